What follows belongs to an exercise in optimizing a design on an open flow for small area and a short achievable clock period; a production flow would make more cautious choices. In this exercise RTL edits were held to simulation tests only and were not proved equivalent to the original. The runs stand in the order in which they began. Some may have run side by side, so a run need not build on the results above it, and the first need not be the original design. Not every run is shown, and edits may drop behaviour that the tests do not exercise. No activity file was given, so power comes from the tool's default toggle rates.

File: design/flow/config.mk
export PLATFORM = sky130hd
export DESIGN_NAME = execCore
export DESIGN_NICKNAME = execCore
export VERILOG_FILES = /design/flow/design.v
export SDC_FILE = /design/flow/constraint.sdc
export NUM_CORES = 4
export LEC_CHECK = 0
export CAP_MARGIN = 20
export CORE_MARGIN = 2
export CORE_UTILIZATION = 40
export SLEW_MARGIN = 20
File: design/flow/constraint.sdc
create_clock -name core_clock -period 5.5 [get_ports {clk}]
set_input_delay 1.1000 -clock core_clock [delete_from_list [all_inputs] [get_ports {clk}]]
set_output_delay 1.1000 -clock core_clock [all_outputs]
set_load 0.01 [all_outputs]
File: design/flow/design.v
`timescale 1ns/1ps
package corePkg;
  localparam int DATA_W     = 32;
  localparam int REG_ADDR_W = 5;
  typedef logic [DATA_W-1:0]     wordT;    
  typedef logic [REG_ADDR_W-1:0] regIdxT;  
  typedef logic [5:0]            codeT;    
  typedef enum logic [3:0] {
    ALU_ADDU = 4'b0000,
    ALU_SUBU = 4'b0001,
    ALU_ADD  = 4'b0010,
    ALU_SUB  = 4'b0011,
    ALU_OR   = 4'b0100,
    ALU_AND  = 4'b0101,
    ALU_XOR  = 4'b0110,
    ALU_NOR  = 4'b0111,
    ALU_SLTU = 4'b1000,
    ALU_SLT  = 4'b1001,
    ALU_SLL  = 4'b1010,
    ALU_SRL  = 4'b1011,
    ALU_SRA  = 4'b1100,
    ALU_LUI  = 4'b1101
  } aluOpT;
  typedef enum logic [2:0] {
    BR_NONE = 3'd0,
    BR_EQ   = 3'd1,
    BR_NE   = 3'd2,
    BR_LEZ  = 3'd3,
    BR_GTZ  = 3'd4
  } brKindT;
  localparam codeT OP_RTYPE = 6'b000000;
  localparam codeT OP_BEQ   = 6'b000100;
  localparam codeT OP_BNE   = 6'b000101;
  localparam codeT OP_BLEZ  = 6'b000110;
  localparam codeT OP_BGTZ  = 6'b000111;
  localparam codeT OP_ADDI  = 6'b001000;
  localparam codeT OP_ADDIU = 6'b001001;
  localparam codeT OP_SLTI  = 6'b001010;
  localparam codeT OP_SLTIU = 6'b001011;
  localparam codeT OP_ANDI  = 6'b001100;
  localparam codeT OP_ORI   = 6'b001101;
  localparam codeT OP_XORI  = 6'b001110;
  localparam codeT OP_LUI   = 6'b001111;
  localparam codeT FN_SLL  = 6'b000000;
  localparam codeT FN_SRL  = 6'b000010;
  localparam codeT FN_SRA  = 6'b000011;
  localparam codeT FN_ADD  = 6'b100000;
  localparam codeT FN_ADDU = 6'b100001;
  localparam codeT FN_SUB  = 6'b100010;
  localparam codeT FN_SUBU = 6'b100011;
  localparam codeT FN_AND  = 6'b100100;
  localparam codeT FN_OR   = 6'b100101;
  localparam codeT FN_XOR  = 6'b100110;
  localparam codeT FN_NOR  = 6'b100111;
  localparam codeT FN_SLT  = 6'b101010;
  localparam codeT FN_SLTU = 6'b101011;
endpackage
`timescale 1ns/1ps
module regFile (
  input  logic            clk,
  input  logic            reset,
  input  corePkg::regIdxT rdAddrA,
  input  corePkg::regIdxT rdAddrB,
  output corePkg::wordT   rdDataA,
  output corePkg::wordT   rdDataB,
  input  logic            wbValid,
  input  logic            wbRegWrite,
  input  corePkg::regIdxT wbDest,
  input  corePkg::wordT   wbData
);
  corePkg::wordT regs [0:2**corePkg::REG_ADDR_W-1];
  logic wrEn;
  assign wrEn = wbValid && wbRegWrite && (wbDest != '0);  
  always_ff @(posedge clk or posedge reset)
  begin
    if (reset)
    begin
      for (int i = 0; i < 2**corePkg::REG_ADDR_W; i++)
        regs[i] <= '0;
    end
    else if (wrEn)
      regs[wbDest] <= wbData;
  end
  always_comb
  begin
    if (rdAddrA == '0)
      rdDataA = '0;
    else if (wrEn && (wbDest == rdAddrA))
      rdDataA = wbData;
    else
      rdDataA = regs[rdAddrA];
    if (rdAddrB == '0)
      rdDataB = '0;
    else if (wrEn && (wbDest == rdAddrB))
      rdDataB = wbData;
    else
      rdDataB = regs[rdAddrB];
  end
endmodule
`timescale 1ns/1ps
module instrDecoder (
  input  logic            clk,
  input  logic            reset,
  input  logic            instrValid,
  input  corePkg::wordT   instr,
  input  corePkg::wordT   pc,
  output corePkg::regIdxT rdAddrA,
  output corePkg::regIdxT rdAddrB,
  input  corePkg::wordT   rdDataA,
  input  corePkg::wordT   rdDataB,
  output logic            decValid,
  output corePkg::aluOpT  decAluOp,
  output corePkg::regIdxT decRs,
  output corePkg::regIdxT decRt,
  output corePkg::regIdxT decDest,
  output logic            decRegWrite,
  output corePkg::wordT   decImm,
  output logic            decUseImm,
  output corePkg::wordT   decShamt,
  output logic            decUseShamt,
  output corePkg::brKindT decBrKind,
  output corePkg::wordT   decPc,
  output corePkg::wordT   decRsData,
  output corePkg::wordT   decRtData
);
  logic   validQ;
  corePkg::wordT   instrQ;
  corePkg::wordT   pcQ;
  corePkg::codeT   opcode;
  corePkg::codeT   funct;
  corePkg::regIdxT rd;
  logic   signExt;
  logic   useRd;
  always_ff @(posedge clk or posedge reset)
  begin
    if (reset)
    begin
      validQ <= 1'b0;
      instrQ <= '0;
      pcQ    <= '0;
    end
    else
    begin
      validQ <= instrValid;
      instrQ <= instr;
      pcQ    <= pc;
    end
  end
  assign opcode  = instrQ[31:26];
  assign funct   = instrQ[5:0];
  assign rd      = instrQ[15:11];
  assign rdAddrA = instrQ[25:21];
  assign rdAddrB = instrQ[20:16];
  always_comb
  begin
    decAluOp    = corePkg::ALU_ADDU;
    decRegWrite = 1'b0;
    decUseImm   = 1'b1;
    decUseShamt = 1'b0;
    decBrKind   = corePkg::BR_NONE;
    signExt      = 1'b1;
    useRd        = 1'b0;
    case (opcode)
      corePkg::OP_RTYPE:
      begin
        useRd        = 1'b1;
        decUseImm   = 1'b0;
        decRegWrite = 1'b1;
        case (funct)
          corePkg::FN_ADDU: decAluOp = corePkg::ALU_ADDU;
          corePkg::FN_SUBU: decAluOp = corePkg::ALU_SUBU;
          corePkg::FN_ADD:  decAluOp = corePkg::ALU_ADD;
          corePkg::FN_SUB:  decAluOp = corePkg::ALU_SUB;
          corePkg::FN_OR:   decAluOp = corePkg::ALU_OR;
          corePkg::FN_AND:  decAluOp = corePkg::ALU_AND;
          corePkg::FN_XOR:  decAluOp = corePkg::ALU_XOR;
          corePkg::FN_NOR:  decAluOp = corePkg::ALU_NOR;
          corePkg::FN_SLTU: decAluOp = corePkg::ALU_SLTU;
          corePkg::FN_SLT:  decAluOp = corePkg::ALU_SLT;
          corePkg::FN_SLL:  decAluOp = corePkg::ALU_SLL;
          corePkg::FN_SRL:  decAluOp = corePkg::ALU_SRL;
          corePkg::FN_SRA:  decAluOp = corePkg::ALU_SRA;
          default: decRegWrite = 1'b0;  
        endcase
        decUseShamt = (funct == corePkg::FN_SLL) || (funct == corePkg::FN_SRL) || (funct == corePkg::FN_SRA);
      end
      corePkg::OP_ADDI:  {decAluOp, decRegWrite} = {corePkg::ALU_ADD, 1'b1};
      corePkg::OP_ADDIU: {decAluOp, decRegWrite} = {corePkg::ALU_ADDU, 1'b1};
      corePkg::OP_SLTI:  {decAluOp, decRegWrite} = {corePkg::ALU_SLT, 1'b1};
      corePkg::OP_SLTIU: {decAluOp, decRegWrite} = {corePkg::ALU_SLTU, 1'b1};
      corePkg::OP_ANDI:  {decAluOp, decRegWrite, signExt} = {corePkg::ALU_AND, 2'b10};
      corePkg::OP_ORI:   {decAluOp, decRegWrite, signExt} = {corePkg::ALU_OR, 2'b10};
      corePkg::OP_XORI:  {decAluOp, decRegWrite, signExt} = {corePkg::ALU_XOR, 2'b10};
      corePkg::OP_LUI:   {decAluOp, decRegWrite, signExt} = {corePkg::ALU_LUI, 2'b10};
      corePkg::OP_BEQ:   decBrKind = corePkg::BR_EQ;
      corePkg::OP_BNE:   decBrKind = corePkg::BR_NE;
      corePkg::OP_BLEZ:  decBrKind = corePkg::BR_LEZ;
      corePkg::OP_BGTZ:  decBrKind = corePkg::BR_GTZ;
      default:  decUseImm = 1'b0;  
    endcase
  end
  assign decValid  = validQ;
  assign decRs     = rdAddrA;
  assign decRt     = rdAddrB;
  assign decDest   = useRd ? rd : rdAddrB;
  assign decImm    = signExt ? {{16{instrQ[15]}}, instrQ[15:0]} : {16'b0, instrQ[15:0]};
  assign decShamt  = {27'b0, instrQ[10:6]};
  assign decPc     = pcQ;
  assign decRsData = rdDataA;
  assign decRtData = rdDataB;
endmodule
`timescale 1ns/1ps
module aluUnit (
  input  corePkg::wordT  a,
  input  corePkg::wordT  b,
  input  corePkg::aluOpT op,
  output corePkg::wordT  result
);
  logic [4:0] shAmt;
  assign shAmt = a[4:0];
  always_comb
  begin
    case (op)
      corePkg::ALU_ADDU: result = a + b;
      corePkg::ALU_SUBU: result = a - b;
      corePkg::ALU_ADD:  result = a + b;    
      corePkg::ALU_SUB:  result = a - b;
      corePkg::ALU_OR:   result = a | b;
      corePkg::ALU_AND:  result = a & b;
      corePkg::ALU_XOR:  result = a ^ b;
      corePkg::ALU_NOR:  result = ~(a | b);
      corePkg::ALU_SLTU: result = (a < b) ? 32'd1 : 32'd0;
      corePkg::ALU_SLT:  result = ($signed(a) < $signed(b)) ? 32'd1 : 32'd0;
      corePkg::ALU_SLL:  result = b << shAmt;
      corePkg::ALU_SRL:  result = b >> shAmt;
      corePkg::ALU_SRA:  result = corePkg::wordT'($signed(b) >>> shAmt);  
      corePkg::ALU_LUI:  result = {b[15:0], 16'b0};
      default:  result = a + b;
    endcase
  end
endmodule
`timescale 1ns/1ps
module executeStage (
  input  logic          clk,
  input  logic          reset,
  input  logic            decValid,
  input  corePkg::aluOpT  decAluOp,
  input  corePkg::regIdxT decRs,
  input  corePkg::regIdxT decRt,
  input  corePkg::regIdxT decDest,
  input  logic            decRegWrite,
  input  corePkg::wordT   decImm,
  input  logic            decUseImm,
  input  corePkg::wordT   decShamt,
  input  logic            decUseShamt,
  input  corePkg::brKindT decBrKind,
  input  corePkg::wordT   decPc,
  input  corePkg::wordT   decRsData,
  input  corePkg::wordT   decRtData,
  output logic            wbValid,
  output logic            wbRegWrite,
  output corePkg::regIdxT wbDest,
  output corePkg::wordT   wbData,
  output logic          branchValid,
  output logic          branchTaken,
  output corePkg::wordT branchTarget
);
  logic   exValid;
  corePkg::aluOpT  exAluOp;
  corePkg::regIdxT exRs;
  corePkg::regIdxT exRt;
  corePkg::regIdxT exDest;
  logic   exRegWrite;
  corePkg::wordT   exImm;
  logic   exUseImm;
  corePkg::wordT   exShamt;
  logic   exUseShamt;
  corePkg::brKindT exBrKind;
  corePkg::wordT   exPc;
  corePkg::wordT   exRsData;
  corePkg::wordT   exRtData;
  logic   wbValidQ;
  logic   wbWriteQ;
  corePkg::regIdxT wbDestQ;
  corePkg::wordT   wbDataQ;
  logic   fwdOk;
  corePkg::wordT   opRs;
  corePkg::wordT   opRt;
  corePkg::wordT   aluResult;
  corePkg::wordT   cmpDiff;
  logic   taken;
  always_ff @(posedge clk or posedge reset)
  begin
    if (reset)
    begin
      {exValid, exRegWrite, exUseImm, exUseShamt} <= '0;
      {exRs, exRt, exDest} <= '0;
      {exImm, exShamt, exPc, exRsData, exRtData} <= '0;
      exAluOp  <= corePkg::ALU_ADDU;
      exBrKind <= corePkg::BR_NONE;
    end
    else
    begin
      {exValid, exRegWrite, exUseImm, exUseShamt} <=
        {decValid, decRegWrite, decUseImm, decUseShamt};
      {exRs, exRt, exDest} <= {decRs, decRt, decDest};
      {exImm, exShamt, exPc} <= {decImm, decShamt, decPc};
      {exRsData, exRtData} <= {decRsData, decRtData};
      exAluOp  <= decAluOp;
      exBrKind <= decBrKind;
    end
  end
  assign fwdOk = wbWriteQ && (wbDestQ != '0);
  assign opRs  = (fwdOk && (wbDestQ == exRs)) ? wbDataQ : exRsData;
  assign opRt  = (fwdOk && (wbDestQ == exRt)) ? wbDataQ : exRtData;
  aluUnit i_alu (
    .a      (exUseShamt ? exShamt : opRs),
    .b      (exUseImm ? exImm : opRt),
    .op     (exAluOp),
    .result (aluResult)
  );
  assign cmpDiff = opRs - (((exBrKind == corePkg::BR_LEZ) || (exBrKind == corePkg::BR_GTZ)) ? '0 : opRt);
  always_comb
  begin
    case (exBrKind)
      corePkg::BR_EQ:   taken = (cmpDiff == '0);
      corePkg::BR_NE:   taken = (cmpDiff != '0);
      corePkg::BR_LEZ:  taken = (cmpDiff == '0) || cmpDiff[31];
      corePkg::BR_GTZ:  taken = (cmpDiff != '0) && !cmpDiff[31];
      default: taken = 1'b0;
    endcase
  end
  always_ff @(posedge clk or posedge reset)
  begin
    if (reset)
    begin
      {wbValidQ, wbWriteQ, branchValid, branchTaken} <= '0;
      wbDestQ      <= '0;
      wbDataQ      <= '0;
      branchTarget <= '0;
    end
    else
    begin
      wbValidQ     <= exValid;
      wbWriteQ     <= exValid && exRegWrite;
      wbDestQ      <= exDest;
      wbDataQ      <= aluResult;
      branchValid  <= exValid && (exBrKind != corePkg::BR_NONE);
      branchTaken  <= exValid && taken;
      branchTarget <= exPc + 32'd4 + {exImm[29:0], 2'b00};
    end
  end
  assign wbValid    = wbValidQ;
  assign wbRegWrite = wbWriteQ;
  assign wbDest     = wbDestQ;
  assign wbData     = wbDataQ;
endmodule
`timescale 1ns/1ps
module execCore (
  input  logic            clk,
  input  logic            reset,
  input  logic            instrValid,
  input  corePkg::wordT   instr,
  input  corePkg::wordT   pc,
  output logic            resultValid,
  output corePkg::regIdxT resultReg,
  output corePkg::wordT   resultData,
  output logic            branchValid,
  output logic            branchTaken,
  output corePkg::wordT   branchTarget
);
  logic            decValid;
  corePkg::aluOpT  decAluOp;
  corePkg::regIdxT decRs;
  corePkg::regIdxT decRt;
  corePkg::regIdxT decDest;
  logic            decRegWrite;
  corePkg::wordT   decImm;       
  logic            decUseImm;
  corePkg::wordT   decShamt;     
  logic            decUseShamt;
  corePkg::brKindT decBrKind;
  corePkg::wordT   decPc;
  corePkg::wordT   decRsData;
  corePkg::wordT   decRtData;
  logic            wbValid;
  logic            wbRegWrite;   
  corePkg::regIdxT wbDest;
  corePkg::wordT   wbData;
  corePkg::regIdxT rdAddrA;
  corePkg::regIdxT rdAddrB;
  corePkg::wordT   rdDataA;
  corePkg::wordT   rdDataB;
  instrDecoder i_decoder (
    .clk         (clk),
    .reset       (reset),
    .instrValid  (instrValid),
    .instr       (instr),
    .pc          (pc),
    .rdAddrA     (rdAddrA),
    .rdAddrB     (rdAddrB),
    .rdDataA     (rdDataA),
    .rdDataB     (rdDataB),
    .decValid    (decValid),
    .decAluOp    (decAluOp),
    .decRs       (decRs),
    .decRt       (decRt),
    .decDest     (decDest),
    .decRegWrite (decRegWrite),
    .decImm      (decImm),
    .decUseImm   (decUseImm),
    .decShamt    (decShamt),
    .decUseShamt (decUseShamt),
    .decBrKind   (decBrKind),
    .decPc       (decPc),
    .decRsData   (decRsData),
    .decRtData   (decRtData)
  );
  regFile i_regFile (
    .clk        (clk),
    .reset      (reset),
    .rdAddrA    (rdAddrA),
    .rdAddrB    (rdAddrB),
    .rdDataA    (rdDataA),
    .rdDataB    (rdDataB),
    .wbValid    (wbValid),
    .wbRegWrite (wbRegWrite),
    .wbDest     (wbDest),
    .wbData     (wbData)
  );
  executeStage i_execute (
    .clk          (clk),
    .reset        (reset),
    .decValid     (decValid),
    .decAluOp     (decAluOp),
    .decRs        (decRs),
    .decRt        (decRt),
    .decDest      (decDest),
    .decRegWrite  (decRegWrite),
    .decImm       (decImm),
    .decUseImm    (decUseImm),
    .decShamt     (decShamt),
    .decUseShamt  (decUseShamt),
    .decBrKind    (decBrKind),
    .decPc        (decPc),
    .decRsData    (decRsData),
    .decRtData    (decRtData),
    .wbValid      (wbValid),
    .wbRegWrite   (wbRegWrite),
    .wbDest       (wbDest),
    .wbData       (wbData),
    .branchValid  (branchValid),
    .branchTaken  (branchTaken),
    .branchTarget (branchTarget)
  );
  assign resultValid = wbRegWrite;  
  assign resultReg   = wbDest;
  assign resultData  = wbData;
endmodule
File: design/flow/run.sh
#!/bin/bash
# synth_recipe.tcl (not shown) runs the flow's synth.tcl, then flattens the netlist and writes it again
# the make line also repeats each setting of config.mk as NAME=value (left out here)
make -C /OpenROAD-flow-scripts/flow DESIGN_CONFIG=/design/flow/config.mk WORK_HOME=/design/flow/orfs CLKGATE_MAP_FILE= SYNTH_SCRIPT=/design/flow/synth_recipe.tcl finish
==> impl_results.rst, run 1 <==
.. list-table::
   :header-rows: 1

   * - Metric
     - Value
   * - Clock latency at the later pin of the worst-skew pair
     - 0.86 ns
   * - Largest voltage drop on the vdd net
     - 0.238 mV
   * - Drt first-iter violations
     - 10,700
   * - Clock-pin slew of the registers on the worst-case setup and hold paths
     - 0.06 ns
   * - Placer Congestion
     - 1.04
   * - Worst setup SP type
     - flip-flop
   * - Register area share after synthesis
     - 44.9%
   * - Max H-tree Level
     - 4
   * - Proportion of power drawn by the clock network
     - 43.8%
   * - Die W
     - 424 um
   * - Count of different cell masters after synthesis
     - 97
   * - Pre-antenna DRT Iters
     - 10
   * - Hold buffer count at cts
     - 0
   * - Fin worst setup slack
     - 0.192 ns
   * - WL per Instance
     - 38.5 um
   * - Cell class contributing the biggest share of worst-path delay
     - compound AO/OA/AOI/OAI gates
   * - Dominant cell type by area after synthesis
     - dfrtp_1
   * - Number of buffers added by the clock tree synthesis step
     - 145
   * - Share of the cycle needed by the critical path after routing
     - 96.5%
   * - Share of final-layout standard cells stronger than drive strength 1
     - 26.5%
   * - Vias in the first global route
     - 63,200
   * - HPWL after detailed placement
     - 230,000 um
   * - Transition time of the tightest slew-check pin
     - 1.29 ns
   * - Clk buf depth
     - 3
   * - Final count of pins violating max slew
     - 0
   * - Biggest area contributors in the synthesized netlist
     - dfrtp_1 45%, mux2_2 15%, a22oi_1 6.3%
   * - Async S/R FF share, synth
     - 100%
   * - Number of synthesized flops with an enable pin
     - 0
   * - Endpoint arrival time on the critical path
     - 6.03 ns
   * - Overall Global Routing Usage
     - 38.5%
   * - Overall power after layout
     - 0.0236 W
   * - Critical Setup Path Class
     - reg2reg
   * - Sum of negative setup slack
     - 0 ns
   * - Reg2Reg Setup Slack
     - 0.19 ns
   * - Leakage power figure
     - 37.9 nW
   * - Number of instances in the synthesized netlist
     - 6,641
   * - Number of routed nets with antenna violations
     - 0
   * - Count of final setup violators
     - 0
   * - Max-cap violation count
     - 0
   * - Root buffer selected by CTS
     - clkbuf_16
   * - Gr ovfl total
     - 0
   * - Number of I/O pins
     - 139
   * - Max_slew headroom
     - 13.8%
   * - Final hold violation count
     - 0
   * - Int Power
     - 0.0167 W
   * - FF+latch count, synth
     - 1,269
   * - Total die area
     - 0.180 sq mm
   * - Minimum clock period after layout
     - 5.31 ns
   * - Worst clock skew
     - 0.0420 ns
   * - FP Rows
     - 154
   * - RSZ-0062 raised after global routing
     - no
   * - Mean instance size in the synthesized netlist
     - 10.6 sq um
   * - Maximum fanout encountered on the critical timing path
     - 6
   * - Clk sink count
     - 1,269
   * - Maximum frequency from static timing analysis
     - 188 MHz
   * - Critical Path Sink Type
     - flip-flop
   * - Routed via count divided by cell count
     - 7.15
   * - CTS tree
     - done
   * - Cell with the largest stage delay on the worst path
     - or4_4
   * - Pin count of the biggest net entering global routing
     - 155
   * - Chip height
     - 424 um
   * - Core area
     - 0.176 sq mm
   * - Yosys warns
     - 5
   * - Proportion of power drawn by combinational gates
     - 13.9%
   * - Netlist Area Pre-Place
     - 0.0707 sq mm
   * - Drt total wl
     - 356,000 um
   * - Switching share of power
     - 29.3%
   * - Nets@finish
     - 7,029
   * - Global-route wire length before repair
     - 494,000 um
   * - Slowest stage delay, CP
     - 0.53 ns
   * - Effective utilization at floorplan
     - 40.2%
   * - Synth Net Count
     - 6,901
   * - Post-placement worst setup slack
     - -0.204 ns
   * - Most used cell, CP
     - buf_4
   * - Power per standard cell area
     - 286 mW/mm^2
   * - Post-route DRC
     - 0
   * - Run status
     - timing/DRC/antenna clean
   * - Total buffers and inverters traversed by the critical path
     - 8
   * - Total number of vias
     - 66,100
   * - Part of the total power dissipated in sequential elements
     - 42.2%
   * - Switching power
     - 0.00693 W
   * - Leading register cell type out of synthesis
     - dfrtp_1
   * - Number of antenna violations at the first check in global routing
     - 25
   * - CP Cell Sequence
     - or4_4 > buf_4 > o211a_1 > buf_4 > nand3_1 > nand2_1 > o21bai_4 > clkinv_1 > buf_4 > ha_1 > inv_1 > o311a_1 > o41ai_1 > buf_4 > a21oi_1 > buf_4 > o31ai_1 > buf_4 > a21oi_2 > a2111o_1 > o221ai_1 > o21ai_1 > a221o_1 > a211o_1
   * - Portion of synthesized cell area occupied by the leading cell type
     - 44.9%
   * - Count of input and output buffers
     - 138
   * - Worst hold path class
     - reg2reg
   * - Worst EP required
     - 6.22 ns
   * - Synth-to-Final Area Change
     - 17.0%
## final timing paths
kind                                 startpoint                      to  cells past startpoint
min reg2reg                    i_decoder.pcQ[4]       i_execute.exPc[4]                      0
min in group asynchronous                 reset     i_decoder.instrQ[8]                      2
max reg2reg                i_execute.wbDestQ[0]   i_execute.wbDataQ[31]                     24
max in group asynchronous                 reset  i_regFile.regs[19][21]                      4
max                        i_execute.wbDestQ[0]   i_execute.wbDataQ[31]                     24
min                            i_decoder.pcQ[4]       i_execute.exPc[4]                      0
## sequential cells by signal (all words and copies together), names as in the netlist, 17 cells and up
name / cells
i_execute.branchTarget: 32
i_regFile.regs: 992
i_execute.wbDataQ: 32
i_decoder.pcQ: 32
i_decoder.instrQ: 32
i_execute.exImm: 17
i_execute.exPc: 32
i_execute.exRsData: 32
i_execute.exRtData: 32
## placed cells by master, fill, tap and decap left out, drive strengths merged, types with 44 or more instances in the layout
master | synthesis | routed
mux2i | 205 | 205
a221oi | 203 | 203
o21ai | 246 | 246
clkdlybuf4s50 | 0 | 138
a22o | 125 | 125
a211oi | 45 | 45
a222oi | 69 | 69
dfrtp | 1269 | 1269
ha | 189 | 189
nand4 | 145 | 145
clkinv | 1 | 44
nand3 | 149 | 149
nor4 | 63 | 63
nor2 | 345 | 345
a22oi | 597 | 597
nand2 | 343 | 343
mux2 | 960 | 960
inv | 157 | 160
nor3 | 76 | 76
a21oi | 241 | 241
clkbuf | 531 | 194
xnor2 | 47 | 47
buf | 84 | 457
## worst register-to-register path, cell delays in order, from the launching register on
cell and delay [ns]:
dfrtp_1 0.37, or4_4 0.53, buf_4 0.17, o211a_1 0.25
buf_4 0.15, nand3_1 0.08, nand2_1 0.13, o21bai_4 0.19
clkinv_1 0.14, buf_4 0.19, ha_1 0.32, inv_1 0.08
o311a_1 0.13, o41ai_1 0.24, buf_4 0.16, a21oi_1 0.08
buf_4 0.17, o31ai_1 0.24, buf_4 0.18, a21oi_2 0.08
a2111o_1 0.43, o221ai_1 0.13, o21ai_1 0.14, a221o_1 0.36
a211o_1 0.26
## Yosys cell counts (19+ instances only)
cell type  instances
a31oi_1           30
buf_2             22
mux2i_1          203
inv_1            154
buf_1             50
a21oi_1          241
o22ai_1           21
nand4_1          145
o21a_1            19
o211ai_1          28
a221oi_1         203
dfrtp_1         1269
a22oi_1          597
ha_1             189
xor2_1            20
xnor2_1           47
nor3_1            76
a21o_1            37
a221o_1           27
nor2_1           344
o21ai_0          239
nand2b_1          38
a222oi_1          69
mux2_2           958
nor2b_1           37
a22o_1           125
nor4_1            63
nand2_1          343
a211oi_1          44
o21bai_1          28
o221ai_1          26
nand3_1          149
clkbuf_1         521
## cell families (layout without fill, tap and decap cells)
family	after synthesis	count (layout)	synth area share, %
xor+xnor	67	67	0.830
fa+ha+maj	193	193	3.46
mux	1168	1168	18.3
other cells	0	22	0
buf+inv	773	1016	4.28
compound gates	1878	1878	19.5
simple gates	1293	1293	8.75
flops	1269	1269	44.9
## power by group through the flow
stage	clock (W)	combinational (W)	sequential, W
after floorplan	0	0.00173	0.0100
after global placement	0	0.00314	0.0101
after detailed placement	0	0.00316	0.0101
after CTS	0.0104	0.00318	0.00997
after global routing	0.0108	0.00345	0.0100
final	0.0104	0.00330	0.00998
## timing repair
item                       CTS  global route
pin swaps                    0             4
resized for setup            7            23
setup buffers                0             2
setup endpoints to repair    2            12
cloned                       0             1
## cell type report
| class | instances | area (sq um) |
|---|---|---|
| Multi-Input combinational cell | 4599 | 36800 |
| Inverter | 158 | 604 |
| Clock buffer | 193 | 4020 |
| Antenna cell | 22 | 55.1 |
| Timing Repair Buffer | 596 | 5460 |
| Clock inverter | 69 | 1030 |
| Fill cell | 16200 | 93200 |
| Tap cell | 2340 | 2930 |
| Sequential cell | 1269 | 31800 |
## layer usage
layer | GRT usage, % | vias up | wire (um)
li1 | - | 25600 | -
met1 | 45.8 | 32800 | 125000
met2 | 55.6 | 5728 | 147000
met3 | 16.8 | 1970 | 51000
met4 | 26.6 | 24 | 32600
met5 | 0.714 | - | 314
## metrics by stage
stage | utilization, % | hold slack [ns] | std cells | instance area [sq um]
after CTS | 46.9 | 0.332 | 9220 | 82400
after floorplan | - | 0.331 | 6641 | 70700
after global placement | 43.9 | 0.333 | 8955 | 77300
after global routing | 47.0 | 0.327 | 9226 | 82600
final | 47.0 | 0.332 | 9246 | 82700
after detailed placement | 44.0 | 0.335 | 8958 | 77300
==> inputs of run 2 (changes only) <==
==> design/flow/design.v (replaced) <==
`timescale 1ns/1ps
package corePkg;
  localparam int DATA_W     = 32;
  localparam int REG_ADDR_W = 5;
  localparam int NUM_REGS   = 32;
  typedef logic [DATA_W-1:0]     wordT;    
  typedef logic [REG_ADDR_W-1:0] regIdxT;  
  typedef logic [5:0]            codeT;    
  localparam codeT OP_RTYPE = 6'b000000;
  localparam codeT OP_BEQ   = 6'b000100;
  localparam codeT OP_BNE   = 6'b000101;
  localparam codeT OP_BLEZ  = 6'b000110;
  localparam codeT OP_BGTZ  = 6'b000111;
  localparam codeT OP_ADDI  = 6'b001000;
  localparam codeT OP_ADDIU = 6'b001001;
  localparam codeT OP_SLTI  = 6'b001010;
  localparam codeT OP_SLTIU = 6'b001011;
  localparam codeT OP_ANDI  = 6'b001100;
  localparam codeT OP_ORI   = 6'b001101;
  localparam codeT OP_XORI  = 6'b001110;
  localparam codeT OP_LUI   = 6'b001111;
  localparam codeT FN_SLL  = 6'b000000;
  localparam codeT FN_SRL  = 6'b000010;
  localparam codeT FN_SRA  = 6'b000011;
  localparam codeT FN_ADD  = 6'b100000;
  localparam codeT FN_ADDU = 6'b100001;
  localparam codeT FN_SUB  = 6'b100010;
  localparam codeT FN_SUBU = 6'b100011;
  localparam codeT FN_AND  = 6'b100100;
  localparam codeT FN_OR   = 6'b100101;
  localparam codeT FN_XOR  = 6'b100110;
  localparam codeT FN_NOR  = 6'b100111;
  localparam codeT FN_SLT  = 6'b101010;
  localparam codeT FN_SLTU = 6'b101011;
  typedef struct packed {
    logic sub;      
    logic selSum;   
    logic selAnd;
    logic selOr;    
    logic selXor;
    logic selNor;
    logic selSlt;   
    logic selSltu;  
    logic selSll;
    logic selSrl;
    logic selSra;
    logic selTgt;   
    logic brEq;
    logic brNe;
    logic brLez;
    logic brGtz;
  } exCtlT;
endpackage
`timescale 1ns/1ps
module regFile (
  input  logic            clk,
  input  logic            reset,
  input  corePkg::regIdxT rdAddrA,
  input  logic            rdEnA,
  input  corePkg::regIdxT rdAddrB,
  input  logic            rdEnB,
  output corePkg::wordT   rdDataA,
  output corePkg::wordT   rdDataB,
  input  logic            wrEn,      
  input  corePkg::regIdxT wrAddr,
  input  corePkg::wordT   wrData
);
  localparam int N = corePkg::NUM_REGS;
  corePkg::wordT regs [1:N-1];
  logic [N-1:1]  regValid;
  logic [N-1:1]  wrSel;
  logic [N-1:1]  selA;
  logic [N-1:1]  selB;
  logic          bypA;
  logic          bypB;
  assign bypA = rdEnA && wrEn && (wrAddr == rdAddrA);
  assign bypB = rdEnB && wrEn && (wrAddr == rdAddrB);
  for (genvar i = 1; i < N; i++)
  begin : g_reg
    assign wrSel[i] = wrEn && (wrAddr == i);
    assign selA[i]  = rdEnA && !bypA && regValid[i] && (rdAddrA == i);
    assign selB[i]  = rdEnB && !bypB && regValid[i] && (rdAddrB == i);
    always_ff @(posedge clk)
    begin
      if (wrSel[i])
        regs[i] <= wrData;
    end
    always_ff @(posedge clk or posedge reset)
    begin
      if (reset)
        regValid[i] <= 1'b0;
      else if (wrSel[i])
        regValid[i] <= 1'b1;
    end
  end
  always_comb
  begin
    rdDataA = bypA ? wrData : '0;
    rdDataB = bypB ? wrData : '0;
    for (int i = 1; i < N; i++)
    begin
      rdDataA = rdDataA | (regs[i] & {corePkg::DATA_W{selA[i]}});
      rdDataB = rdDataB | (regs[i] & {corePkg::DATA_W{selB[i]}});
    end
  end
endmodule
`timescale 1ns/1ps
module instrDecoder (
  input  corePkg::wordT   instr,
  output corePkg::exCtlT  ctl,
  output logic            regWrite,   
  output corePkg::regIdxT dest,
  output logic            useRs,      
  output logic            useRt,      
  output logic            useImm,     
  output logic            useShamt,   
  output corePkg::wordT   immVal      
);
  corePkg::codeT opcode;
  corePkg::codeT funct;
  logic          isR;
  logic          isI;
  assign opcode = instr[31:26];
  assign funct  = instr[5:0];
  assign isR    = (opcode == corePkg::OP_RTYPE);
  assign isI    = (opcode[5:3] == 3'b001);
  always_comb
  begin
    ctl      = '0;
    regWrite = 1'b0;
    useShamt = 1'b0;
    if (isR)
    begin
      regWrite = 1'b1;
      case (funct)
        corePkg::FN_ADD, corePkg::FN_ADDU: ctl.selSum = 1'b1;
        corePkg::FN_SUB, corePkg::FN_SUBU: {ctl.selSum, ctl.sub} = 2'b11;
        corePkg::FN_AND:  ctl.selAnd = 1'b1;
        corePkg::FN_OR:   ctl.selOr  = 1'b1;
        corePkg::FN_XOR:  ctl.selXor = 1'b1;
        corePkg::FN_NOR:  ctl.selNor = 1'b1;
        corePkg::FN_SLT:  {ctl.selSlt, ctl.sub} = 2'b11;
        corePkg::FN_SLTU: {ctl.selSltu, ctl.sub} = 2'b11;
        corePkg::FN_SLL:  {ctl.selSll, useShamt} = 2'b11;
        corePkg::FN_SRL:  {ctl.selSrl, useShamt} = 2'b11;
        corePkg::FN_SRA:  {ctl.selSra, useShamt} = 2'b11;
        default: regWrite = 1'b0;  
      endcase
    end
    else
    begin
      case (opcode)
        corePkg::OP_ADDI, corePkg::OP_ADDIU: {ctl.selSum, regWrite} = 2'b11;
        corePkg::OP_SLTI:  {ctl.selSlt, ctl.sub, regWrite} = 3'b111;
        corePkg::OP_SLTIU: {ctl.selSltu, ctl.sub, regWrite} = 3'b111;
        corePkg::OP_ANDI:  {ctl.selAnd, regWrite} = 2'b11;
        corePkg::OP_ORI, corePkg::OP_LUI: {ctl.selOr, regWrite} = 2'b11;
        corePkg::OP_XORI:  {ctl.selXor, regWrite} = 2'b11;
        corePkg::OP_BEQ:   {ctl.selTgt, ctl.brEq}  = 2'b11;
        corePkg::OP_BNE:   {ctl.selTgt, ctl.brNe}  = 2'b11;
        corePkg::OP_BLEZ:  {ctl.selTgt, ctl.brLez} = 2'b11;
        corePkg::OP_BGTZ:  {ctl.selTgt, ctl.brGtz} = 2'b11;
        default: ;  
      endcase
    end
  end
  assign dest   = isR ? instr[15:11] : instr[20:16];
  assign useImm = isI;
  assign useRs  = !useShamt && !(opcode == corePkg::OP_LUI);
  assign useRt  = !isI;
  always_comb
  begin
    if (opcode == corePkg::OP_LUI)
      immVal = {instr[15:0], 16'b0};
    else if (opcode[2])
      immVal = {16'b0, instr[15:0]};             
    else
      immVal = {{16{instr[15]}}, instr[15:0]};   
  end
endmodule
`timescale 1ns/1ps
module aluUnit (
  input  corePkg::wordT  a,
  input  corePkg::wordT  b,
  input  corePkg::wordT  tgt,
  input  corePkg::exCtlT ctl,
  output corePkg::wordT  result,
  output logic           taken
);
  corePkg::wordT bx;
  logic [33:0]   sumFull;
  corePkg::wordT sum;
  logic          carry;
  logic          lt;
  logic [4:0]    shAmt;
  corePkg::wordT shl;
  corePkg::wordT shr;
  logic          eq;
  logic          zero;
  assign bx      = b ^ {32{ctl.sub}};
  assign sumFull = {1'b0, a, 1'b1} + {1'b0, bx, ctl.sub};
  assign sum     = sumFull[32:1];
  assign carry   = sumFull[33];
  assign lt      = ctl.selSlt ? ((a[31] != b[31]) ? a[31] : sum[31]) : !carry;
  assign shAmt = a[4:0];
  assign shl   = b << shAmt;
  assign shr   = corePkg::wordT'($signed({ctl.selSra & b[31], b}) >>> shAmt);
  always_comb
  begin
    result = ({32{ctl.selSum}} & sum)
           | ({32{ctl.selAnd}} & (a & b))
           | ({32{ctl.selOr}}  & (a | b))
           | ({32{ctl.selXor}} & (a ^ b))
           | ({32{ctl.selNor}} & ~(a | b))
           | ({32{ctl.selSll}} & shl)
           | ({32{ctl.selSrl | ctl.selSra}} & shr)
           | ({32{ctl.selTgt}} & tgt);
    result[0] = result[0] | ((ctl.selSlt | ctl.selSltu) & lt);
  end
  assign eq    = (a == b);
  assign zero  = (a == '0);
  assign taken = (ctl.brEq & eq) | (ctl.brNe & !eq)
               | (ctl.brLez & (a[31] | zero)) | (ctl.brGtz & !a[31] & !zero);
endmodule
`timescale 1ns/1ps
module executeStage (
  input  logic            clk,
  input  logic            reset,
  input  logic            decResult,    
  input  logic            decBranch,    
  input  logic            decWrite,     
  input  corePkg::regIdxT decDest,
  input  corePkg::exCtlT  decCtl,
  input  logic            decFwdA,      
  input  logic            decFwdB,
  input  corePkg::wordT   decA,
  input  corePkg::wordT   decB,
  input  corePkg::wordT   decTgt,
  output logic            exWrite,
  output corePkg::regIdxT exDest,
  output logic            wbResult,
  output logic            wbWrite,
  output corePkg::regIdxT wbDest,
  output corePkg::wordT   wbData,       
  output logic            wbBranch,
  output logic            wbTaken
);
  logic            exResult;
  logic            exBranch;
  corePkg::exCtlT  exCtl;
  logic            exFwdA;
  logic            exFwdB;
  corePkg::wordT   exA;
  corePkg::wordT   exB;
  corePkg::wordT   exTgt;
  corePkg::wordT   opA;
  corePkg::wordT   opB;
  corePkg::wordT   aluResult;
  logic            taken;
  always_ff @(posedge clk or posedge reset)
  begin
    if (reset)
      {exResult, exBranch, exWrite} <= '0;
    else
      {exResult, exBranch, exWrite} <= {decResult, decBranch, decWrite};
  end
  always_ff @(posedge clk)
  begin
    exDest <= decDest;
    exCtl  <= decCtl;
    exFwdA <= decFwdA;
    exFwdB <= decFwdB;
    exA    <= decA;
    exB    <= decB;
    exTgt  <= decTgt;
  end
  assign opA = exFwdA ? wbData : exA;
  assign opB = exFwdB ? wbData : exB;
  aluUnit i_alu (
    .a      (opA),
    .b      (opB),
    .tgt    (exTgt),
    .ctl    (exCtl),
    .result (aluResult),
    .taken  (taken)
  );
  always_ff @(posedge clk or posedge reset)
  begin
    if (reset)
      {wbResult, wbWrite, wbBranch, wbTaken} <= '0;
    else
      {wbResult, wbWrite, wbBranch, wbTaken} <= {exResult, exWrite, exBranch, exBranch & taken};
  end
  always_ff @(posedge clk)
  begin
    wbDest <= exDest;
    wbData <= aluResult;
  end
endmodule
`timescale 1ns/1ps
module execCore (
  input  logic            clk,
  input  logic            reset,
  input  logic            instrValid,
  input  corePkg::wordT   instr,
  input  corePkg::wordT   pc,
  output logic            resultValid,
  output corePkg::regIdxT resultReg,
  output corePkg::wordT   resultData,
  output logic            branchValid,
  output logic            branchTaken,
  output corePkg::wordT   branchTarget
);
  logic            validQ;
  corePkg::wordT   instrQ;
  corePkg::wordT   pcQ;
  corePkg::exCtlT  decCtl;
  logic            decRegWrite;
  corePkg::regIdxT decDest;
  logic            useRs;
  logic            useRt;
  logic            useImm;
  logic            useShamt;
  corePkg::wordT   immVal;
  corePkg::regIdxT rs;
  corePkg::regIdxT rt;
  corePkg::wordT   rdDataA;
  corePkg::wordT   rdDataB;
  corePkg::wordT   decA;
  corePkg::wordT   decB;
  corePkg::wordT   decTgt;
  logic            decFwdA;
  logic            decFwdB;
  logic [30:0]     tgtHi;
  logic            exWrite;
  corePkg::regIdxT exDest;
  logic            wbResult;
  logic            wbWrite;
  corePkg::regIdxT wbDest;
  corePkg::wordT   wbData;
  logic            wbBranch;
  logic            wbTaken;
  always_ff @(posedge clk or posedge reset)
  begin
    if (reset)
      validQ <= 1'b0;
    else
      validQ <= instrValid;
  end
  always_ff @(posedge clk)
  begin
    instrQ <= instr;
    pcQ    <= pc;
  end
  assign rs = instrQ[25:21];
  assign rt = instrQ[20:16];
  instrDecoder i_decoder (
    .instr    (instrQ),
    .ctl      (decCtl),
    .regWrite (decRegWrite),
    .dest     (decDest),
    .useRs    (useRs),
    .useRt    (useRt),
    .useImm   (useImm),
    .useShamt (useShamt),
    .immVal   (immVal)
  );
  regFile i_regFile (
    .clk     (clk),
    .reset   (reset),
    .rdAddrA (rs),
    .rdEnA   (useRs),
    .rdAddrB (rt),
    .rdEnB   (useRt),
    .rdDataA (rdDataA),
    .rdDataB (rdDataB),
    .wrEn    (wbWrite),
    .wrAddr  (wbDest),
    .wrData  (wbData)
  );
  assign decA    = rdDataA | (useShamt ? {27'b0, instrQ[10:6]} : '0);
  assign decB    = rdDataB | (useImm ? immVal : '0);
  assign tgtHi   = {pcQ[31:2], 1'b1} + {{14{instrQ[15]}}, instrQ[15:0], 1'b1};
  assign decTgt  = {tgtHi[30:1], pcQ[1:0]};
  assign decFwdA = useRs && exWrite && (exDest == rs);
  assign decFwdB = useRt && exWrite && (exDest == rt);
  executeStage i_execute (
    .clk       (clk),
    .reset     (reset),
    .decResult (validQ && decRegWrite),
    .decBranch (validQ && decCtl.selTgt),
    .decWrite  (validQ && decRegWrite && (decDest != '0)),
    .decDest   (decDest),
    .decCtl    (decCtl),
    .decFwdA   (decFwdA),
    .decFwdB   (decFwdB),
    .decA      (decA),
    .decB      (decB),
    .decTgt    (decTgt),
    .exWrite   (exWrite),
    .exDest    (exDest),
    .wbResult  (wbResult),
    .wbWrite   (wbWrite),
    .wbDest    (wbDest),
    .wbData    (wbData),
    .wbBranch  (wbBranch),
    .wbTaken   (wbTaken)
  );
  assign resultValid  = wbResult;  
  assign resultReg    = wbDest;
  assign resultData   = wbData;
  assign branchValid  = wbBranch;
  assign branchTaken  = wbTaken;
  assign branchTarget = wbData;
endmodule
==> impl_results.rst, run 2 <==
.. list-table::
   :header-rows: 1

   * - Metric
     - Value
   * - Synth Net Count
     - 4,774
   * - Chip height
     - 386 um
   * - RSZ-0062 raised after global routing
     - no
   * - Max_slew headroom
     - 12.1%
   * - Largest family of logic cells by synthesized area
     - compound AO/OA/AOI/OAI gates
   * - Worst EP required
     - 6.18 ns
   * - Worst hold path class
     - reg2reg
   * - Final hold violation count
     - 0
   * - Effective utilization at floorplan
     - 40.2%
   * - Ranking of synthesized cells by instance count
     - 992 x edfxtp_1, 693 x a22oi_1, 256 x clkbuf_1
   * - Register with the most flip-flops
     - i_regFile.regs
   * - Pre-antenna DRT Iters
     - 13
   * - Routed metal-1 wire length
     - 97,600 um
   * - Placer Congestion
     - 1.01
   * - Maximum fanout encountered on the critical timing path
     - 5
   * - Hold buffer count at cts
     - 0
   * - Complex-gate fraction of the synthesized area
     - 19.0%
   * - Async S/R FF share, synth
     - 3.06%
   * - Topmost layer with routed signal wires
     - met5
   * - Number of antenna violations at the first check in global routing
     - 22
   * - Dominant cell type by area after synthesis
     - edfxtp_1
   * - Count of final setup violators
     - 0
   * - Post-synthesis share of cell area spent on full adders, half adders and majority gates
     - 2.74%
   * - Number of I/O pins
     - 139
   * - Critical Path Sink Type
     - flip-flop
   * - Synth-to-Final Area Change
     - 15.6%
   * - Maximum frequency from static timing analysis
     - 216 MHz
   * - Worst clock skew
     - 0.0493 ns
   * - Mean instance size in the synthesized netlist
     - 12.7 sq um
   * - FP Rows
     - 140
   * - Power per standard cell area
     - 317 mW/mm^2
   * - Final count of pins violating max slew
     - 0
   * - Yosys warns
     - 6
   * - Sum of negative setup slack
     - 0 ns
   * - Clk buf depth
     - 3
   * - Xor-xnor portion of the synthesized cell area
     - 1.36%
   * - Clock latency at the later pin of the worst-skew pair
     - 0.83 ns
   * - Max FFs per register
     - 992
   * - Critical Setup Path Class
     - reg2reg
   * - Transition time of the tightest slew-check pin
     - 1.31 ns
   * - Minimum clock period after layout
     - 4.63 ns
   * - Leading cell type in the layout, fill and taps excluded
     - edfxtp_1
   * - Amount of wire on met2 after detailed routing
     - 120,000 um
   * - Drt first-iter violations
     - 11,600
   * - Portion of synthesized cell area occupied by the leading cell type
     - 51.1%
   * - WL per Instance
     - 43.9 um
   * - Global-route wire length before repair
     - 394,000 um
   * - Share of the cycle needed by the critical path after routing
     - 84.2%
   * - Run status
     - timing/DRC/antenna clean
   * - Overall Global Routing Usage
     - 38.5%
   * - Gr ovfl total
     - 0
   * - Routed via count divided by cell count
     - 7.48
   * - HPWL after detailed placement
     - 174,000 um
   * - Number of instances in the synthesized netlist
     - 4,580
   * - Nets@finish
     - 4,863
   * - Clk sink count
     - 1,276
   * - Area fraction in and, or, nand and nor cells after synthesis
     - 8.70%
   * - Count of input and output buffers
     - 138
   * - Endpoint arrival time on the critical path
     - 5.31 ns
   * - Met3 WL post-DR
     - 49,800 um
   * - Number of synthesized flops with an enable pin
     - 992
   * - Leading register cell type out of synthesis
     - edfxtp_1
   * - Max-cap violation count
     - 0
   * - Root buffer selected by CTS
     - clkbuf_16
   * - Post-CTS setup repair buffer count
     - 0
   * - CTS tree
     - done
   * - Leakage power figure
     - 26.1 nW
   * - Final instance area
     - 0.0674 sq mm
   * - Worst setup SP type
     - flip-flop
   * - Worst Hold Margin
     - 0.337 ns
   * - Post-cts gate resize count
     - 0
   * - Drt total wl
     - 295,000 um
   * - Placed Instance Area
     - 0.0625 sq mm
   * - Count of different cell masters after synthesis
     - 86
   * - Post-route DRC
     - 0
   * - Share of final-layout standard cells stronger than drive strength 1
     - 12.0%
   * - Share of cell area taken by muxes after synthesis
     - 3.67%
   * - Die W
     - 386 um
   * - Biggest area contributors in the synthesized netlist
     - edfxtp_1 51%, a22oi_1 8.9%, dfxtp_1 8.4%
   * - Most used cells in the layout excluding fill and tap cells
     - 992 x edfxtp_1, 693 x a22oi_1, 240 x dfxtp_1
   * - Most instantiated library cell after synthesis
     - edfxtp_1
   * - Max H-tree Level
     - 4
   * - Vias in the first global route
     - 47,100
   * - Netlist Area Pre-Place
     - 0.0583 sq mm
   * - Total die area
     - 0.149 sq mm
   * - Number of buffers added by the clock tree synthesis step
     - 137
   * - Register area share after synthesis
     - 61.1%
   * - Core area
     - 0.145 sq mm
   * - FF+latch count, synth
     - 1,276
   * - Number of routed nets with antenna violations
     - 0
   * - Total number of vias
     - 50,300
   * - Overall power after layout
     - 0.0214 W
   * - Clock-pin slew of the registers on the worst-case setup and hold paths
     - 0.06 ns
   * - Pin count of the biggest net entering global routing
     - 58
   * - Utilization after layout
     - 46.4%
   * - Largest voltage drop on the vdd net
     - 0.396 mV
run 2: cell count changes after synthesis, sizes merged, moves of 63 or more:
cell / previous run / this run
dfxtp: 0 / 245
a221oi: 203 / 130
a21oi: 241 / 111
clkbuf: 531 / 256
edfxtp: 0 / 992
ha: 189 / 126
mux2: 960 / 19
dfrtp: 1269 / 39
o21ai: 246 / 83
inv: 157 / 90
a22oi: 597 / 693
nand2: 343 / 147
nor2: 345 / 211
run 2: through the flow:
step / setup WS (ns) / std cells
2_1_floorplan: 1.53 / 4580
3_3_place_gp: 1.02 / 6442
3_5_place_dp: 0.969 / 6445
4_1_cts: 0.926 / 6696
5_1_grt: 0.724 / 6711
6_report: 0.870 / 6724
run 2: logic make-up after synthesis:
family	after synthesis
compound gates	1454
flops	1276
simple gates	958
buf+inv	465
mux	210
fa+ha+maj	127
xor+xnor	90
run 2: worst max-delay path: stages (launching register included):
cell	delay, ns
dfxtp_1	1.06
ha_1	0.43
o21ai_0	0.33
nor4b_1	0.09
o21ai_1	0.09
a21oi_1	0.32
a221oi_1	0.89
o221ai_1	0.27
o41ai_1	0.64
nor2_1	0.12
a211oi_1	0.26
run 2: final cells by class:
cell class,instances,area (sq um)
fillers,12900,77800
well taps,1917,2400
diodes,26,65.1
multi-input cells,2839,21200
repair buffers,324,2920
inverters,91,342
flip-flops and latches,1276,35700
clock buffers,183,3770
clock inverters,68,1050
run 2: worst paths after layout:
kind	depth (start not counted)	endpoint	slack, ns	from
max	10	i_execute.exTgt[31]	0.87	instrQ[5]
min	0	i_execute.exTgt[1]	0.34	pcQ[1]
max reg2reg	10	i_execute.exTgt[31]	0.87	instrQ[5]
min reg2reg	0	i_execute.exTgt[1]	0.34	pcQ[1]
max in group asynchronous	3	i_regFile.regValid[21]	4.35	reset
min in group asynchronous	3	i_regFile.regValid[24]	0.74	reset
run 2: per-layer routing:
metal | global-route usage [%] | vias to the layer above
li1 | - | 18900
met1 | 45.7 | 24300
met2 | 55.0 | 5473
met3 | 17.7 | 1651
met4 | 27.2 | 26
met5 | 1.40 | -
run 2: report_power, final:
part / switching, W / internal, W / total (W)
registers: 0.000138 / 0.0104 / 0.0106
clock network: 0.00423 / 0.00567 / 0.00990
logic: 0.000573 / 0.000292 / 0.000866
total: 0.00494 / 0.0164 / 0.0214
==> inputs of run 3 (changes only) <==
--- a/design/flow/design.v
+++ b/design/flow/design.v
@@ -55,14 +55,15 @@
 module regFile (
   input  logic            clk,
   input  logic            reset,
-  input  corePkg::regIdxT rdAddrA,
-  input  logic            rdEnA,
-  input  corePkg::regIdxT rdAddrB,
-  input  logic            rdEnB,
+  input  corePkg::regIdxT nxtAddrA,
+  input  logic            nxtEnA,
+  input  logic            nxtBypA,    
+  input  corePkg::regIdxT nxtAddrB,
+  input  logic            nxtEnB,
+  input  logic            nxtBypB,
   output corePkg::wordT   rdDataA,
   output corePkg::wordT   rdDataB,
-  input  logic            wrEn,      
-  input  corePkg::regIdxT wrAddr,
+  input  corePkg::regIdxT wrAddr,     
   input  corePkg::wordT   wrData
 );
   localparam int N = corePkg::NUM_REGS;
@@ -73,13 +74,9 @@
   logic [N-1:1]  selB;
   logic          bypA;
   logic          bypB;
-  assign bypA = rdEnA && wrEn && (wrAddr == rdAddrA);
-  assign bypB = rdEnB && wrEn && (wrAddr == rdAddrB);
   for (genvar i = 1; i < N; i++)
   begin : g_reg
-    assign wrSel[i] = wrEn && (wrAddr == i);
-    assign selA[i]  = rdEnA && !bypA && regValid[i] && (rdAddrA == i);
-    assign selB[i]  = rdEnB && !bypB && regValid[i] && (rdAddrB == i);
+    assign wrSel[i] = (wrAddr == i);
     always_ff @(posedge clk)
     begin
       if (wrSel[i])
@@ -92,6 +89,16 @@
       else if (wrSel[i])
         regValid[i] <= 1'b1;
     end
+    always_ff @(posedge clk)
+    begin
+      selA[i] <= nxtEnA && !nxtBypA && (nxtAddrA == i) && (regValid[i] || wrSel[i]);
+      selB[i] <= nxtEnB && !nxtBypB && (nxtAddrB == i) && (regValid[i] || wrSel[i]);
+    end
+  end
+  always_ff @(posedge clk)
+  begin
+    bypA <= nxtEnA && nxtBypA;
+    bypB <= nxtEnB && nxtBypB;
   end
   always_comb
   begin
@@ -181,43 +188,38 @@
 `timescale 1ns/1ps
 module aluUnit (
   input  corePkg::wordT  a,
-  input  corePkg::wordT  b,
-  input  corePkg::wordT  tgt,
+  input  corePkg::wordT  bx,
+  input  logic [4:0]     shAmt,
   input  corePkg::exCtlT ctl,
   output corePkg::wordT  result,
   output logic           taken
 );
-  corePkg::wordT bx;
   logic [33:0]   sumFull;
   corePkg::wordT sum;
   logic          carry;
   logic          lt;
-  logic [4:0]    shAmt;
   corePkg::wordT shl;
   corePkg::wordT shr;
   logic          eq;
   logic          zero;
-  assign bx      = b ^ {32{ctl.sub}};
   assign sumFull = {1'b0, a, 1'b1} + {1'b0, bx, ctl.sub};
   assign sum     = sumFull[32:1];
   assign carry   = sumFull[33];
-  assign lt      = ctl.selSlt ? ((a[31] != b[31]) ? a[31] : sum[31]) : !carry;
-  assign shAmt = a[4:0];
-  assign shl   = b << shAmt;
-  assign shr   = corePkg::wordT'($signed({ctl.selSra & b[31], b}) >>> shAmt);
+  assign lt      = ctl.selSlt ? ((a[31] == bx[31]) ? a[31] : sum[31]) : !carry;
+  assign shl   = bx << shAmt;
+  assign shr   = corePkg::wordT'($signed({ctl.selSra & bx[31], bx}) >>> shAmt);
   always_comb
   begin
     result = ({32{ctl.selSum}} & sum)
-           | ({32{ctl.selAnd}} & (a & b))
-           | ({32{ctl.selOr}}  & (a | b))
-           | ({32{ctl.selXor}} & (a ^ b))
-           | ({32{ctl.selNor}} & ~(a | b))
+           | ({32{ctl.selAnd}} & (a & bx))
+           | ({32{ctl.selOr}}  & (a | bx))
+           | ({32{ctl.selXor}} & (a ^ bx))
+           | ({32{ctl.selNor}} & ~(a | bx))
            | ({32{ctl.selSll}} & shl)
-           | ({32{ctl.selSrl | ctl.selSra}} & shr)
-           | ({32{ctl.selTgt}} & tgt);
+           | ({32{ctl.selSrl | ctl.selSra}} & shr);
     result[0] = result[0] | ((ctl.selSlt | ctl.selSltu) & lt);
   end
-  assign eq    = (a == b);
+  assign eq    = (a == bx);
   assign zero  = (a == '0);
   assign taken = (ctl.brEq & eq) | (ctl.brNe & !eq)
                | (ctl.brLez & (a[31] | zero)) | (ctl.brGtz & !a[31] & !zero);
@@ -234,12 +236,14 @@
   input  logic            decFwdA,      
   input  logic            decFwdB,
   input  corePkg::wordT   decA,
-  input  corePkg::wordT   decB,
-  input  corePkg::wordT   decTgt,
+  input  corePkg::wordT   decBx,        
+  input  logic [33:0]     decTgt,       
+  input  logic [4:0]      decShamt,
   output logic            exWrite,
   output corePkg::regIdxT exDest,
+  output corePkg::regIdxT wbWrDest,     
+  output corePkg::wordT   wbWrData,
   output logic            wbResult,
-  output logic            wbWrite,
   output corePkg::regIdxT wbDest,
   output corePkg::wordT   wbData,       
   output logic            wbBranch,
@@ -248,13 +252,12 @@
   logic            exResult;
   logic            exBranch;
   corePkg::exCtlT  exCtl;
-  logic            exFwdA;
-  logic            exFwdB;
   corePkg::wordT   exA;
-  corePkg::wordT   exB;
+  corePkg::wordT   exBx;
+  logic [33:0]     exTgtPart;
+  logic [14:0]     tgtHi;
   corePkg::wordT   exTgt;
-  corePkg::wordT   opA;
-  corePkg::wordT   opB;
+  logic [4:0]      exShamt;
   corePkg::wordT   aluResult;
   logic            taken;
   always_ff @(posedge clk or posedge reset)
@@ -268,33 +271,39 @@
   begin
     exDest <= decDest;
     exCtl  <= decCtl;
-    exFwdA <= decFwdA;
-    exFwdB <= decFwdB;
-    exA    <= decA;
-    exB    <= decB;
-    exTgt  <= decTgt;
+    exA    <= decFwdA ? aluResult : decA;
+    exBx   <= decFwdB ? (aluResult ^ {32{decCtl.sub}}) : decBx;
+    exTgtPart <= decTgt;
+    exShamt <= decShamt;
   end
-  assign opA = exFwdA ? wbData : exA;
-  assign opB = exFwdB ? wbData : exB;
   aluUnit i_alu (
-    .a      (opA),
-    .b      (opB),
-    .tgt    (exTgt),
+    .a      (exA),
+    .bx     (exBx),
+    .shAmt  (exShamt),
     .ctl    (exCtl),
     .result (aluResult),
     .taken  (taken)
   );
+  assign tgtHi = {exTgtPart[33:20], 1'b1} + {{14{exTgtPart[19]}}, exTgtPart[18]};
+  assign exTgt = {tgtHi[14:1], exTgtPart[17:0]};
   always_ff @(posedge clk or posedge reset)
   begin
     if (reset)
-      {wbResult, wbWrite, wbBranch, wbTaken} <= '0;
+    begin
+      {wbResult, wbBranch, wbTaken} <= '0;
+      wbWrDest <= '0;
+    end
     else
-      {wbResult, wbWrite, wbBranch, wbTaken} <= {exResult, exWrite, exBranch, exBranch & taken};
+    begin
+      {wbResult, wbBranch, wbTaken} <= {exResult, exBranch, exBranch & taken};
+      wbWrDest <= exWrite ? exDest : '0;
+    end
   end
   always_ff @(posedge clk)
   begin
-    wbDest <= exDest;
-    wbData <= aluResult;
+    wbWrData <= aluResult;
+    wbDest   <= exDest;
+    wbData   <= exCtl.selTgt ? exTgt : aluResult;
   end
 endmodule
 `timescale 1ns/1ps
@@ -323,19 +332,25 @@
   logic            useShamt;
   corePkg::wordT   immVal;
   corePkg::regIdxT rs;
+  corePkg::regIdxT nxtRs;
+  corePkg::regIdxT nxtRt;
+  logic            nxtUseRs;
+  logic            nxtUseRt;
   corePkg::regIdxT rt;
   corePkg::wordT   rdDataA;
   corePkg::wordT   rdDataB;
   corePkg::wordT   decA;
   corePkg::wordT   decB;
-  corePkg::wordT   decTgt;
+  corePkg::wordT   decBx;
+  logic [33:0]     decTgt;     
   logic            decFwdA;
   logic            decFwdB;
-  logic [30:0]     tgtHi;
+  logic [17:0]     tgtLo;
   logic            exWrite;
   corePkg::regIdxT exDest;
   logic            wbResult;
-  logic            wbWrite;
+  corePkg::regIdxT wbWrDest;
+  corePkg::wordT   wbWrData;
   corePkg::regIdxT wbDest;
   corePkg::wordT   wbData;
   logic            wbBranch;
@@ -365,23 +380,30 @@
     .useShamt (useShamt),
     .immVal   (immVal)
   );
+  assign nxtRs    = instr[25:21];
+  assign nxtRt    = instr[20:16];
+  assign nxtUseRs = !((instr[31:26] == corePkg::OP_RTYPE) && (instr[5:2] == 4'b0000) && (instr[1:0] != 2'b01))
+                 && !(instr[31:26] == corePkg::OP_LUI);
+  assign nxtUseRt = !(instr[31:29] == 3'b001);
   regFile i_regFile (
-    .clk     (clk),
-    .reset   (reset),
-    .rdAddrA (rs),
-    .rdEnA   (useRs),
-    .rdAddrB (rt),
-    .rdEnB   (useRt),
+    .clk      (clk),
+    .reset    (reset),
+    .nxtAddrA (nxtRs),
+    .nxtEnA   (nxtUseRs),
+    .nxtBypA  (exWrite && (exDest == nxtRs)),
+    .nxtAddrB (nxtRt),
+    .nxtEnB   (nxtUseRt),
+    .nxtBypB  (exWrite && (exDest == nxtRt)),
     .rdDataA (rdDataA),
     .rdDataB (rdDataB),
-    .wrEn    (wbWrite),
-    .wrAddr  (wbDest),
-    .wrData  (wbData)
+    .wrAddr  (wbWrDest),
+    .wrData  (wbWrData)
   );
-  assign decA    = rdDataA | (useShamt ? {27'b0, instrQ[10:6]} : '0);
+  assign decA    = rdDataA;
   assign decB    = rdDataB | (useImm ? immVal : '0);
-  assign tgtHi   = {pcQ[31:2], 1'b1} + {{14{instrQ[15]}}, instrQ[15:0], 1'b1};
-  assign decTgt  = {tgtHi[30:1], pcQ[1:0]};
+  assign decBx   = decB ^ {32{decCtl.sub}};
+  assign tgtLo   = {pcQ[17:2], 1'b1} + {instrQ[15:0], 1'b1};
+  assign decTgt  = {pcQ[31:18], instrQ[15], tgtLo[17:1], pcQ[1:0]};
   assign decFwdA = useRs && exWrite && (exDest == rs);
   assign decFwdB = useRt && exWrite && (exDest == rt);
   executeStage i_execute (
@@ -395,12 +417,14 @@
     .decFwdA   (decFwdA),
     .decFwdB   (decFwdB),
     .decA      (decA),
-    .decB      (decB),
+    .decBx     (decBx),
     .decTgt    (decTgt),
+    .decShamt  (instrQ[10:6]),
     .exWrite   (exWrite),
     .exDest    (exDest),
+    .wbWrDest  (wbWrDest),
+    .wbWrData  (wbWrData),
     .wbResult  (wbResult),
-    .wbWrite   (wbWrite),
     .wbDest    (wbDest),
     .wbData    (wbData),
     .wbBranch  (wbBranch),
--- a/design/flow/config.mk
+++ b/design/flow/config.mk
@@ -8,4 +8,8 @@
 export CAP_MARGIN = 20
 export CORE_MARGIN = 2
 export CORE_UTILIZATION = 40
+export CTS_CLUSTER_DIAMETER = 60
+export CTS_CLUSTER_SIZE = 30
+export SETUP_SLACK_MARGIN = 2.0
 export SLEW_MARGIN = 20
+export TNS_END_PERCENT = 100
==> impl_results.rst, run 3 <==
.. list-table::
   :header-rows: 1

   * - Metric
     - Value
   * - Run status
     - timing/DRC/antenna clean
   * - Register area
     - 0.0379 sq mm
   * - Effective utilization at floorplan
     - 40.3%
   * - Share of final-layout standard cells stronger than drive strength 1
     - 13.6%
   * - R2r startpoint
     - i_execute.exBx[23]
   * - Root buffer selected by CTS
     - clkbuf_16
   * - Minimum clock period after layout
     - 3.50 ns
   * - Mean instance size in the synthesized netlist
     - 12.9 sq um
   * - Crit path from
     - i_execute.exBx[23]
   * - Worst hold path depth
     - 0
   * - Sum of negative setup slack
     - 0 ns
   * - Share of the cycle needed by the critical path after routing
     - 63.6%
   * - Netlist Area Pre-Place
     - 0.0611 sq mm
   * - Drt first-iter violations
     - 11,100
   * - Count of input and output buffers
     - 138
   * - Drt total wl
     - 297,000 um
   * - Critical Path Sink Type
     - flip-flop
   * - Synth Net Count
     - 4,917
   * - Biggest area contributors in the synthesized netlist
     - edfxtp_1 49%, dfxtp_1 11%, a22oi_1 8.0%
   * - Register area share after synthesis
     - 61.9%
   * - WL per Instance
     - 42.7 um
   * - Worst clock skew
     - 0.0781 ns
   * - Startpoint of the most critical hold path
     - pcQ[1]
   * - Number of buffers added by the clock tree synthesis step
     - 101
   * - Top Registers
     - i_regFile.regs (992), i_execute.exTgtPart (34)
   * - Portion of synthesized cell area occupied by the leading cell type
     - 48.8%
   * - Max FFs per register
     - 992
   * - Synth-to-Final Area Change
     - 13.6%
   * - Maximum fanout encountered on the critical timing path
     - 11
   * - Clk buf depth
     - 3
   * - CTS tree
     - done
   * - Largest voltage drop on the vdd net
     - 0.284 mV
   * - Worst Hold Margin
     - 0.332 ns
   * - Register with the most flip-flops
     - i_regFile.regs
   * - FP Rows
     - 143
   * - Total die area
     - 0.156 sq mm
   * - FF+latch count, synth
     - 1,381
   * - Power per standard cell area
     - 308 mW/mm^2
   * - Transition time of the tightest slew-check pin
     - 1.30 ns
   * - Final hold violation count
     - 0
   * - Most used cells in the layout excluding fill and tap cells
     - 992 x edfxtp_1, 648 x a22oi_1, 263 x dfxtp_1
   * - Length in cells of the worst reg-to-reg path
     - 12
   * - Endpoint arrival time on the critical path
     - 4.20 ns
   * - Maximum frequency from static timing analysis
     - 286 MHz
   * - Clock latency at the later pin of the worst-skew pair
     - 0.81 ns
   * - Vias in the first global route
     - 48,000
   * - Yosys warns
     - 6
   * - Number of antenna violations at the first check in global routing
     - 17
   * - Pre-antenna DRT Iters
     - 9
   * - RSZ-0062 raised after global routing
     - yes
   * - Number of I/O pins
     - 139
   * - Max-cap violation count
     - 0
   * - HPWL after detailed placement
     - 179,000 um
   * - Nets@finish
     - 4,994
   * - Dominant cell type by area after synthesis
     - edfxtp_1
   * - Overall Global Routing Usage
     - 36.9%
   * - Overall power after layout
     - 0.0214 W
   * - Number of fill cells in the layout
     - 13,600
   * - Count of different cell masters after synthesis
     - 87
   * - Count of final setup violators
     - 0
   * - Max_slew headroom
     - 12.9%
   * - Number of instances in the synthesized netlist
     - 4,754
   * - Gr ovfl total
     - 0
   * - Async S/R FF share, synth
     - 3.11%
   * - Hold buffer count at cts
     - 0
   * - Total number of vias
     - 51,400
   * - Total area of multi-input combinational cells
     - 0.0215 sq mm
   * - Max H-tree Level
     - 3
   * - Ranking of synthesized cells by instance count
     - 992 x edfxtp_1, 648 x a22oi_1, 346 x dfxtp_1
   * - Number of routed nets with antenna violations
     - 0
   * - Most instantiated library cell after synthesis
     - edfxtp_1
   * - Number of synthesized flops with an enable pin
     - 992
   * - Chip height
     - 395 um
   * - Worst EP required
     - 6.20 ns
   * - Clk sink count
     - 1,381
   * - Die W
     - 395 um
   * - Core area
     - 0.152 sq mm
   * - Worst setup SP type
     - flip-flop
   * - Post-route DRC
     - 0
   * - Pin count of the biggest net entering global routing
     - 56
   * - Final count of pins violating max slew
     - 0
   * - Clock-pin slew of the registers on the worst-case setup and hold paths
     - 0.09 ns
   * - Placer Congestion
     - 1.04
   * - Leading register cell type out of synthesis
     - edfxtp_1
   * - Critical Setup Path Class
     - reg2reg
   * - Global-route wire length before repair
     - 400,000 um
   * - Worst hold path class
     - reg2reg
   * - Routed via count divided by cell count
     - 7.39
   * - Leakage power figure
     - 24.4 nW
   * - Leading cell type in the layout, fill and taps excluded
     - edfxtp_1
run 3: changes by cell type in the layout (fill, tap and decap cells not counted), moves of 70 or more:
cell      before  now
nand3_1      161   89
a221oi_1     129  224
nor3_1        25  135
dfxtp_2        5   75
a222oi_1     106    1
a22o_1       111  208
mux2i_1      186  106
run 3: area by class of cell:
type	instances	area share, %
antenna	12	0.0433
multi-input combinational	2865	31.0
clock buffer	104	3.66
timing repair buffer	346	4.46
inverter	136	0.742
clock inverter	85	1.82
tap	2030	3.66
sequential	1381	54.6
run 3: what timing repair did:
item | in CTS | in global routing
pin swaps | 2 | 2
endpoints found under the hold margin | 0 | 0
resized for setup | 9 | 32
setup endpoints to repair | 50 | 51
setup buffers | 5 | 5
run 3: logic make-up after synthesis:
family	after synthesis	share of synthesized area (%)
xor gates and xnor gates	89	1.28
AOI/OAI and AO/OA	1533	19.0
adders and majority gates	96	2.00
and+or+nand+nor	945	7.91
DFF	1381	61.9
muxes	202	4.43
buffers and inverters	508	3.54
run 3: worst paths after layout:
kind	end	slack, ns
max in group asynchronous	i_execute.wbTaken	4.21
worst max-delay path	i_execute.wbData[30]	2.00
min in group asynchronous	i_regFile.regValid[31]	0.77
worst min-delay path	i_execute.exTgtPart[1]	0.33
worst max register to register	i_execute.wbData[30]	2.00
worst min register to register	i_execute.exTgtPart[1]	0.33
run 3: stage by stage:
stage / std cells / instance area, sq um / utilization, % / worst slack, ns
after floorplan: 4754 / 61100 / - / 2.66
after global routing: 6947 / 69400 / 45.7 / 1.96
after CTS: 6940 / 69200 / 45.6 / 1.85
after detailed placement: 6746 / 65300 / 43.0 / 1.56
after global placement: 6741 / 65200 / 42.9 / 1.40
final: 6959 / 69400 / 45.8 / 2.00
run 3: per-layer routing:
| metal | GRT usage, % | wire length (um) | part of all wire, % | up-vias |
|---|---|---|---|---|
| met5 | 0 | 462 | 0.16 | - |
| met4 | 25.2 | 27200 | 9.2 | 36 |
| met3 | 16.6 | 49900 | 17 | 1589 |
| met2 | 52.2 | 121000 | 41 | 5402 |
| met1 | 44.8 | 98500 | 33 | 25000 |
| li1 | - | - | - | 19300 |
run 3: where the power goes:
| group | internal [W] | total (W) | switching (W) |
|---|---|---|---|
| clock | 0.00382 | 0.00847 | 0.00465 |
| sequential | 0.0112 | 0.0114 | 0.000232 |
| combinational | 0.000548 | 0.00148 | 0.000930 |
| total | 0.0156 | 0.0214 | 0.00581 |
run 3: worst max-delay path, cell delays in order (launching register included):
cell and delay [ns]:
dfxtp_1 0.33, buf_4 0.24, inv_1 0.07, ha_1 0.49
a21o_1 0.31, a21o_1 0.19, a21oi_1 0.40, o2bb2ai_1 0.23
o221ai_1 0.14, o21ba_2 0.31, mux2i_2 0.41, or2_1 0.18
mux2_2 0.14
==> inputs of run 4 (changes only) <==
--- a/design/flow/config.mk
+++ b/design/flow/config.mk
@@ -5,11 +5,12 @@
 export SDC_FILE = /design/flow/constraint.sdc
 export NUM_CORES = 4
 export LEC_CHECK = 0
+export ABC_AREA = 1
 export CAP_MARGIN = 20
 export CORE_MARGIN = 2
 export CORE_UTILIZATION = 40
 export CTS_CLUSTER_DIAMETER = 60
 export CTS_CLUSTER_SIZE = 30
-export SETUP_SLACK_MARGIN = 2.0
+export SETUP_SLACK_MARGIN = 3.1
 export SLEW_MARGIN = 20
 export TNS_END_PERCENT = 100
==> impl_results.rst, run 4 <==
.. list-table::
   :header-rows: 1

   * - Metric
     - Value
   * - Run status
     - timing/DRC/antenna clean
   * - Chip height
     - 403 um
   * - Max FFs per register
     - 992
   * - Post-synthesis share of cell area spent on full adders, half adders and majority gates
     - 1.92%
   * - Total buffers and inverters traversed by the critical path
     - 1
   * - Clock-pin slew of the registers on the worst-case setup and hold paths
     - 0.09 ns
   * - Worst clock skew
     - 0.0510 ns
   * - Worst setup SP type
     - flip-flop
   * - Overall Global Routing Usage
     - 38.6%
   * - Count of different cell masters after synthesis
     - 56
   * - Final count of pins violating max slew
     - 0
   * - Number of antenna violations at the first check in global routing
     - 27
   * - Total die area
     - 0.162 sq mm
   * - Dominant cell type by area after synthesis
     - edfxtp_1
   * - CP Cell Sequence
     - buf_4 > nand2_1 > nand4_1 > nor4_1 > nand3_1 > o21a_1
   * - Clk sink count
     - 1,381
   * - Async S/R FF share, synth
     - 3.11%
   * - Drt first-iter violations
     - 10,200
   * - Int Power
     - 0.0159 W
   * - Worst hold path class
     - reg2reg
   * - Final instance area
     - 0.0759 sq mm
   * - Maximum fanout encountered on the critical timing path
     - 20
   * - Global-route wire length before repair
     - 436,000 um
   * - FF+latch count, synth
     - 1,381
   * - Placer Congestion
     - 1.07
   * - Proportion of power drawn by the clock network
     - 40.3%
   * - Maximum frequency from static timing analysis
     - 385 MHz
   * - Final hold violation count
     - 0
   * - Count of input and output buffers
     - 138
   * - CTS tree
     - done
   * - Clock latency at the later pin of the worst-skew pair
     - 0.79 ns
   * - Largest voltage drop on the vdd net
     - 0.289 mV
   * - Most used cells in the layout excluding fill and tap cells
     - 2,295 x nand2_1, 992 x edfxtp_1, 566 x nand3_1
   * - Placed Instance Area
     - 0.0680 sq mm
   * - Utilization after layout
     - 48.0%
   * - Netlist Area Pre-Place
     - 0.0637 sq mm
   * - Synth-to-Final Area Change
     - 19.1%
   * - Synth Net Count
     - 6,970
   * - Pre-antenna DRT Iters
     - 8
   * - FP Rows
     - 146
   * - Routed via count divided by cell count
     - 6.53
   * - Largest family of logic cells by synthesized area
     - simple AND/OR/NAND/NOR gates
   * - Total area of multi-input combinational cells
     - 0.0246 sq mm
   * - Hold buffer count at cts
     - 0
   * - Number of instances in the synthesized netlist
     - 6,807
   * - Register area
     - 0.0382 sq mm
   * - Slowest stage delay, CP
     - 0.64 ns
   * - Minimum clock period after layout
     - 2.60 ns
   * - Critical Setup Path Class
     - reg2reg
   * - Max H-tree Level
     - 3
   * - Drt total wl
     - 325,000 um
   * - Leading cell type in the layout, fill and taps excluded
     - nand2_1
   * - Part of the total power dissipated in sequential elements
     - 52.2%
   * - Critical Path Sink Type
     - flip-flop
   * - Switching power
     - 0.00591 W
   * - Cell with the largest stage delay on the worst path
     - dfxtp_2
   * - Total number of vias
     - 60,300
   * - RSZ-0062 raised after global routing
     - yes
   * - Gr ovfl total
     - 0
   * - Post-route DRC
     - 0
   * - Share of the cycle needed by the critical path after routing
     - 47.2%
   * - Worst EP required
     - 6.14 ns
   * - Die W
     - 403 um
   * - Transition time of the tightest slew-check pin
     - 1.09 ns
   * - Number of synthesized flops with an enable pin
     - 992
   * - Number of I/O pins
     - 139
   * - Number of fill cells in the layout
     - 14,700
   * - Power per standard cell area
     - 288 mW/mm^2
   * - Top Registers
     - i_regFile.regs (992), i_execute.exTgtPart (34)
   * - Complex-gate fraction of the synthesized area
     - 7.23%
   * - Clk buf depth
     - 3
   * - Share of cell area taken by muxes after synthesis
     - 0.0157%
   * - Leading register cell type out of synthesis
     - edfxtp_1
   * - Endpoint arrival time on the critical path
     - 3.24 ns
   * - Yosys warns
     - 6
   * - Vias in the first global route
     - 55,500
   * - Effective utilization at floorplan
     - 40.3%
   * - Core area
     - 0.158 sq mm
   * - Sum of negative setup slack
     - 0 ns
   * - Biggest area contributors in the synthesized netlist
     - edfxtp_1 47%, nand2_1 14%, dfxtp_1 11%
   * - Proportion of power drawn by combinational gates
     - 7.5%
   * - Count of final setup violators
     - 0
   * - Mean instance size in the synthesized netlist
     - 9.36 sq um
   * - Max-cap violation count
     - 0
   * - Cell class contributing the biggest share of worst-path delay
     - simple AND/OR/NAND/NOR gates
   * - Share of final-layout standard cells stronger than drive strength 1
     - 16.3%
   * - Root buffer selected by CTS
     - clkbuf_16
   * - Worst Hold Margin
     - 0.333 ns
   * - Most instantiated library cell after synthesis
     - nand2_1
   * - Register area share after synthesis
     - 59.3%
   * - Leakage power figure
     - 29.7 nW
   * - Xor-xnor portion of the synthesized cell area
     - 0.440%
   * - HPWL after detailed placement
     - 203,000 um
   * - Pin count of the biggest net entering global routing
     - 61
   * - WL per Instance
     - 35.2 um
   * - Area fraction in and, or, nand and nor cells after synthesis
     - 25.8%
   * - Register with the most flip-flops
     - i_regFile.regs
   * - Max_slew headroom
     - 27.3%
   * - Number of routed nets with antenna violations
     - 0
   * - Ranking of synthesized cells by instance count
     - 2,373 x nand2_1, 992 x edfxtp_1, 608 x nand3_1
   * - Portion of synthesized cell area occupied by the leading cell type
     - 46.8%
   * - Number of buffers added by the clock tree synthesis step
     - 107
   * - Switching share of power
     - 27.1%
   * - Nets@finish
     - 7,220
-- run 4: path summary, 6_finish.rpt --
path,start,endpoint,slack [ns],depth (start not counted)
hold reg to reg,pcQ[22],i_execute.exTgtPart[24],0.33,0
max in group asynchronous,reset,i_execute.exWrite,4.15,3
hold / removal,pcQ[22],i_execute.exTgtPart[24],0.33,0
setup / recovery,i_regFile.selA[28],i_execute.exA[19],2.90,6
setup reg to reg,i_regFile.selA[28],i_execute.exA[19],2.90,6
min in group asynchronous,reset,i_regFile.regValid[30],0.79,3
-- run 4: metal layers --
layer / vias to the layer above / routed length (um) / global-route usage, %
li1: 24300 / - / -
met1: 28700 / 106000 / 45.9
met2: 5647 / 132000 / 55.3
met3: 1697 / 52900 / 15.0
met4: 28 / 33700 / 30.8
met5: - / 233 / 0.565
-- run 4: timing repair --
item / 4_1_cts / 5_1_grt
pin swaps: 40 / 55
gates resized for setup: 733 / 296
setup endpoints to repair: 1071 / 384
gates cloned: 2 / 5
setup buffers: 84 / 71
-- run 4: per-stage QoR --
step	worst slack (ns)	power (W)	std cells
2_1_floorplan	2.77	0.0124	6807
3_3_place_gp	1.76	0.0130	8857
3_5_place_dp	1.78	0.0130	8858
4_1_cts	3.00	0.0216	9146
5_1_grt	2.98	0.0223	9224
6_report	2.90	0.0218	9235
-- run 4: layout make-up --
class	count	share of cell area, %
Clock inverter	91	1.58
Multi-Input combinational cell	4595	32.5
Clock buffer	111	3.66
Inverter	490	2.55
Timing Repair inverter	2	0.0214
Timing Repair Buffer	480	5.91
Tap cell	2072	3.42
Antenna cell	13	0.0429
Sequential cell	1381	50.3
-- run 4: worst register-to-register path: stages (launching register included) --
cell	delay (ns)
dfxtp_2	0.64
buf_4	0.49
nand2_1	0.11
nand4_1	0.08
nor4_1	0.53
nand3_1	0.40
o21a_1	0.21
-- run 4: cell families after synthesis --
| group | Yosys count |
|---|---|
| adders and majority gates | 96 |
| DFF | 1381 |
| xor gates and xnor gates | 32 |
| AOI/OAI and AO/OA | 650 |
| buffers and inverters | 831 |
| and+or+nand+nor | 3816 |
| muxes | 1 |
-- run 4: power by group through the flow --
stage	Sequential, W	Combinational [W]	Clock, W
4_1_cts	0.0114	0.00145	0.00878
2_1_floorplan	0.0116	0.000782	0
5_1_grt	0.0114	0.00172	0.00915
3_5_place_dp	0.0116	0.00134	0
6_report	0.0114	0.00164	0.00880
3_3_place_gp	0.0116	0.00134	0
==> inputs of run 5 (changes only) <==
==> design/flow/flow/run.sh (new file) <==
#!/bin/bash
# The standard layout (standard.sh: standard synthesis, floorplan, placement, CTS,
# routing), with two changes to how the layout is made:
#  - clock tree synthesis without dummy loads (capacitance-balancing cells hung on the clock
#    leaves), with larger sink clusters;
#  - the input and output ports buffered with buf_2 rather than the buffer buffer_ports picks.
# Every tool's output is kept in the ORFS logs under orfs/logs and in standard.log here.
set -euo pipefail
export CTS_ARGS="-sink_clustering_enable -repair_clock_nets -dont_use_dummy_load -sink_clustering_size 30 -sink_clustering_max_diameter 60"
export BUFFER_PORTS_ARGS="-buffer_cell sky130_fd_sc_hd__buf_2"
bash standard.sh > standard.log 2>&1
==> design/flow/standard.sh (new file) <==
#!/bin/bash
# synth_recipe.tcl (not shown) runs the flow's synth.tcl, then flattens the netlist and writes it again
# the make line also repeats each setting of config.mk as NAME=value (left out here)
make -C /OpenROAD-flow-scripts/flow DESIGN_CONFIG=/design/flow/config.mk WORK_HOME=/design/flow/orfs CLKGATE_MAP_FILE= SYNTH_SCRIPT=/design/flow/synth_recipe.tcl "${@:-finish}"
removed: design/flow/run.sh
==> impl_results.rst, run 5 <==
.. list-table::
   :header-rows: 1

   * - Metric
     - Value
   * - Share of final-layout standard cells stronger than drive strength 1
     - 15.1%
   * - Gr ovfl total
     - 0
   * - Dominant cell type by area after synthesis
     - edfxtp_1
   * - Chip height
     - 403 um
   * - Final hold violation count
     - 0
   * - Pre-antenna DRT Iters
     - 9
   * - Critical Setup Path Class
     - reg2reg
   * - Cell class contributing the biggest share of worst-path delay
     - simple AND/OR/NAND/NOR gates
   * - Count of different cell masters after synthesis
     - 56
   * - Leading register cell type out of synthesis
     - edfxtp_1
   * - Worst hold path class
     - reg2reg
   * - Routed via count divided by cell count
     - 6.45
   * - Pin count of the biggest net entering global routing
     - 61
   * - Worst clock skew
     - 0.109 ns
   * - Clk buf depth
     - 3
   * - Clock latency at the later pin of the worst-skew pair
     - 0.80 ns
   * - Hold buffer count at cts
     - 0
   * - Register area share after synthesis
     - 59.3%
   * - Core area
     - 0.158 sq mm
   * - Drt first-iter violations
     - 9,611
   * - Max-cap violation count
     - 0
   * - Die W
     - 403 um
   * - Synth-to-Final Area Change
     - 15.5%
   * - Total buffers and inverters traversed by the critical path
     - 1
   * - Number of antenna violations at the first check in global routing
     - 13
   * - Worst EP required
     - 6.11 ns
   * - Sum of negative setup slack
     - 0 ns
   * - Number of routed nets with antenna violations
     - 0
   * - Mean instance size in the synthesized netlist
     - 9.36 sq um
   * - Transition time of the tightest slew-check pin
     - 1.18 ns
   * - Effective utilization at floorplan
     - 40.3%
   * - FF+latch count, synth
     - 1,381
   * - Worst Hold Margin
     - 0.328 ns
   * - Endpoint arrival time on the critical path
     - 3.13 ns
   * - Critical Path Sink Type
     - flip-flop
   * - Max_slew headroom
     - 20.5%
   * - Placer Congestion
     - 1.02
   * - Async S/R FF share, synth
     - 3.11%
   * - Number of instances in the synthesized netlist
     - 6,807
   * - Register with the most flip-flops
     - i_regFile.regs
   * - Yosys warns
     - 6
   * - Most instantiated library cell after synthesis
     - nand2_1
   * - Count of final setup violators
     - 0
   * - Total number of vias
     - 58,500
   * - Number of synthesized flops with an enable pin
     - 992
   * - Number of I/O pins
     - 139
   * - Cell with the largest stage delay on the worst path
     - nor3_2
   * - Most used cells in the layout excluding fill and tap cells
     - 2,280 x nand2_1, 992 x edfxtp_1, 567 x nand3_1
   * - Final count of pins violating max slew
     - 0
   * - Top Registers
     - i_regFile.regs (992), i_execute.exTgtPart (34)
   * - Clock-pin slew of the registers on the worst-case setup and hold paths
     - 0.08 ns
   * - Nets@finish
     - 7,157
   * - Worst setup SP type
     - flip-flop
   * - Largest voltage drop on the vdd net
     - 0.255 mV
   * - Leakage power figure
     - 28.8 nW
   * - HPWL after detailed placement
     - 203,000 um
   * - Biggest area contributors in the synthesized netlist
     - edfxtp_1 47%, nand2_1 14%, dfxtp_1 11%
   * - Maximum fanout encountered on the critical timing path
     - 18
   * - WL per Instance
     - 34.9 um
   * - Max FFs per register
     - 992
   * - Register area
     - 0.0381 sq mm
   * - Leading cell type in the layout, fill and taps excluded
     - nand2_1
   * - Total area of multi-input combinational cells
     - 0.0247 sq mm
   * - Count of input and output buffers
     - 138
   * - Ranking of synthesized cells by instance count
     - 2,373 x nand2_1, 992 x edfxtp_1, 608 x nand3_1
   * - Netlist Area Pre-Place
     - 0.0637 sq mm
   * - Synth Net Count
     - 6,970
   * - Drt total wl
     - 316,000 um
   * - Overall Global Routing Usage
     - 37.6%
   * - Number of fill cells in the layout
     - 15,000
   * - CTS tree
     - done
   * - Vias in the first global route
     - 54,200
   * - Run status
     - timing/DRC/antenna clean
   * - Minimum clock period after layout
     - 2.53 ns
   * - FP Rows
     - 146
   * - Share of the cycle needed by the critical path after routing
     - 45.9%
   * - Total die area
     - 0.162 sq mm
   * - Post-route DRC
     - 0
   * - Portion of synthesized cell area occupied by the leading cell type
     - 46.8%
   * - Root buffer selected by CTS
     - clkbuf_16
   * - Max H-tree Level
     - 3
   * - Clk sink count
     - 1,381
   * - Global-route wire length before repair
     - 425,000 um
   * - CP Cell Sequence
     - buf_4 > a22o_1 > a221oi_1 > nand3_1 > nor3_2 > o21ai_0
   * - Slowest stage delay, CP
     - 0.55 ns
   * - Number of buffers added by the clock tree synthesis step
     - 109
   * - RSZ-0062 raised after global routing
     - yes
   * - Power per standard cell area
     - 272 mW/mm^2
   * - Maximum frequency from static timing analysis
     - 396 MHz
-- run 5: cell counts after synthesis --
Identical to the previous run, type by type.
-- run 5: through the flow --
step	std cells	util (%)	cell area, sq um	total power (W)	setup slack (ns)
final	9070	46.5	73600	0.0200	2.97
after global routing	9065	46.5	73600	0.0205	3.00
after CTS	9018	45.5	71900	0.0198	2.96
after detailed placement	8851	42.6	67300	0.0129	1.76
after global placement	8848	42.5	67300	0.0129	1.75
after floorplan	6807	-	63800	0.0124	2.77
-- run 5: report_power, final --
part	switching (W)	internal (W)
combinational	0.00106	0.000505
clock	0.00359	0.00346
sequential	0.000186	0.0112
total	0.00484	0.0152
-- run 5: cell families after synthesis --
kind of cell	after synthesis	share of synthesized area, %
flip-flops	1381	59.3
adder cells (fa/ha/maj)	96	1.92
AND/OR/NAND/NOR	3816	25.8
buffers and inverters	831	5.24
multiplexers	1	0.0157
XOR/XNOR	32	0.440
AO/OA/AOI/OAI	650	7.23
-- run 5: final cells by class --
cell class,count,area share [%]
Clock buffer,109,3.71
Timing Repair Buffer,416,4.77
Antenna cell,6,0.0204
Timing Repair inverter,1,0.0153
Multi-Input combinational cell,4595,33.5
Sequential cell,1381,51.8
Inverter,490,2.62
Tap cell,2072,3.52
-- run 5: what timing repair did --
| item | 4_1_cts | 5_1_grt |
|---|---|---|
| pin swaps | 42 | 57 |
| gates cloned | 1 | 6 |
| gates resized for setup | 393 | 319 |
| setup buffers | 57 | 40 |
| endpoints found under the setup margin | 1070 | 262 |
-- run 5: worst paths after layout --
path,slack (ns),start,cells after the start,to
worst max-delay path,2.97,i_regFile.selA[27],6,i_execute.exA[0]
worst min-delay path,0.33,pcQ[20],0,i_execute.exTgtPart[22]
worst max register to register,2.97,i_regFile.selA[27],6,i_execute.exA[0]
worst min register to register,0.33,pcQ[20],0,i_execute.exTgtPart[22]
max in group asynchronous,4.43,reset,3,i_execute.wbWrDest[4]
min in group asynchronous,0.51,reset,3,i_regFile.regValid[5]
-- run 5: per-layer routing --
layer | share of wire [%] | track usage (%) | vias up
met3 | 15 | 12.8 | 1398
met1 | 35 | 46.2 | 28100
met5 | 0.10 | 1.01 | -
met4 | 9.4 | 27.8 | 14
met2 | 41 | 54.6 | 4987
li1 | - | - | 24000
==> inputs of run 6 (changes only) <==
--- a/design/flow/config.mk
+++ b/design/flow/config.mk
@@ -8,9 +8,7 @@
 export ABC_AREA = 1
 export CAP_MARGIN = 20
 export CORE_MARGIN = 2
-export CORE_UTILIZATION = 40
-export CTS_CLUSTER_DIAMETER = 60
-export CTS_CLUSTER_SIZE = 30
+export CORE_UTILIZATION = 55
 export SETUP_SLACK_MARGIN = 3.1
 export SLEW_MARGIN = 20
 export TNS_END_PERCENT = 100
==> impl_results.rst, run 6 <==
.. list-table::
   :header-rows: 1

   * - Metric
     - Value
   * - Final hold violation count
     - 0
   * - Sum of negative setup slack
     - 0 ns
   * - Levels on crit path
     - 8
   * - Global routing usage on met2
     - 67.8%
   * - Most used cell, CP
     - nand2_1
   * - Length in cells of the worst reg-to-reg path
     - 8
   * - Share of final-layout standard cells stronger than drive strength 1
     - 15.2%
   * - Dominant cell type by area after synthesis
     - edfxtp_1
   * - Most Crowded Layer GR
     - met1
   * - Final count of pins violating max slew
     - 0
   * - Drt total wl
     - 316,000 um
   * - RSZ-0062 raised after global routing
     - yes
   * - Clock latency at the later pin of the worst-skew pair
     - 0.79 ns
   * - Worst Hold Margin
     - 0.321 ns
   * - Proportion of power drawn by combinational gates
     - 7.7%
   * - Yosys warns
     - 6
   * - Max_slew headroom
     - 27.0%
   * - Worst hold path class
     - reg2reg
   * - Int Power
     - 0.0154 W
   * - Count of final setup violators
     - 0
   * - Number of antenna violations at the first check in global routing
     - 26
   * - Gr ovfl total
     - 0
   * - Mean instance size in the synthesized netlist
     - 9.36 sq um
   * - Clk sink count
     - 1,381
   * - Drt first-iter violations
     - 12,300
   * - Count of input and output buffers
     - 138
   * - Netlist Area Pre-Place
     - 0.0637 sq mm
   * - Critical Setup Path Class
     - reg2reg
   * - Overall power after layout
     - 0.0203 W
   * - Max-cap violation count
     - 0
   * - Worst EP required
     - 6.11 ns
   * - Post-route DRC
     - 0
   * - Leading register cell type out of synthesis
     - edfxtp_1
   * - Slowest stage delay, CP
     - 0.76 ns
   * - Synth-to-Final Area Change
     - 15.0%
   * - Number of instances in the synthesized netlist
     - 6,807
   * - Core area
     - 0.115 sq mm
   * - HPWL after detailed placement
     - 200,000 um
   * - Placer Congestion
     - 1.07
   * - Proportion of power drawn by the clock network
     - 36.1%
   * - Routed via count divided by cell count
     - 7.08
   * - Largest voltage drop on the vdd net
     - 0.375 mV
   * - Pin count of the biggest net entering global routing
     - 68
   * - WL per Instance
     - 36.9 um
   * - Effective utilization at floorplan
     - 55.6%
   * - Chip height
     - 344 um
   * - Met3 routing resource usage after global routing
     - 25.0%
   * - Total die area
     - 0.119 sq mm
   * - Synth Net Count
     - 6,970
   * - Worst hold path depth
     - 0
   * - Die W
     - 344 um
   * - Number of buffers added by the clock tree synthesis step
     - 116
   * - Maximum frequency from static timing analysis
     - 392 MHz
   * - Register area share after synthesis
     - 59.3%
   * - Minimum clock period after layout
     - 2.55 ns
   * - Critical Path Sink Type
     - flip-flop
   * - Root buffer selected by CTS
     - clkbuf_16
   * - CP Cell Sequence
     - nand2_1 > nand4_1 > nor4_4 > nand4_1 > buf_6 > nand2_1 > nand2_1 > nand2_4
   * - Final cell count without fillers
     - 8,564
   * - Clk buf depth
     - 3
   * - Pre-antenna DRT Iters
     - 10
   * - Portion of synthesized cell area occupied by the leading cell type
     - 46.8%
   * - Max FFs per register
     - 992
   * - Part of the total power dissipated in sequential elements
     - 56.2%
   * - Global-route wire length before repair
     - 423,000 um
   * - Number of synthesized flops with an enable pin
     - 992
   * - Leading cell type in the layout, fill and taps excluded
     - nand2_1
   * - CTS tree
     - done
   * - Overall Global Routing Usage
     - 52.3%
   * - Cell with the largest stage delay on the worst path
     - nor4_4
   * - Switching share of power
     - 24.3%
   * - Switching power
     - 0.00493 W
   * - Vias in the first global route
     - 54,600
   * - Worst clock skew
     - 0.109 ns
   * - Most instantiated library cell after synthesis
     - nand2_1
   * - Total number of vias
     - 60,600
   * - Met1 capacity usage during global routing
     - 67.8%
   * - Biggest area contributors in the synthesized netlist
     - edfxtp_1 47%, nand2_1 14%, dfxtp_1 11%
   * - Number of routed nets with antenna violations
     - 0
   * - Number of I/O pins
     - 139
   * - Register with the most flip-flops
     - i_regFile.regs
   * - Most used cells in the layout excluding fill and tap cells
     - 2,304 x nand2_1, 992 x edfxtp_1, 565 x nand3_1
   * - FF+latch count, synth
     - 1,381
   * - Share of the cycle needed by the critical path after routing
     - 46.3%
   * - Power per standard cell area
     - 277 mW/mm^2
   * - Top Registers
     - i_regFile.regs (992), i_execute.exTgtPart (34)
   * - Nets@finish
     - 7,195
   * - Count of different cell masters after synthesis
     - 56
   * - Clock-pin slew of the registers on the worst-case setup and hold paths
     - 0.07 ns
   * - Run status
     - timing/DRC/antenna clean
   * - Endpoint arrival time on the critical path
     - 3.16 ns
   * - Async S/R FF share, synth
     - 3.11%
   * - FP Rows
     - 124
   * - Max H-tree Level
     - 3
   * - Transition time of the tightest slew-check pin
     - 1.09 ns
   * - Ranking of synthesized cells by instance count
     - 2,373 x nand2_1, 992 x edfxtp_1, 608 x nand3_1
   * - Worst setup SP type
     - flip-flop
   * - Cell class contributing the biggest share of worst-path delay
     - simple AND/OR/NAND/NOR gates
   * - Leakage power figure
     - 29.0 nW
   * - Number of placed cells counting well taps
     - 8,290
   * - Maximum fanout encountered on the critical timing path
     - 16
   * - Total buffers and inverters traversed by the critical path
     - 1
[run 6: cell counts after synthesis]
Identical to the previous run, type by type.
[run 6: kinds of logic (layout without fill, tap and decap cells)]
logic type | after synthesis | in the layout | synth area share (%)
AOI/OAI and AO/OA | 650 | 650 | 7.23
xor gates and xnor gates | 32 | 32 | 0.440
adders and majority gates | 96 | 96 | 1.92
buffers and inverters | 831 | 1054 | 5.24
DFF | 1381 | 1381 | 59.3
muxes | 1 | 1 | 0.0157
other | 0 | 22 | 0
and+or+nand+nor | 3816 | 3816 | 25.8
[run 6: cell type report]
cell class | instances | area, sq um
antenna | 22 | 55.1
clock buffer | 116 | 2900
fill | 9337 | 41400
inverter | 490 | 1930
multi-input combinational | 4595 | 24500
sequential | 1381 | 38100
tap | 1512 | 1890
timing repair buffer | 447 | 3810
timing repair inverter | 1 | 5.00
[run 6: what timing repair did]
action / 4_1_cts / 5_1_grt
pin swaps: 40 / 62
gates resized for setup: 371 / 319
setup buffers: 59 / 70
cloned: 3 / 4
hold buffers: 0 / 0
endpoints found under the setup margin: 841 / 247
[run 6: path summary, 6_finish.rpt]
| kind | start | to | slack, ns |
|---|---|---|---|
| worst max-delay path | i_regFile.selB[30] | i_execute.exBx[18] | 2.95 |
| worst min-delay path | pcQ[19] | i_execute.exTgtPart[21] | 0.32 |
| worst max register to register | i_regFile.selB[30] | i_execute.exBx[18] | 2.95 |
| worst min register to register | pcQ[19] | i_execute.exTgtPart[21] | 0.32 |
| max in group asynchronous | reset | i_execute.exWrite | 4.47 |
| min in group asynchronous | reset | validQ | 0.45 |
[run 6: metrics by stage]
| step | utilization [%] | cell area (sq um) | setup WS, ns |
|---|---|---|---|
| after CTS | 62.3 | 71400 | 3.06 |
| after global placement | 58.1 | 66600 | 1.83 |
| after floorplan | - | 63800 | 2.77 |
| after global routing | 63.9 | 73200 | 2.97 |
| final | 63.9 | 73300 | 2.95 |
| after detailed placement | 58.1 | 66600 | 1.83 |
[run 6: per-layer routing]
layer | share of wire, % | wire length [um]
met5 | 0.16 | 497
met4 | 9.5 | 29900
met3 | 19 | 60500
met2 | 38 | 119000
met1 | 34 | 106000
[run 6: power groups by stage]
stage	clock network [W]	registers [W]	logic (W)
2_1_floorplan	0	0.0116	0.000782
3_3_place_gp	0	0.0116	0.00128
3_5_place_dp	0	0.0116	0.00129
4_1_cts	0.00725	0.0114	0.00138
5_1_grt	0.00760	0.0114	0.00165
6_report	0.00733	0.0114	0.00157

-- afterwards: timing with drivers on the ports --
How much do the figures lean on ideal ports? The routed layouts below were timed once more, with nothing changed but the port constraints. Step 1: set_driving_cell puts a clkbuf_16 on clk and a buf_2 on each other input, an assumption about the parent block. Step 2 moves the port delays by t, midway between the first and last clock arrival at a register: inputs arrive t later, outputs are due t later. That takes back most of the time a late clock gives input paths. a / b / c = no drivers / after step 1 / after step 2; a / b = the first two.
run	t, ns	slack for setup (ns)	worst register clock-pin slew, ns
run 1	0.915	0.192 / 0.192 / 0.192	0.07 / 0.07
run 2	0.885	0.870 / 0.870 / 0.870	0.07 / 0.07
run 3	0.851	2.003 / 2.003 / 1.756	0.11 / 0.11
run 4	0.852	2.902 / 2.902 / 2.384	0.10 / 0.10
run 5	0.827	2.974 / 2.974 / 2.547	0.09 / 0.09
run 6	0.818	2.952 / 2.952 / 2.459	0.11 / 0.11
After both steps setup and hold are still met in every run listed. The setup slack of run 4, which loses most, moves by 0.000 ns with the drivers and by -0.518 ns with both steps.
